Background: an optimization exercise with open tools, aiming at a short achievable clock period and few clock cycles. Do not read the settings as production practice. At most, simulation tests tie the RTL to the original design; equivalence was not proved. Runs are listed by start time; runs that overlapped did not see each other's results, and the first one shown may already differ from the original design. Not every run is shown, and edits may drop behaviour that the tests do not exercise. No functional check of the RTL was part of run 1.

File: run.sh
#!/bin/bash
# synth_recipe.tcl (not shown) runs the flow's synth.tcl, then flattens the netlist and writes it again
# the make line also repeats each setting of config.mk as NAME=value (left out here)
make -C /OpenROAD-flow-scripts/flow DESIGN_CONFIG=/design/flow/config.mk WORK_HOME=/design/flow/orfs CLKGATE_MAP_FILE= SYNTH_SCRIPT=/design/flow/synth_recipe.tcl finish
File: config.mk
export PLATFORM = sky130hd
export DESIGN_NAME = chip8_core
export DESIGN_NICKNAME = chip8_core
export VERILOG_FILES = /design/flow/design.v
export SDC_FILE = /design/flow/constraint.sdc
export NUM_CORES = 4
export LEC_CHECK = 0
export CAP_MARGIN = 20
export CORE_MARGIN = 2
export CORE_UTILIZATION = 40
export SLEW_MARGIN = 20
File: constraint.sdc
create_clock -name core_clock -period 8.0 [get_ports {clk_in}]
set_input_delay 1.6000 -clock core_clock [delete_from_list [all_inputs] [get_ports {clk_in}]]
set_output_delay 1.6000 -clock core_clock [all_outputs]
set_load 0.01 [all_outputs]
File: design.v
package chip8_isa_pkg;
  typedef enum logic [3:0] {
    JP,
    CALL,
    RET,
    SKIP,       
    LD,         
    ALU,        
    LD_I,
    ADD_I,
    STORE_BLK,  
    LOAD_BLK,   
    ILLEGAL
  } instr_class_e;
  typedef enum logic [3:0] {
    ALU_OR,
    ALU_AND,
    ALU_XOR,
    ALU_ADD,
    ALU_SUB,
    ALU_SUBN,
    ALU_SHR,
    ALU_SHL,
    ALU_PASS,
    ALU_EQ,
    ALU_NE
  } alu_op_e;
  typedef struct packed {
    instr_class_e             cls;
    alu_op_e                  alu_op;
    logic [3:0]               vx;
    logic [3:0]               vy;
    logic [7:0]               imm8;
    logic [12-1:0] addr12;
    logic                     use_imm;  
    logic                     sets_vf;
  } decoded_t;
endpackage
package chip8_bus_pkg;
  typedef struct packed {
    logic [12-1:0] addr;
    logic [7:0]               data;
  } mem_wr_t;
endpackage
`timescale 1ns/100ps
module chip8_decoder (
  input  logic [15:0]             opcode_i,
  output chip8_isa_pkg::decoded_t dec_o
);
  always_comb begin
    dec_o.cls     = chip8_isa_pkg::ILLEGAL;
    dec_o.alu_op  = chip8_isa_pkg::ALU_PASS;
    dec_o.vx      = opcode_i[11:8];
    dec_o.vy      = opcode_i[7:4];
    dec_o.imm8    = opcode_i[7:0];
    dec_o.addr12  = opcode_i[11:0];
    dec_o.use_imm = 1'b0;
    dec_o.sets_vf = 1'b0;
    casez (opcode_i)
      16'h00EE: dec_o.cls = chip8_isa_pkg::RET;  
      16'h1???: dec_o.cls = chip8_isa_pkg::JP;
      16'h2???: dec_o.cls = chip8_isa_pkg::CALL;
      16'h3???: begin
        dec_o.cls     = chip8_isa_pkg::SKIP;
        dec_o.alu_op  = chip8_isa_pkg::ALU_EQ;
        dec_o.use_imm = 1'b1;
      end
      16'h4???: begin
        dec_o.cls     = chip8_isa_pkg::SKIP;
        dec_o.alu_op  = chip8_isa_pkg::ALU_NE;
        dec_o.use_imm = 1'b1;
      end
      16'h5??0: begin
        dec_o.cls    = chip8_isa_pkg::SKIP;
        dec_o.alu_op = chip8_isa_pkg::ALU_EQ;
      end
      16'h6???: begin
        dec_o.cls     = chip8_isa_pkg::LD;
        dec_o.use_imm = 1'b1;
      end
      16'h7???: begin
        dec_o.cls     = chip8_isa_pkg::ALU;
        dec_o.alu_op  = chip8_isa_pkg::ALU_ADD;
        dec_o.use_imm = 1'b1;  
      end
      16'h8???: begin
        dec_o.cls     = chip8_isa_pkg::ALU;
        dec_o.sets_vf = 1'b1;
        case (opcode_i[3:0])
          4'h0: begin
            dec_o.cls     = chip8_isa_pkg::LD;
            dec_o.sets_vf = 1'b0;
          end
          4'h1: dec_o.alu_op = chip8_isa_pkg::ALU_OR;
          4'h2: dec_o.alu_op = chip8_isa_pkg::ALU_AND;
          4'h3: dec_o.alu_op = chip8_isa_pkg::ALU_XOR;
          4'h4: dec_o.alu_op = chip8_isa_pkg::ALU_ADD;
          4'h5: dec_o.alu_op = chip8_isa_pkg::ALU_SUB;
          4'h6: dec_o.alu_op = chip8_isa_pkg::ALU_SHR;
          4'h7: dec_o.alu_op = chip8_isa_pkg::ALU_SUBN;
          4'hE: dec_o.alu_op = chip8_isa_pkg::ALU_SHL;
          default: begin
            dec_o.cls     = chip8_isa_pkg::ILLEGAL;
            dec_o.sets_vf = 1'b0;
          end
        endcase
      end
      16'h9??0: begin
        dec_o.cls    = chip8_isa_pkg::SKIP;
        dec_o.alu_op = chip8_isa_pkg::ALU_NE;
      end
      16'hA???: dec_o.cls = chip8_isa_pkg::LD_I;
      16'hF?1E: dec_o.cls = chip8_isa_pkg::ADD_I;
      16'hF?55: dec_o.cls = chip8_isa_pkg::STORE_BLK;
      16'hF?65: dec_o.cls = chip8_isa_pkg::LOAD_BLK;
      default: ;
    endcase
  end
endmodule
`timescale 1ns/100ps
module chip8_alu (
  input  chip8_isa_pkg::alu_op_e op_i,
  input  logic [7:0]             a_i,
  input  logic [7:0]             b_i,
  output logic [7:0]             result_o,
  output logic                   flag_o,
  output logic                   cond_o
);
  logic [8:0] sum;
  assign sum = {1'b0, a_i} + {1'b0, b_i};
  always_comb begin
    result_o = b_i;  
    flag_o   = 1'b0;
    cond_o   = 1'b0;
    case (op_i)
      chip8_isa_pkg::ALU_OR:  result_o = a_i | b_i;
      chip8_isa_pkg::ALU_AND: result_o = a_i & b_i;
      chip8_isa_pkg::ALU_XOR: result_o = a_i ^ b_i;
      chip8_isa_pkg::ALU_ADD: begin
        result_o = sum[7:0];
        flag_o   = sum[8];
      end
      chip8_isa_pkg::ALU_SUB: begin
        result_o = a_i - b_i;
        flag_o   = (a_i >= b_i);  
      end
      chip8_isa_pkg::ALU_SUBN: begin
        result_o = b_i - a_i;
        flag_o   = (b_i >= a_i);
      end
      chip8_isa_pkg::ALU_SHR: begin
        result_o = {1'b0, a_i[7:1]};
        flag_o   = a_i[0];
      end
      chip8_isa_pkg::ALU_SHL: begin
        result_o = {a_i[6:0], 1'b0};
        flag_o   = a_i[7];
      end
      chip8_isa_pkg::ALU_EQ: cond_o = (a_i == b_i);
      chip8_isa_pkg::ALU_NE: cond_o = (a_i != b_i);
      default: ;
    endcase
  end
endmodule
`timescale 1ns/100ps
module chip8_regfile (
  input  logic                     clk_in,
  input  logic                     rst_i,
  input  logic [3:0]               rx_sel_i,
  input  logic [3:0]               ry_sel_i,
  input  logic                     we_i,
  input  logic [3:0]               wsel_i,
  input  logic [7:0]               wdata_i,
  input  logic                     vf_we_i,
  input  logic                     vf_i,
  input  logic                     i_we_i,
  input  logic [12-1:0] i_data_i,
  output logic [7:0]               vx_o,
  output logic [7:0]               vy_o,
  output logic [12-1:0] i_o
);
  logic [7:0]               v_q [16];
  logic [12-1:0] i_q;
  always_ff @(posedge clk_in) begin
    if (rst_i) begin
      for (int k = 0; k < 16; k++) begin
        v_q[k] <= 8'h00;
      end
      i_q <= '0;
    end else begin
      if (we_i) v_q[wsel_i] <= wdata_i;
      if (vf_we_i) v_q[16-1] <= {7'd0, vf_i};
      if (i_we_i) i_q <= i_data_i;
    end
  end
  assign vx_o = v_q[rx_sel_i];
  assign vy_o = v_q[ry_sel_i];
  assign i_o  = i_q;
endmodule
`timescale 1ns/100ps
module chip8_sequencer (
  input  logic                     clk_in,
  input  logic                     rst_i,
  input  logic [7:0]               rd_data_i,
  input  chip8_isa_pkg::decoded_t  dec_i,
  input  logic [7:0]               vx_i,
  input  logic [7:0]               vy_i,
  input  logic [12-1:0] i_i,
  input  logic [7:0]               alu_result_i,
  input  logic                     alu_flag_i,
  input  logic                     alu_cond_i,
  input  logic                     wr_ready_i,
  output logic [15:0]              opcode_o,
  output logic [12-1:0] rd_addr_o,
  output chip8_bus_pkg::mem_wr_t   wr_req_o,
  output logic                     wr_valid_o,
  output logic                     halted_o,
  output logic                     rf_we_o,
  output logic [3:0]               rf_wsel_o,
  output logic [7:0]               rf_wdata_o,
  output logic                     vf_we_o,
  output logic                     vf_o,
  output logic                     i_we_o,
  output logic [12-1:0] i_data_o
);
  localparam int SP_W = $clog2(16);
  typedef enum logic [2:0] {
    FETCH_HI,
    FETCH_LO,
    CAPTURE,
    EXEC,
    BLK_RD,
    BLK_WR,
    HALT
  } state_e;
  state_e                   state_q;
  logic [12-1:0] pc_q;
  logic [12-1:0] pc_next;
  logic [12-1:0] stack_q [16];
  logic [SP_W-1:0]          sp_q;
  logic [15:0]              opcode_q;
  logic [3:0]               blk_cnt;
  logic                     rd_phase;  
  logic                     in_exec;
  logic                     in_blk;
  logic                     blk_done;
  assign in_exec  = (state_q == EXEC);
  assign in_blk   = (state_q == BLK_RD) || (state_q == BLK_WR);
  assign blk_done = (blk_cnt == opcode_q[11:8]);
  assign halted_o = (state_q == HALT);
  assign opcode_o = in_blk ? {opcode_q[15:12], blk_cnt, opcode_q[7:0]} : opcode_q;
  always_comb begin
    pc_next = pc_q + 2'd2;
    case (dec_i.cls)
      chip8_isa_pkg::JP, chip8_isa_pkg::CALL: pc_next = dec_i.addr12;
      chip8_isa_pkg::RET:      pc_next = stack_q[sp_q - 1'b1] + 2'd2;
      chip8_isa_pkg::SKIP: begin
        if (alu_cond_i) pc_next = pc_q + 3'd4;
      end
      default: ;
    endcase
  end
  always_comb begin
    rf_we_o    = 1'b0;
    rf_wdata_o = alu_result_i;
    if (state_q == BLK_RD) begin
      rf_we_o    = rd_phase;
      rf_wdata_o = rd_data_i;
    end else if (in_exec && dec_i.cls == chip8_isa_pkg::LD) begin
      rf_we_o    = 1'b1;
      rf_wdata_o = dec_i.use_imm ? dec_i.imm8 : vy_i;
    end else if (in_exec && dec_i.cls == chip8_isa_pkg::ALU) begin
      rf_we_o = 1'b1;
    end
  end
  assign rf_wsel_o = dec_i.vx;
  assign vf_we_o   = in_exec && dec_i.cls == chip8_isa_pkg::ALU && dec_i.sets_vf;
  assign vf_o      = alu_flag_i;
  assign i_we_o    = in_exec && (dec_i.cls == chip8_isa_pkg::LD_I || dec_i.cls == chip8_isa_pkg::ADD_I);
  assign i_data_o  = (dec_i.cls == chip8_isa_pkg::LD_I) ? dec_i.addr12
                                         : i_i + {{(12-8){1'b0}}, vx_i};
  always_ff @(posedge clk_in) begin
    if (in_exec && dec_i.cls == chip8_isa_pkg::CALL) begin
      stack_q[sp_q] <= pc_q;  
    end
  end
  always_ff @(posedge clk_in) begin
    if (rst_i) begin
      state_q    <= FETCH_HI;
      pc_q       <= 12'h200;
      rd_addr_o  <= 12'h200;
      sp_q       <= '0;
      blk_cnt    <= '0;
      rd_phase   <= 1'b0;
      wr_valid_o <= 1'b0;
    end else begin
      case (state_q)
        FETCH_HI: begin
          rd_addr_o <= pc_q + 1'b1;
          state_q   <= FETCH_LO;
        end
        FETCH_LO: begin
          opcode_q[15:8] <= rd_data_i;
          state_q        <= CAPTURE;
        end
        CAPTURE: begin
          opcode_q[7:0] <= rd_data_i;
          state_q       <= EXEC;
        end
        EXEC: begin
          blk_cnt  <= '0;
          rd_phase <= 1'b0;
          case (dec_i.cls)
            chip8_isa_pkg::STORE_BLK: state_q <= BLK_WR;
            chip8_isa_pkg::LOAD_BLK: begin
              rd_addr_o <= i_i;
              state_q   <= BLK_RD;
            end
            chip8_isa_pkg::ILLEGAL: state_q <= HALT;
            default: begin
              pc_q      <= pc_next;
              rd_addr_o <= pc_next;
              state_q   <= FETCH_HI;
            end
          endcase
          if (dec_i.cls == chip8_isa_pkg::CALL) sp_q <= sp_q + 1'b1;
          else if (dec_i.cls == chip8_isa_pkg::RET) sp_q <= sp_q - 1'b1;
        end
        BLK_RD: begin
          rd_phase <= ~rd_phase;
          if (rd_phase) begin
            if (blk_done) begin
              pc_q      <= pc_next;
              rd_addr_o <= pc_next;
              state_q   <= FETCH_HI;
            end else begin
              blk_cnt   <= blk_cnt + 1'b1;
              rd_addr_o <= i_i + {{(12-4){1'b0}}, blk_cnt + 4'd1};
            end
          end
        end
        BLK_WR: begin
          if (!wr_valid_o) begin
            wr_req_o.addr <= i_i + {{(12-4){1'b0}}, blk_cnt};
            wr_req_o.data <= vx_i;
            wr_valid_o    <= 1'b1;
          end else if (wr_ready_i) begin  
            wr_valid_o <= 1'b0;
            blk_cnt    <= blk_cnt + 1'b1;
            if (blk_done) begin
              pc_q      <= pc_next;
              rd_addr_o <= pc_next;
              state_q   <= FETCH_HI;
            end
          end
        end
        default: ;  
      endcase
    end
  end
endmodule
`timescale 1ns/100ps
module chip8_core (
  input  logic                     clk_in,
  input  logic                     rst_i,
  input  logic [7:0]               rd_data_i,
  input  logic                     wr_ready_i,
  output logic [12-1:0] rd_addr_o,
  output logic [12-1:0] wr_addr_o,
  output logic [7:0]               wr_data_o,
  output logic                     wr_valid_o,
  output logic                     halted_o
);
  logic [15:0]              opcode;
  chip8_isa_pkg::decoded_t                 dec;
  logic [7:0]               vx;
  logic [7:0]               vy;
  logic [7:0]               alu_b;
  logic [7:0]               alu_result;
  logic                     alu_flag;
  logic                     alu_cond;
  logic [12-1:0] i_reg;
  logic                     rf_we;
  logic [3:0]               rf_wsel;
  logic [7:0]               rf_wdata;
  logic                     vf_we;
  logic                     vf;
  logic                     i_we;
  logic [12-1:0] i_data;
  chip8_bus_pkg::mem_wr_t   wr_req;
  assign wr_addr_o = wr_req.addr;
  assign wr_data_o = wr_req.data;
  assign alu_b = dec.use_imm ? dec.imm8 : vy;  
  chip8_sequencer u_seq (
    .clk_in       (clk_in),
    .rst_i        (rst_i),
    .rd_data_i    (rd_data_i),
    .dec_i        (dec),
    .vx_i         (vx),
    .vy_i         (vy),
    .i_i          (i_reg),
    .alu_result_i (alu_result),
    .alu_flag_i   (alu_flag),
    .alu_cond_i   (alu_cond),
    .wr_ready_i   (wr_ready_i),
    .opcode_o     (opcode),
    .rd_addr_o    (rd_addr_o),
    .wr_req_o     (wr_req),
    .wr_valid_o   (wr_valid_o),
    .halted_o     (halted_o),
    .rf_we_o      (rf_we),
    .rf_wsel_o    (rf_wsel),
    .rf_wdata_o   (rf_wdata),
    .vf_we_o      (vf_we),
    .vf_o         (vf),
    .i_we_o       (i_we),
    .i_data_o     (i_data)
  );
  chip8_decoder u_dec (
    .opcode_i (opcode),
    .dec_o    (dec)
  );
  chip8_alu u_alu (
    .op_i     (dec.alu_op),
    .a_i      (vx),
    .b_i      (alu_b),
    .result_o (alu_result),
    .flag_o   (alu_flag),
    .cond_o   (alu_cond)
  );
  chip8_regfile u_rf (
    .clk_in   (clk_in),
    .rst_i    (rst_i),
    .rx_sel_i (dec.vx),
    .ry_sel_i (dec.vy),
    .we_i     (rf_we),
    .wsel_i   (rf_wsel),
    .wdata_i  (rf_wdata),
    .vf_we_i  (vf_we),
    .vf_i     (vf),
    .i_we_i   (i_we),
    .i_data_i (i_data),
    .vx_o     (vx),
    .vy_o     (vy),
    .i_o      (i_reg)
  );
endmodule
==> results_dict.tcl, run 1 <==
set metrics [dict create \
    status "finished clean" \
    multi_input_area_mm2 0.009996 \
    skew_ns 0.04512 \
    yosys_warnings 4 \
    diodes 0 \
    startpoint "u_seq.state_q[2]" \
    synth-seq-cells 405 \
    grt_max_degree 49 \
    ys.flop_type "edfxtp_1" \
    cts.sinks 405 \
    cts_buffer_depth 3 \
    start_kind "flop" \
    dieArea_mm2 0.05780 \
    critical_path_peak_fanout 16 \
    synth_top_area_share_pct 47.81 \
    fin_setup_tns_ns 0 \
    start_util_pct 40.50 \
    cts_setup_buffers 0 \
    track_usage_pct 22.14 \
    drv_cap 0 \
    max_slew.worst_pin.slew_ns 1.106 \
    fill_cells 4981 \
    synth_cells 1826 \
    rrSetupSlack_ns 1.10 \
    hold_buffers 0 \
    rsz0062_at_grt "no" \
    ant_nets 0 \
    ios 45 \
    die_h_um 240.4 \
    hold_viol 0 \
    core_mm2 0.05520 \
    synth_area_leaders "edfxtp_1 (48%), mux4_2 (12%), dfxtp_1 (4.4%)" \
    synth_fp_nets 1907 \
    grt-ovfl-total 0 \
    hold_class "reg -> reg" \
    rr_startpoint "u_seq.state_q[2]" \
    cts_tree "built" \
    yosysUniqueCellTypes 93 \
    viasPerCell 5.921 \
    numCtsBuffers 44 \
    worstPathRequired_ns 8.51 \
    cp-endpoint "u_seq.rd_addr_o[11]" \
    area_delta_synth_final_pct 12.85 \
    relSlewSlack_pct 24.68 \
    io_buffers 44 \
    layout_common_cells "edfxtp_1 (356), nor2_1 (256), nand2_1 (138)" \
    async_flop_share_pct 0 \
    drt-initial-drc-count 1634 \
    h-tree-depth 2 \
    drv_slew 0 \
    ctsResizeCount 0 \
    r2r_end "u_seq.rd_addr_o[11]" \
    grt_pass1_wl_mm 96.00 \
    yosysSeqAreaShare_pct 52.20 \
    clk_latency_ns 0.59 \
    wirelength_mm 63.22 \
    synth_area_per_cell_um2 12.24 \
    worst_setup_path_end_kind "flop" \
    fp.dieW_um 240.4 \
    min_period_ns 6.904 \
    synth_largest_area_cell "edfxtp_1" \
    finalCritPeriodShare_pct 86.29 \
    max_freq_mhz 144.9 \
    first_pass_iters 6 \
    grt_pass1_vias 15174 \
    synth_area_mm2 0.02236 \
    mostFrequentLayoutCell "edfxtp_1" \
    wl_per_cell_um 24.07 \
    layout-drive-gt1-share_pct 15.17 \
    num_vias 15554 \
    cts.clk_slew.worst_paths_ns 0.06 \
    register_area_mm2 0.01167 \
    clockRootBuffer "clkbuf_16" \
    ff2ff_path_depth 17 \
    finalSetupViolations 0 \
    layout.nets 1925 \
    critPathKind "reg -> reg" \
    rows 86 \
    crit_arrival_ns 7.41 \
    antenna_found_initial 0 \
    drc 0 \
    finalWeightedCongestion 0.9290 \
    hpwl_mm 43.76 \
    synth_edf_count 356 \
]
## state kept, by name, indices dropped and copies added, names as in the netlist
name	count
u_rf.i_q	12
u_rf.v_q	128
u_seq.blk_cnt	4
u_seq.opcode_q	16
u_seq.pc_q	12
u_seq.rd_addr_o	12
u_seq.rd_phase	1
u_seq.sp_q	4
u_seq.stack_q	192
u_seq.state_q	3
u_seq.wr_req_o	20
u_seq.wr_valid_o	1
## worst min path at each step
| stage | start | endpoint | slack (ns) | cells past startpoint |
|---|---|---|---|---|
| 2_1_floorplan | u_seq.rd_phase | u_seq.rd_phase | 0.47 | 2 |
| 3_3_place_gp | u_seq.rd_addr_o[2] | u_seq.rd_addr_o[2] | 0.45 | 2 |
| 3_5_place_dp | u_seq.rd_addr_o[2] | u_seq.rd_addr_o[2] | 0.47 | 2 |
| 4_1_cts | u_seq.rd_addr_o[2] | u_seq.rd_addr_o[2] | 0.48 | 2 |
| 5_1_grt | u_seq.rd_addr_o[2] | u_seq.rd_addr_o[2] | 0.50 | 2 |
| 6_report | u_seq.rd_addr_o[2] | u_seq.rd_addr_o[2] | 0.47 | 2 |
## worst max-delay path: stages, from the launching register on
cell and delay [ns]:
dfxtp_1 0.67, nand2b_1 0.58, mux2i_4 1.01, buf_4 0.35, mux4_2 0.50, nor2b_1 0.14, a211oi_1 0.36, nor2_1 0.27
ha_1 0.42, and4b_1 0.33, nand4_1 0.26, nor3_1 0.55, o21ai_2 0.17, mux2i_1 0.22, or4_1 0.49, nand3_1 0.12
o2111ai_1 0.13, a31oi_1 0.21
## area by class of cell
cell class                 count  area share [%]
tap                          748           3.709
timing repair buffer          93           3.184
multi-input combinational   1245           39.62
clock buffer                  49           4.523
sequential                   405           46.27
inverter                      55          0.8183
clock inverter                32           1.875
## metal layers
layer  GRT usage [%]  part of all wire, %
met1           30.97                   43
met4           6.550                  2.9
met5               0                    0
met2           35.04                   46
met3           4.214                  7.3
## Yosys cell counts, drive strengths merged, types with 6 or more instances
library cell,count
nand4,9
o21ai,82
and3,15
mux4,124
a211oi,23
nor4,10
and2,11
o311ai,7
dfxtp,49
xnor2,40
clkbuf,59
ha,64
nor2,256
a31oi,17
nand2,139
mux2,6
a21oi,73
xor2,36
o22ai,11
o211ai,16
nand3,32
nor2b,19
inv,55
buf,62
a21o,13
edfxtp,356
a22oi,8
fa,6
nand2b,37
nor3,40
or4,6
mux2i,53
a221oi,7
## per-stage QoR
step / area (µm²) / instances / setup slack [ns] / util, % / hold WS [ns]
after floorplan: 22360 / 1826 / 3.124 / - / 0.4651
final: 25230 / 2627 / 1.096 / 45.71 / 0.4664
after global placement: 23600 / 2546 / 1.422 / 42.75 / 0.4456
after CTS: 25210 / 2627 / 1.236 / 45.68 / 0.4793
after global routing: 25230 / 2627 / 0.6978 / 45.71 / 0.4993
after detailed placement: 23600 / 2546 / 1.264 / 42.75 / 0.4654
## kinds of logic (layout without fill, tap and decap cells)
logic type	after synthesis	count (layout)	synth area share, %
AO/OA/AOI/OAI	313	313	9.430
multiplexers	183	183	15.27
AND/OR/NAND/NOR	603	603	12.52
buffers and inverters	176	229	3.475
XOR/XNOR	76	76	2.977
flip-flops	405	405	52.20
adder cells (fa/ha/maj)	70	70	4.119
Power of run 1 is not shown: the default activity estimate is doubtful for this run.
==> run 2, diff against run 1 <==
==> design.v (replaced) <==
package chip8_isa_pkg;
  typedef enum logic [3:0] {
    JP,
    CALL,
    RET,
    SKIP,       
    LD,         
    ALU,        
    LD_I,
    ADD_I,
    STORE_BLK,  
    LOAD_BLK,   
    ILLEGAL
  } instr_class_e;
  typedef enum logic [3:0] {
    ALU_OR,
    ALU_AND,
    ALU_XOR,
    ALU_ADD,
    ALU_SUB,
    ALU_SUBN,
    ALU_SHR,
    ALU_SHL,
    ALU_PASS,
    ALU_EQ,
    ALU_NE
  } alu_op_e;
  typedef struct packed {
    instr_class_e             cls;
    alu_op_e                  alu_op;
    logic [3:0]               vx;
    logic [3:0]               vy;
    logic [7:0]               imm8;
    logic [12-1:0] addr12;
    logic                     use_imm;  
    logic                     sets_vf;
  } decoded_t;
endpackage
package chip8_bus_pkg;
  typedef struct packed {
    logic [12-1:0] addr;
    logic [7:0]               data;
  } mem_wr_t;
endpackage
`timescale 1ns/100ps
module chip8_core (
  input  logic                     clk_in,
  input  logic                     rst_i,
  input  logic [7:0]               rd_data_i,
  input  logic                     wr_ready_i,
  output logic [12-1:0] rd_addr_o,
  output logic [12-1:0] wr_addr_o,
  output logic [7:0]               wr_data_o,
  output logic                     wr_valid_o,
  output logic                     halted_o
);
  localparam logic [1:0] K_NONE = 2'd0;
  localparam logic [1:0] K_HI   = 2'd1;
  localparam logic [1:0] K_LO   = 2'd2;
  localparam logic [1:0] K_LD   = 2'd3;
  localparam logic [1:0] S_RUN  = 2'd0;
  localparam logic [1:0] S_W55  = 2'd1;  
  localparam logic [1:0] S_HALT = 2'd2;  
  logic [7:0]  v_q [16];
  logic [11:0] i_q;
  logic [11:0] stack_q [16];
  logic [3:0]  sp_q;
  logic [11:0] pc_q;         
  logic [11:0] ra_q;         
  logic [1:0]  rk_q;         
  logic [3:0]  rcnt_q;       
  logic [1:0]  dk_q;         
  logic [3:0]  dcnt_q;       
  logic [3:0]  ldx_q;        
  logic [7:0]  hi_q;         
  logic [1:0]  st_q;
  logic        halted_q;
  logic        e_valid_q;
  logic [15:0] e_op_q;
  logic [7:0]  sb_data_q [16];
  logic [11:0] sb_base_q;
  logic [3:0]  sb_x_q;
  logic [3:0]  sb_idx_q;
  logic [11:0] wa_q;
  logic [7:0]  wd_q;
  logic        wv_q;
  logic        fwd_q;
  logic [7:0]  fwd_data_q;
  assign rd_addr_o  = ra_q;
  assign wr_addr_o  = wa_q;
  assign wr_data_o  = wd_q;
  assign wr_valid_o = wv_q;
  assign halted_o   = halted_q;
  logic [7:0] byte_in;
  assign byte_in = fwd_q ? fwd_data_q : rd_data_i;
  logic [15:0] op;
  assign op = {hi_q, byte_in};
  logic [7:0] vx_d, vy_d;
  assign vx_d = v_q[hi_q[3:0]];
  assign vy_d = v_q[byte_in[7:4]];
  logic is_ret, is_jp, is_call, is_skip, skip_take, is_ld, is_st, is_ex, is_ill;
  always_comb begin
    is_ret    = 1'b0;
    is_jp     = 1'b0;
    is_call   = 1'b0;
    is_skip   = 1'b0;
    skip_take = 1'b0;
    is_ld     = 1'b0;
    is_st     = 1'b0;
    is_ex     = 1'b0;
    is_ill    = 1'b0;
    case (hi_q[7:4])
      4'h0: if (hi_q[3:0] == 4'h0 && byte_in == 8'hEE) is_ret = 1'b1;
            else is_ill = 1'b1;
      4'h1: is_jp = 1'b1;
      4'h2: is_call = 1'b1;
      4'h3: begin is_skip = 1'b1; skip_take = (vx_d == byte_in); end
      4'h4: begin is_skip = 1'b1; skip_take = (vx_d != byte_in); end
      4'h5: if (byte_in[3:0] == 4'h0) begin is_skip = 1'b1; skip_take = (vx_d == vy_d); end
            else is_ill = 1'b1;
      4'h9: if (byte_in[3:0] == 4'h0) begin is_skip = 1'b1; skip_take = (vx_d != vy_d); end
            else is_ill = 1'b1;
      4'h6, 4'h7, 4'hA: is_ex = 1'b1;
      4'h8: case (byte_in[3:0])
              4'h0, 4'h1, 4'h2, 4'h3, 4'h4, 4'h5, 4'h6, 4'h7, 4'hE: is_ex = 1'b1;
              default: is_ill = 1'b1;
            endcase
      4'hF: case (byte_in)
              8'h1E: is_ex = 1'b1;
              8'h55: is_st = 1'b1;
              8'h65: is_ld = 1'b1;
              default: is_ill = 1'b1;
            endcase
      default: is_ill = 1'b1;
    endcase
  end
  logic [11:0] ret_tgt;
  assign ret_tgt = stack_q[sp_q - 4'd1] + 12'd2;
  logic d_now;    
  assign d_now = (st_q == S_RUN) && (dk_q == K_LO);
  logic snap;     
  assign snap = !wv_q && (((st_q == S_RUN) && (dk_q == K_LO) && is_st) || (st_q == S_W55));
  logic [11:0] d_old, d_new;
  logic        hit_old, hit_new;
  assign d_old   = ra_q - sb_base_q;
  assign d_new   = ra_q - i_q;
  assign hit_old = wv_q && (d_old[11:4] == 8'd0) && (d_old[3:0] <= sb_x_q);
  assign hit_new = (d_new[11:4] == 8'd0) && (d_new[3:0] <= hi_q[3:0]);
  always_ff @(posedge clk_in) begin
    if (snap) begin
      fwd_q      <= hit_new;
      fwd_data_q <= v_q[d_new[3:0]];
    end else begin
      fwd_q      <= hit_old;
      fwd_data_q <= sb_data_q[d_old[3:0]];
    end
  end
  always_ff @(posedge clk_in) begin
    if (rst_i) begin
      ra_q     <= 12'h200;
      rk_q     <= K_HI;
      rcnt_q   <= 4'd0;
      dk_q     <= K_NONE;
      dcnt_q   <= 4'd0;
      pc_q     <= 12'h200;
      sp_q     <= 4'd0;
      st_q     <= S_RUN;
      halted_q <= 1'b0;
      e_valid_q <= 1'b0;
    end else begin
      e_valid_q <= 1'b0;
      dk_q      <= rk_q;
      dcnt_q    <= rcnt_q;
      ra_q <= ra_q + 12'd1;
      rk_q <= (rk_q == K_HI) ? K_LO : K_HI;
      if (rk_q == K_LD) begin
        if (rcnt_q == ldx_q) begin
          ra_q <= pc_q;
          rk_q <= K_HI;
        end else begin
          rk_q   <= K_LD;
          rcnt_q <= rcnt_q + 4'd1;
        end
      end
      case (st_q)
        S_RUN: begin
          if (dk_q == K_HI) begin
            hi_q <= byte_in;
            if (byte_in == 8'h00) begin
              ra_q <= ret_tgt;
              rk_q <= K_HI;
            end
          end else if (dk_q == K_LO) begin
            if (is_ex) begin
              e_valid_q <= 1'b1;
              e_op_q    <= op;
            end
            if (is_ill) begin
              st_q <= S_HALT;
            end else if (is_ret) begin
              pc_q <= ret_tgt;
              sp_q <= sp_q - 4'd1;
            end else if (is_jp || is_call) begin
              pc_q   <= op[11:0];
              ra_q   <= op[11:0];
              rk_q   <= K_HI;
              dk_q   <= K_NONE;
              if (is_call) sp_q <= sp_q + 4'd1;
            end else if (is_skip && skip_take) begin
              pc_q <= pc_q + 12'd4;
              ra_q <= pc_q + 12'd4;
              rk_q <= K_HI;
              dk_q <= K_NONE;
            end else if (is_ld) begin
              pc_q   <= pc_q + 12'd2;
              ra_q   <= i_q;
              rk_q   <= K_LD;
              rcnt_q <= 4'd0;
              ldx_q  <= hi_q[3:0];
              dk_q   <= K_NONE;
            end else if (is_st && wv_q) begin
              pc_q <= pc_q + 12'd2;
              st_q <= S_W55;
              ra_q <= ra_q;
              rk_q <= K_HI;
            end else begin
              pc_q <= pc_q + 12'd2;
            end
          end
        end
        S_W55: begin
          if (!wv_q) begin
            st_q <= S_RUN;
          end else begin
            ra_q <= ra_q;
            rk_q <= K_HI;
            dk_q <= K_NONE;
          end
        end
        default: begin
          if (!wv_q) halted_q <= 1'b1;
        end
      endcase
    end
  end
  always_ff @(posedge clk_in) begin
    if (d_now && is_call) stack_q[sp_q] <= pc_q;
  end
  logic [3:0] e_x, e_y;
  logic [7:0] e_kk, e_vx, e_vy;
  assign e_x  = e_op_q[11:8];
  assign e_y  = e_op_q[7:4];
  assign e_kk = e_op_q[7:0];
  assign e_vx = v_q[e_x];
  assign e_vy = v_q[e_y];
  logic       e_wx, e_wf, e_wi;
  logic [7:0] e_res;
  logic       e_flag;
  logic [11:0] e_i;
  always_comb begin
    e_wx   = 1'b0;
    e_wf   = 1'b0;
    e_wi   = 1'b0;
    e_res  = e_vy;
    e_flag = 1'b0;
    e_i    = e_op_q[11:0];
    case (e_op_q[15:12])
      4'h6: begin e_wx = 1'b1; e_res = e_kk; end
      4'h7: begin e_wx = 1'b1; e_res = e_vx + e_kk; end
      4'h8: begin
        e_wx = 1'b1;
        e_wf = (e_op_q[3:0] != 4'h0);
        case (e_op_q[3:0])
          4'h1: e_res = e_vx | e_vy;
          4'h2: e_res = e_vx & e_vy;
          4'h3: e_res = e_vx ^ e_vy;
          4'h4: {e_flag, e_res} = {1'b0, e_vx} + {1'b0, e_vy};
          4'h5: begin e_res = e_vx - e_vy; e_flag = (e_vx >= e_vy); end
          4'h6: begin e_res = {1'b0, e_vx[7:1]}; e_flag = e_vx[0]; end
          4'h7: begin e_res = e_vy - e_vx; e_flag = (e_vy >= e_vx); end
          4'hE: begin e_res = {e_vx[6:0], 1'b0}; e_flag = e_vx[7]; end
          default: ;
        endcase
      end
      4'hA: e_wi = 1'b1;
      4'hF: begin e_wi = 1'b1; e_i = i_q + {4'd0, e_vx}; end
      default: ;
    endcase
  end
  always_ff @(posedge clk_in) begin
    if (rst_i) begin
      for (int k = 0; k < 16; k++) v_q[k] <= 8'h00;
      i_q <= 12'h000;
    end else begin
      if (e_valid_q && e_wx) v_q[e_x] <= e_res;
      if (e_valid_q && e_wf) v_q[15] <= {7'd0, e_flag};
      if (dk_q == K_LD) v_q[dcnt_q] <= byte_in;
      if (e_valid_q && e_wi) i_q <= e_i;
    end
  end
  always_ff @(posedge clk_in) begin
    if (rst_i) begin
      wv_q <= 1'b0;
    end else if (!wv_q) begin
      if (snap) wv_q <= 1'b1;
    end else if (wr_ready_i) begin
      if (sb_idx_q == sb_x_q) wv_q <= 1'b0;
    end
  end
  always_ff @(posedge clk_in) begin
    if (!wv_q) begin
      for (int k = 0; k < 16; k++) sb_data_q[k] <= v_q[k];
      sb_base_q <= i_q;
      sb_x_q    <= hi_q[3:0];
      sb_idx_q  <= 4'd0;
      wa_q      <= i_q;
      wd_q      <= v_q[0];
    end else if (wr_ready_i) begin
      sb_idx_q <= sb_idx_q + 4'd1;
      wa_q     <= wa_q + 12'd1;
      wd_q     <= sb_data_q[sb_idx_q + 4'd1];
    end
  end
endmodule
==> results_dict.tcl, run 2 <==
set metrics [dict create \
    synth_area_mm2 0.03629 \
    hold_viol 0 \
    clockRootBuffer "clkbuf_16" \
    rows 110 \
    status "finished clean" \
    antenna_found_initial 2 \
    grt_max_degree 75 \
    max_stage_delay_ns 0.79 \
    hold_buffers 0 \
    post-place-cells 4188 \
    drv_slew 0 \
    cp_cell_sequence "buf_4, mux4_2, mux4_2, inv_1, ha_1, a21o_1, a21oi_1, o21bai_1, a21oi_1, o21bai_1, a21oi_1, xnor2_1, a221oi_1, o22ai_1, a21oi_1, buf_4, o22ai_1" \
    cts_buffer_depth 3 \
    skew_ns 0.03794 \
    start_kind "flop" \
    critPathKind "reg -> reg" \
    worstPathRequired_ns 8.33 \
    rrSetupSlack_ns 2.27 \
    critical_path_peak_fanout 21 \
    largest_register "stack_q" \
    layout-drive-gt1-share_pct 15.73 \
    wl_per_cell_um 29.99 \
    io_buffers 44 \
    max_slew.worst_pin.slew_ns 1.131 \
    crit_path_top_delay_cell "dfxtp_2" \
    worst_setup_path_end_kind "flop" \
    reg_top3 "stack_q x192, sb_data_q x128, v_q x128" \
    finalSetupViolations 0 \
    track_usage_pct 27.18 \
    drv_cap 0 \
    rsz0062_at_grt "no" \
    async_flop_share_pct 0 \
    fill_cells 8254 \
    cts_setup_buffers 0 \
    drt-initial-drc-count 4349 \
    dieArea_mm2 0.09316 \
    clk_latency_ns 0.65 \
    core_mm2 0.09001 \
    min_period_ns 5.726 \
    fin_cells 4319 \
    cts.sinks 594 \
    ctsResizeCount 0 \
    largest_register_ffs 192 \
    crit_arrival_ns 6.05 \
    num_vias 29034 \
    numCtsBuffers 69 \
    ys.flop_type "edfxtp_1" \
    cp_common_cell "a21oi_1" \
    ant_nets 0 \
    fin_setup_tns_ns 0 \
    yosysUniqueCellTypes 101 \
    grt_pass1_vias 27186 \
    layout_common_cells "edfxtp_1 (512), nand2_1 (245), mux4_2 (225)" \
    cts_tree "built" \
    hpwl_mm 93.66 \
    mostFrequentLayoutCell "edfxtp_1" \
    yosys_warnings 2 \
    finalWeightedCongestion 1.008 \
    synth_area_leaders "edfxtp_1 (42%), mux4_2 (14%), dfxtp_1 (4.5%)" \
    wirelength_mm 129.5 \
    synth_area_per_cell_um2 11.67 \
    cts.clk_slew.worst_paths_ns 0.06 \
    ios 45 \
    drc 0 \
    max_freq_mhz 174.6 \
    grt-ovfl-total 0 \
    path_delay_family "compound AO/OA/AOI/OAI gates" \
    hold_class "reg -> reg" \
    place_area_mm2 0.03798 \
    die_h_um 305.2 \
    final_core_util_pct 44.79 \
    cp_num_buf_inv 3 \
    viasPerCell 6.722 \
    finalCritPeriodShare_pct 71.58 \
    synth_largest_area_cell "edfxtp_1" \
    h-tree-depth 3 \
    synth_commonest_cells "edfxtp_1 (512), nand2_1 (245), mux4_2 (225), nor2_1 (197), o22ai_1 (177)" \
    grt_pass1_wl_mm 188.5 \
    synth_cells 3110 \
    synth-seq-cells 594 \
    yosysSeqAreaShare_pct 46.89 \
    yosysMostFrequentCell "edfxtp_1" \
    synth_edf_count 512 \
    fp.dieW_um 305.2 \
    finalInstanceArea_mm2 0.04032 \
    start_util_pct 40.32 \
    synth_top_area_share_pct 42.36 \
    area_delta_synth_final_pct 11.09 \
    first_pass_iters 9 \
    synth_fp_nets 3221 \
    layout.nets 3196 \
    relSlewSlack_pct 24.28 \
]
## run 2: changes by cell type after synthesis, sizes merged, moves of 33 or more
cell,delta
o22ai,+166
edfxtp,+156
nand2,+106
mux4,+101
a21oi,+91
clkbuf,+89
inv,+73
a221oi,+65
nor2,-58
o21ai,+58
a22oi,+57
dfxtp,+33
## run 2: layout make-up
type | count | area [µm²] | area share (%)
clock buffer | 93 | 1887 | 4.680
antenna | 2 | 5.005 | 0.01241
sequential | 594 | 17030 | 42.24
clock inverter | 34 | 419.2 | 1.040
multi-input combinational | 2158 | 17910 | 44.43
inverter | 130 | 493.0 | 1.223
tap | 1176 | 1471 | 3.649
timing repair buffer | 132 | 1097 | 2.722
## run 2: path summary, 6_finish.rpt
kind | endpoint | from | cells after the start
setup / recovery | v_q[13][7] | flop | 17
hold reg to reg | dk_q[1] | rk_q[1] | 2
setup reg to reg | v_q[13][7] | flop | 17
hold / removal | dk_q[1] | rk_q[1] | 2
## run 2: worst register-to-register path: stages (launching register included)
cell and delay, ns:
dfxtp_2 0.79, buf_4 0.40, mux4_2 0.53, mux4_2 0.65, inv_1 0.18, ha_1 0.31, a21o_1 0.18, a21oi_1 0.28
o21bai_1 0.12, a21oi_1 0.32, o21bai_1 0.12, a21oi_1 0.22, xnor2_1 0.09, a221oi_1 0.35, o22ai_1 0.22, a21oi_1 0.18
buf_4 0.33, o22ai_1 0.17
## run 2: stage by stage
step	hold WS, ns	setup slack [ns]
floorplan	0.4064	2.581
global placement	0.4632	1.765
detailed placement	0.4704	1.766
CTS	0.4786	2.360
global route	0.5019	2.058
finish	0.4820	2.274
## run 2: logic make-up after synthesis
kind of cell	after synthesis	synth area share [%]
adders and majority gates	100	3.592
and+or+nand+nor	761	10.03
xor gates and xnor gates	103	2.486
buffers and inverters	358	4.123
DFF	594	46.89
muxes	302	16.19
AOI/OAI and AO/OA	892	16.69
## run 2: metal layers
metal	up-vias	GRT usage, %	wire [µm]
met3	375	5.505	14630
met1	14284	37.85	51510
li1	12300	-	-
met4	4	12.75	6543
met5	-	0	27
met2	2071	40.85	56840
Testbench counts for the RTL of run 2, summed over its fixed seeds: cycles 752,600.
Power of run 2 is not shown: the default activity estimate is doubtful for this run.
==> run 3, diff against run 2 <==
--- a/config.mk
+++ b/config.mk
@@ -5,7 +5,9 @@
 export SDC_FILE = /design/flow/constraint.sdc
 export NUM_CORES = 4
 export LEC_CHECK = 0
+export ABC_CLOCK_PERIOD_IN_PS = 3500
 export CAP_MARGIN = 20
 export CORE_MARGIN = 2
 export CORE_UTILIZATION = 40
+export SETUP_SLACK_MARGIN = 4.0
 export SLEW_MARGIN = 20
==> results_dict.tcl, run 3 <==
set metrics [dict create \
    worst_setup_path_end_kind "flop" \
    clockRootBuffer "clkbuf_16" \
    finalCritPeriodShare_pct 56.01 \
    critical_path_peak_fanout 8 \
    synth_area_per_cell_um2 11.67 \
    ios 45 \
    h-tree-depth 3 \
    max_stage_delay_ns 0.64 \
    drv_cap 0 \
    yosysUniqueCellTypes 101 \
    crit_arrival_ns 4.82 \
    relSlewSlack_pct 20.55 \
    grt_pass1_wl_mm 206.0 \
    synth_cells 3110 \
    mostFrequentLayoutCell "edfxtp_1" \
    finalWeightedCongestion 1.028 \
    path_delay_family "compound AO/OA/AOI/OAI gates" \
    clk_latency_ns 0.65 \
    yosys_warnings 2 \
    synth_area_mm2 0.03629 \
    synth-seq-cells 594 \
    io_buffers 44 \
    yosysSeqAreaShare_pct 46.89 \
    start_kind "flop" \
    synth_top_area_share_pct 42.36 \
    yosysMostFrequentCell "edfxtp_1" \
    max_slew.worst_pin.slew_ns 1.189 \
    reg_top3 "stack_q x192, sb_data_q x128, v_q x128" \
    viasPerCell 6.732 \
    track_usage_pct 29.91 \
    cts_buffer_depth 3 \
    cts_tree "built" \
    first_pass_iters 8 \
    ant_nets 0 \
    synth_area_leaders "edfxtp_1 (42%), mux4_2 (14%), dfxtp_1 (4.5%)" \
    hold_end "dcnt_q[3]" \
    ff2ff_path_depth 17 \
    min_path_cells 1 \
    drv_slew 0 \
    rows 110 \
    cts.clk_slew.worst_paths_ns 0.06 \
    rrSetupSlack_ns 3.52 \
    fp.dieW_um 305.2 \
    rsz0062_at_grt "yes" \
    largest_register_ffs 192 \
    core_mm2 0.09001 \
    wl_per_cell_um 30.97 \
    status "finished clean" \
    ys.flop_type "edfxtp_1" \
    drc 0 \
    hold_class "reg -> reg" \
    antenna_found_initial 3 \
    cp_num_buf_inv 4 \
    grt_pass1_vias 29343 \
    numCtsBuffers 69 \
    crit_path_top_delay_cell "mux4_2" \
    place_area_mm2 0.03818 \
    dieArea_mm2 0.09316 \
    grt-ovfl-total 0 \
    layout-drive-gt1-share_pct 28.15 \
    finalInstanceArea_mm2 0.04443 \
    max_freq_mhz 223.2 \
    num_vias 30989 \
    synth_commonest_cells "edfxtp_1 (512), nand2_1 (245), mux4_2 (225), nor2_1 (197), o22ai_1 (177)" \
    synth_largest_area_cell "edfxtp_1" \
    drt-initial-drc-count 4728 \
    rr_startpoint "v_q[4][0]" \
    fin_setup_tns_ns 0 \
    grt_max_degree 150 \
    hp-start "rcnt_q[3]" \
    hold_viol 0 \
    layout.nets 3479 \
    critPathKind "reg -> reg" \
    area_delta_synth_final_pct 22.43 \
    layout_common_cells "edfxtp_1 (512), buf_4 (286), nand2_1 (244)" \
    skew_ns 0.03826 \
    hpwl_mm 94.81 \
    wirelength_mm 142.6 \
    synth_fp_nets 3221 \
    worstPathRequired_ns 8.34 \
    post-place-cells 4181 \
    start_util_pct 40.32 \
    cts.sinks 594 \
    die_h_um 305.2 \
    min_period_ns 4.481 \
    largest_register "stack_q" \
    synth_edf_count 512 \
    cp_cell_sequence "mux4_2, mux4_2, inv_2, ha_4, inv_2, fa_2, a21oi_2, o21bai_2, a21o_1, a21oi_2, o22ai_2, o21ai_2, o21ai_2, a31oi_4, buf_12, buf_12, o22ai_1" \
    async_flop_share_pct 0 \
    fin_cells 4603 \
    finalSetupViolations 0 \
    r2r_end "v_q[5][6]" \
]
==> run 3: cell counts after synthesis <==
No cell type changed its count.
==> run 3: repair_timing <==
action,in CTS,in global routing
gates cloned,11,0
setup buffers,237,42
gates resized for setup,178,132
pin swaps,43,57
endpoints found under the setup margin,209,175
hold buffers,0,0
==> run 3: worst max path at each step <==
stage | startpoint | endpoint | slack (ns) | cells after the start
6_report | v_q[4][0] | v_q[5][6] | 3.52 | 17
2_1_floorplan | rd_data_i[5] | ra_q[5] | 3.44 | 15
4_1_cts | flop | v_q[9][7] | 3.65 | 19
3_5_place_dp | rd_data_i[6] | rk_q[0] | 1.87 | 11
5_1_grt | v_q[14][0] | v_q[9][6] | 3.45 | 17
3_3_place_gp | rd_data_i[6] | rk_q[0] | 1.83 | 11
==> run 3: layer usage <==
layer,global-route usage [%],up-vias,share of wire (%)
li1,-,12870,-
met1,40.23,15198,38
met2,43.77,2446,42
met3,9.630,467,14
met4,14.22,8,5.7
met5,0,-,0.12
==> run 3: layout make-up <==
| type | instances | area, µm² |
|---|---|---|
| Multi-Input combinational cell | 2163 | 19130 |
| Antenna cell | 2 | 5.005 |
| Clock buffer | 81 | 1812 |
| Fill cell | 7918 | 45580 |
| Tap cell | 1176 | 1471 |
| Inverter | 130 | 510.5 |
| Clock inverter | 47 | 584.3 |
| Sequential cell | 594 | 17050 |
| Timing Repair Buffer | 410 | 3861 |
==> run 3: stage by stage <==
step / util [%] / setup WS, ns / hold WS (ns)
after floorplan: - / 3.438 / 0.4064
after global placement: 42.42 / 1.831 / 0.4661
after detailed placement: 42.42 / 1.875 / 0.4692
after CTS: 48.36 / 3.655 / 0.4836
after global routing: 49.36 / 3.452 / 0.5401
final: 49.36 / 3.519 / 0.5200
==> run 3: cells by family (layout without fill, tap and decap cells) <==
group                    Yosys count  count (layout)  share of synthesized area [%]
AO/OA/AOI/OAI                    892             892                          16.69
adder cells (fa/ha/maj)          100             100                          3.592
multiplexers                     302             303                          16.19
XOR/XNOR                         103             103                          2.486
other                              0               2                              0
flip-flops                       594             594                          46.89
AND/OR/NAND/NOR                  761             765                          10.03
buffers and inverters            358             668                          4.123
Power of run 3 is not shown: the default activity estimate is doubtful for this run.
==> run 4, diff against run 3 <==
--- a/design.v
+++ b/design.v
@@ -76,7 +76,6 @@
   logic [1:0]  st_q;
   logic        halted_q;
   logic        e_valid_q;
-  logic [15:0] e_op_q;
   logic [7:0]  sb_data_q [16];
   logic [11:0] sb_base_q;
   logic [3:0]  sb_x_q;
@@ -191,10 +190,7 @@
               rk_q <= K_HI;
             end
           end else if (dk_q == K_LO) begin
-            if (is_ex) begin
-              e_valid_q <= 1'b1;
-              e_op_q    <= op;
-            end
+            if (is_ex) e_valid_q <= 1'b1;
             if (is_ill) begin
               st_q <= S_HALT;
             end else if (is_ret) begin
@@ -246,56 +242,75 @@
   always_ff @(posedge clk_in) begin
     if (d_now && is_call) stack_q[sp_q] <= pc_q;
   end
-  logic [3:0] e_x, e_y;
-  logic [7:0] e_kk, e_vx, e_vy;
-  assign e_x  = e_op_q[11:8];
-  assign e_y  = e_op_q[7:4];
-  assign e_kk = e_op_q[7:0];
-  assign e_vx = v_q[e_x];
-  assign e_vy = v_q[e_y];
-  logic       e_wx, e_wf, e_wi;
-  logic [7:0] e_res;
-  logic       e_flag;
-  logic [11:0] e_i;
+  logic [3:0] dx_fn;
+  logic       dx_wx, dx_wf, dx_wi, dx_ia;
+  logic [7:0] dx_b;
   always_comb begin
-    e_wx   = 1'b0;
-    e_wf   = 1'b0;
-    e_wi   = 1'b0;
-    e_res  = e_vy;
-    e_flag = 1'b0;
-    e_i    = e_op_q[11:0];
-    case (e_op_q[15:12])
-      4'h6: begin e_wx = 1'b1; e_res = e_kk; end
-      4'h7: begin e_wx = 1'b1; e_res = e_vx + e_kk; end
+    dx_fn = 4'h0;
+    dx_wx = 1'b0;
+    dx_wf = 1'b0;
+    dx_wi = 1'b0;
+    dx_ia = 1'b0;
+    dx_b  = byte_in;
+    case (hi_q[7:4])
+      4'h6: dx_wx = 1'b1;
+      4'h7: begin dx_wx = 1'b1; dx_fn = 4'h4; end
       4'h8: begin
-        e_wx = 1'b1;
-        e_wf = (e_op_q[3:0] != 4'h0);
-        case (e_op_q[3:0])
-          4'h1: e_res = e_vx | e_vy;
-          4'h2: e_res = e_vx & e_vy;
-          4'h3: e_res = e_vx ^ e_vy;
-          4'h4: {e_flag, e_res} = {1'b0, e_vx} + {1'b0, e_vy};
-          4'h5: begin e_res = e_vx - e_vy; e_flag = (e_vx >= e_vy); end
-          4'h6: begin e_res = {1'b0, e_vx[7:1]}; e_flag = e_vx[0]; end
-          4'h7: begin e_res = e_vy - e_vx; e_flag = (e_vy >= e_vx); end
-          4'hE: begin e_res = {e_vx[6:0], 1'b0}; e_flag = e_vx[7]; end
-          default: ;
-        endcase
+        dx_wx = 1'b1;
+        dx_wf = (byte_in[3:0] != 4'h0);
+        dx_fn = byte_in[3:0];
+        dx_b  = vy_d;
       end
-      4'hA: e_wi = 1'b1;
-      4'hF: begin e_wi = 1'b1; e_i = i_q + {4'd0, e_vx}; end
+      4'hA: begin dx_wi = 1'b1; dx_ia = 1'b1; end
+      4'hF: dx_wi = 1'b1;
+      default: ;
+    endcase
+  end
+  logic [3:0]  e_x_q, e_fn_q;
+  logic        e_wx_q, e_wf_q, e_wi_q, e_ia_q;
+  logic [7:0]  e_a_q, e_b_q;
+  logic [11:0] e_nnn_q;
+  always_ff @(posedge clk_in) begin
+    if (d_now && is_ex) begin
+      e_x_q   <= hi_q[3:0];
+      e_fn_q  <= dx_fn;
+      e_wx_q  <= dx_wx;
+      e_wf_q  <= dx_wf;
+      e_wi_q  <= dx_wi;
+      e_ia_q  <= dx_ia;
+      e_a_q   <= vx_d;
+      e_b_q   <= dx_b;
+      e_nnn_q <= op[11:0];
+    end
+  end
+  logic [7:0]  e_res;
+  logic        e_flag;
+  logic [11:0] e_i;
+  always_comb begin
+    e_res  = e_b_q;
+    e_flag = 1'b0;
+    case (e_fn_q)
+      4'h1: e_res = e_a_q | e_b_q;
+      4'h2: e_res = e_a_q & e_b_q;
+      4'h3: e_res = e_a_q ^ e_b_q;
+      4'h4: {e_flag, e_res} = {1'b0, e_a_q} + {1'b0, e_b_q};
+      4'h5: begin e_res = e_a_q - e_b_q; e_flag = (e_a_q >= e_b_q); end
+      4'h6: begin e_res = {1'b0, e_a_q[7:1]}; e_flag = e_a_q[0]; end
+      4'h7: begin e_res = e_b_q - e_a_q; e_flag = (e_b_q >= e_a_q); end
+      4'hE: begin e_res = {e_a_q[6:0], 1'b0}; e_flag = e_a_q[7]; end
       default: ;
     endcase
+    e_i = e_ia_q ? e_nnn_q : i_q + {4'd0, e_a_q};
   end
   always_ff @(posedge clk_in) begin
     if (rst_i) begin
       for (int k = 0; k < 16; k++) v_q[k] <= 8'h00;
       i_q <= 12'h000;
     end else begin
-      if (e_valid_q && e_wx) v_q[e_x] <= e_res;
-      if (e_valid_q && e_wf) v_q[15] <= {7'd0, e_flag};
+      if (e_valid_q && e_wx_q) v_q[e_x_q] <= e_res;
+      if (e_valid_q && e_wf_q) v_q[15] <= {7'd0, e_flag};
       if (dk_q == K_LD) v_q[dcnt_q] <= byte_in;
-      if (e_valid_q && e_wi) i_q <= e_i;
+      if (e_valid_q && e_wi_q) i_q <= e_i;
     end
   end
   always_ff @(posedge clk_in) begin
==> config.mk (replaced) <==
export PLATFORM = sky130hd
export DESIGN_NAME = chip8_core
export DESIGN_NICKNAME = chip8_core
export VERILOG_FILES = /design/flow/design.v
export SDC_FILE = /design/flow/constraint.sdc
export NUM_CORES = 4
export LEC_CHECK = 0
export ABC_CLOCK_PERIOD_IN_PS = 3000
export CAP_MARGIN = 20
export CORE_MARGIN = 2
export CORE_UTILIZATION = 50
export SETUP_SLACK_MARGIN = 4.5
export SLEW_MARGIN = 20
==> results_dict.tcl, run 4 <==
set metrics [dict create \
    status "finished clean" \
    finalWeightedCongestion 0.9764 \
    synth_comb_area_leader "compound AO/OA/AOI/OAI gates" \
    crit_path_top_delay_cell "o31a_4" \
    hold_end "dk_q[1]" \
    io_buffers 44 \
    max_slew.worst_pin.slew_ns 1.108 \
    max_freq_mhz 234.6 \
    min_path_cells 2 \
    synth_largest_area_cell "edfxtp_1" \
    cts_tree "built" \
    hp-start "rk_q[1]" \
    die_h_um 260.9 \
    timing.final.ws_setup_ns 3.738 \
    rsz0062_at_grt "yes" \
    pre_cts_slack_ns 1.793 \
    finalSetupViolations 0 \
    ant_nets 0 \
    synth-seq-cells 606 \
    wl_per_cell_um 33.19 \
    synth_area_mm2 0.03300 \
    fin_setup_tns_ns 0 \
    clockRootBuffer "clkbuf_16" \
    grt-ovfl-total 0 \
    ff2ff_path_depth 14 \
    num_vias 26863 \
    yosysUniqueCellTypes 87 \
    synth-xor-area-share_pct 2.809 \
    worstPathRequired_ns 8.54 \
    synth_fp_nets 2901 \
    min_period_ns 4.262 \
    cp_cell_sequence "buf_12, buf_12, or3_4, a21boi_4, buf_12, o22ai_1, o32ai_2, a31oi_4, xor2_2, nand4_4, o31a_4, nand2_8, mux2_4, a21o_1, a31o_1" \
    reg_top3 "stack_q x192, sb_data_q x128, v_q x128" \
    synth_fa_ha_area_share_pct 3.624 \
    layout.nets 3008 \
    synth_edf_count 532 \
    hpwl_mm 87.78 \
    dieArea_mm2 0.06808 \
    hold_slack_ns 0.5211 \
    cts_buffer_depth 3 \
    grt_pass1_vias 24737 \
    ios 45 \
    yosysSeqAreaShare_pct 52.89 \
    synth_compound_area_share_pct 15.82 \
    synth_top_area_share_pct 48.41 \
    crit_arrival_ns 4.80 \
    layout-drive-gt1-share_pct 21.53 \
    synth_area_leaders "edfxtp_1 (48%), mux4_2 (9.4%), dfxtp_1 (4.5%)" \
    r2r_end "pc_q[7]" \
    fp.dieW_um 260.9 \
    path_delay_family "compound AO/OA/AOI/OAI gates" \
    synth_mux_area_share_pct 10.86 \
    ys.flop_type "edfxtp_1" \
    skew_ns 0.04937 \
    core_mm2 0.06551 \
    cts.sinks 606 \
    synth_area_per_cell_um2 11.80 \
    numCtsBuffers 68 \
    grt_max_degree 83 \
    largest_register "stack_q" \
    wirelength_mm 127.0 \
    h-tree-depth 3 \
    antenna_found_initial 5 \
    hold_viol 0 \
    cts.clk_slew.worst_paths_ns 0.06 \
    register_area_mm2 0.01747 \
    finalCritPeriodShare_pct 53.28 \
    critical_path_peak_fanout 6 \
    rr_startpoint "fwd_q" \
    track_usage_pct 36.23 \
    max_stage_delay_ns 0.47 \
    largest_register_ffs 192 \
    start_kind "input pin" \
    viasPerCell 7.023 \
    yosys_warnings 2 \
    synth_cells 2798 \
    mostFrequentLayoutCell "edfxtp_1" \
    cp_num_buf_inv 3 \
    layout_common_cells "edfxtp_1 (532), nand2_1 (204), nor2_1 (187)" \
    clk_latency_ns 0.64 \
    drv_slew 0 \
    final_core_util_pct 59.53 \
    yosysMostFrequentCell "edfxtp_1" \
    multi_input_area_mm2 0.01561 \
    relSlewSlack_pct 24.69 \
    async_flop_share_pct 0 \
    area_delta_synth_final_pct 18.17 \
    start_util_pct 50.38 \
    worst_setup_path_end_kind "flop" \
    rrSetupSlack_ns 3.89 \
    drv_cap 0 \
    drt-initial-drc-count 4405 \
    fill_cells 5177 \
    synth_simple_gate_area_share_pct 10.54 \
    hold_class "reg -> reg" \
    critPathKind "in -> reg" \
    synth_commonest_cells "edfxtp_1 (532), nand2_1 (238), nor2_1 (212), o22ai_1 (164), clkbuf_1 (141)" \
    first_pass_iters 6 \
    grt_pass1_wl_mm 176.4 \
    cp_common_cell "buf_12" \
    drc 0 \
    rows 94 \
]
[run 4: cell count changes after synthesis, sizes merged, moves of 15 or more]
cell,previous run,this run
edfxtp,512,532
buf,80,40
o221ai,32,16
inv,128,101
mux4,225,138
mux2i,65,37
nor2,198,213
a221oi,72,51
nand3,58,80
and3,13,28
a21oi,164,137
[run 4: cells by family after synthesis]
group / after synthesis
multiplexers: 183
AO/OA/AOI/OAI: 772
flip-flops: 606
AND/OR/NAND/NOR: 754
XOR/XNOR: 105
buffers and inverters: 286
adder cells (fa/ha/maj): 92
[run 4: area by class of cell]
cell class / count / area share, %
sequential: 606 / 44.79
multi-input combinational: 1913 / 40.01
timing repair buffer: 211 / 5.345
clock buffer: 82 / 4.498
clock inverter: 42 / 1.482
antenna: 2 / 0.01283
tap: 864 / 2.772
inverter: 105 / 1.081
[run 4: repair_timing]
action                     4_1_cts  5_1_grt
setup endpoints to repair      323      295
hold buffers                     0        0
gates resized for setup        169      118
cloned                           6        5
setup buffers                   54       46
pin swaps                       23       45
[run 4: per-stage QoR]
| stage | area, µm² | std cells |
|---|---|---|
| finish | 39000 | 3825 |
| global route | 38990 | 3823 |
| CTS | 38040 | 3772 |
| detailed placement | 34490 | 3588 |
| global placement | 34470 | 3587 |
| floorplan | 33100 | 2798 |
[run 4: tightest hold or removal path, delay by kind of cell (launching register included)]
kind,cells,cell delay [ns]
flops,1,0.36
simple gates,2,0.12
[run 4: worst max-delay path by stage]
| stage | slack, ns | from | depth (start not counted) | endpoint |
|---|---|---|---|---|
| after CTS | 3.80 | rd_data_i[4] | 16 | pc_q[7] |
| after global routing | 3.71 | rd_data_i[4] | 16 | rk_q[0] |
| after detailed placement | 1.79 | rd_data_i[5] | 14 | rk_q[0] |
| final | 3.74 | rd_data_i[4] | 15 | pc_q[7] |
| after global placement | 1.93 | rd_data_i[5] | 14 | rk_q[0] |
| after floorplan | 3.77 | rd_data_i[5] | 12 | pc_q[7] |
[run 4: routing by layer]
layer / vias up / wire length, µm / share of wire (%) / GRT usage [%]
li1: 11169 / - / - / -
met4: 2 / 4429 / 3.5 / 11.71
met3: 337 / 18520 / 15 / 9.887
met1: 13315 / 51620 / 41 / 54.48
met2: 2040 / 52390 / 41 / 50.75
met5: - / 9 / 0.0071 / 0
Testbench counts for the RTL of run 4, summed over its fixed seeds: cycles 752,600.
Power of run 4 is not shown: the default activity estimate is doubtful for this run.
==> run 5, diff against run 4 <==
==> design.v (replaced) <==
package chip8_isa_pkg;
  typedef enum logic [3:0] {
    JP,
    CALL,
    RET,
    SKIP,       
    LD,         
    ALU,        
    LD_I,
    ADD_I,
    STORE_BLK,  
    LOAD_BLK,   
    ILLEGAL
  } instr_class_e;
  typedef enum logic [3:0] {
    ALU_OR,
    ALU_AND,
    ALU_XOR,
    ALU_ADD,
    ALU_SUB,
    ALU_SUBN,
    ALU_SHR,
    ALU_SHL,
    ALU_PASS,
    ALU_EQ,
    ALU_NE
  } alu_op_e;
  typedef struct packed {
    instr_class_e             cls;
    alu_op_e                  alu_op;
    logic [3:0]               vx;
    logic [3:0]               vy;
    logic [7:0]               imm8;
    logic [12-1:0] addr12;
    logic                     use_imm;  
    logic                     sets_vf;
  } decoded_t;
endpackage
package chip8_bus_pkg;
  typedef struct packed {
    logic [12-1:0] addr;
    logic [7:0]               data;
  } mem_wr_t;
endpackage
`timescale 1ns/100ps
module chip8_core (
  input  logic                     clk_in,
  input  logic                     rst_i,
  input  logic [7:0]               rd_data_i,
  input  logic                     wr_ready_i,
  output logic [12-1:0] rd_addr_o,
  output logic [12-1:0] wr_addr_o,
  output logic [7:0]               wr_data_o,
  output logic                     wr_valid_o,
  output logic                     halted_o
);
  localparam int CB = 6;             
  localparam int CN = 1 << CB;       
  localparam int TW = 12 - CB;       
  localparam logic [11:0] PF_DIST = 12'd64;  
  localparam logic [1:0] PF_NONE = 2'd0;
  localparam logic [1:0] PF_HI   = 2'd1;
  localparam logic [1:0] PF_LO   = 2'd2;
  localparam logic [1:0] F_LOOK = 2'd0;  
  localparam logic [1:0] F_HI   = 2'd1;  
  localparam logic [1:0] F_LO   = 2'd2;  
  localparam logic [1:0] F_LD   = 2'd3;  
  localparam logic [1:0] S_RUN  = 2'd0;
  localparam logic [1:0] S_HALT = 2'd2;
  logic [7:0]  v_q [16];
  logic [11:0] i_q;
  logic [11:0] stack_q [16];
  logic [3:0]  sp_q;
  logic [1:0]  st_q;
  logic        halted_q;
  logic [1:0]  fs_q;
  logic [11:0] la_q;       
  logic [11:0] ma_q;       
  logic [11:0] fpc_q;
  logic [7:0]  hi_q;
  logic [3:0]  ld_cnt_q;
  logic [3:0]  ld_x_q;
  logic        dk_ld_q;
  logic [3:0]  dcnt_q;
  logic        ir_v_q;
  logic [15:0] ir_op_q;
  logic [11:0] ir_pc_q;
  logic        ir_pred_q;
  logic        ir_fill_q;
  logic [15:0] ir_xoh_q;
  logic [15:0] ir_aoh_q;    
  logic [15:0] ir_boh_q;    
  logic        ir_bimm_q;   
  logic        ir_binv_q;   
  logic            c_v_q   [CN];
  logic [TW-1:0]   c_tag_q [CN];
  logic [15:0]     c_op_q  [CN];
  logic [1:0]      c_k_q   [CN];   
  logic [9:0]      c_opd_q [CN];   
  logic [7:0]  sb_data_q [3][16];
  logic [11:0] sb_base_q [3];
  logic [3:0]  sb_x_q [3];
  logic        sb_v_q [3];
  logic [1:0]  h_q, t_q;
  logic [3:0]  sb_idx_q;
  logic [11:0] wa_q;
  logic [7:0]  wd_q;
  logic        wv_q;
  logic        fwd_q;
  logic [1:0]  pfs_q;      
  logic [1:0]  pfd_q;      
  logic        pf_ok_q;
  logic [11:0] pr_q;       
  logic [11:0] pfl_q;      
  logic [7:0]  pf_hi_q;
  logic        pf_go;
  logic        pf_fill;
  logic [7:0]  fwd_data_q;
  assign rd_addr_o  = ma_q;
  assign wr_addr_o  = wa_q;
  assign wr_data_o  = wd_q;
  assign wr_valid_o = wv_q;
  assign halted_o   = halted_q;
  logic [7:0] byte_in;
  assign byte_in = fwd_q ? fwd_data_q : rd_data_i;
  function automatic logic [1:0] nxt3(input logic [1:0] i);
    nxt3 = (i == 2'd2) ? 2'd0 : i + 2'd1;
  endfunction
  logic [11:0] fd_d [3];
  logic        fhit [3];
  logic [7:0]  fdat [3];
  always_comb begin
    for (int b = 0; b < 3; b++) begin
      fd_d[b] = ma_q - sb_base_q[b];
      fhit[b] = sb_v_q[b] && (fd_d[b][11:4] == 8'd0) && (fd_d[b][3:0] <= sb_x_q[b]);
      fdat[b] = sb_data_q[b][fd_d[b][3:0]];
    end
  end
  logic [1:0] h1, h2;
  assign h1 = nxt3(h_q);
  assign h2 = nxt3(h1);
  always_ff @(posedge clk_in) begin
    fwd_q <= fhit[0] || fhit[1] || fhit[2];
    if (fhit[h2])      fwd_data_q <= fdat[h2];
    else if (fhit[h1]) fwd_data_q <= fdat[h1];
    else               fwd_data_q <= fdat[h_q];
  end
  logic sb_full;
  assign sb_full = sb_v_q[0] && sb_v_q[1] && sb_v_q[2];
  logic [CB-1:0] l_idx;
  logic [TW-1:0] l_tag;
  logic          l_hit;
  logic [15:0]   l_op;
  assign l_idx = la_q[CB:1];
  assign l_tag = {la_q[11:CB+1], la_q[0]};
  logic          l_block;  
  assign l_hit = c_v_q[l_idx] && (c_tag_q[l_idx] == l_tag) && !l_block;
  assign l_op  = c_op_q[l_idx];
  function automatic logic [1:0] op_kind(input logic [15:0] o);
    if (o[15:12] == 4'h1 || o[15:12] == 4'h2) op_kind = 2'd1;
    else if (o == 16'h00EE) op_kind = 2'd2;
    else if (o[15:12] == 4'hF && o[7:0] == 8'h65) op_kind = 2'd3;
    else op_kind = 2'd0;
  endfunction
  logic [1:0] l_k;
  assign l_k = c_k_q[l_idx];
  function automatic logic [9:0] op_opd(input logic [15:0] o);
    logic is87;
    is87 = (o[15:12] == 4'h8) && (o[3:0] == 4'h7);
    op_opd[9:6] = is87 ? o[7:4] : o[11:8];
    op_opd[5:2] = is87 ? o[11:8] : o[7:4];
    op_opd[1]   = (o[15:12] == 4'h3) || (o[15:12] == 4'h4) ||
                  (o[15:12] == 4'h6) || (o[15:12] == 4'h7);
    op_opd[0]   = (o[15:12] == 4'h8) && ((o[3:0] == 4'h5) || (o[3:0] == 4'h7));
  endfunction
  logic [9:0] l_opd;
  assign l_opd = c_opd_q[l_idx];
  logic [3:0] x_hi, x_n;
  logic [7:0] x_kk;
  assign x_hi = ir_op_q[15:12];
  assign x_n  = ir_op_q[3:0];
  assign x_kk = ir_op_q[7:0];
  logic [7:0] va, vb, b_op, b_add;
  always_comb begin
    va = 8'h00;
    vb = 8'h00;
    for (int k = 0; k < 16; k++) begin
      va = va | (v_q[k] & {8{ir_aoh_q[k]}});
      vb = vb | (v_q[k] & {8{ir_boh_q[k]}});
    end
  end
  assign b_op  = vb | (x_kk & {8{ir_bimm_q}});
  assign b_add = b_op ^ {8{ir_binv_q}};
  logic [4:0] add_lo, add_hi0, add_hi1;
  logic [7:0] x_sum;
  logic       x_cout;
  assign add_lo  = {1'b0, va[3:0]} + {1'b0, b_add[3:0]} + {4'd0, ir_binv_q};
  assign add_hi0 = {1'b0, va[7:4]} + {1'b0, b_add[7:4]};
  assign add_hi1 = {1'b0, va[7:4]} + {1'b0, b_add[7:4]} + 5'd1;
  assign x_sum   = {add_lo[4] ? add_hi1[3:0] : add_hi0[3:0], add_lo[3:0]};
  assign x_cout  = add_lo[4] ? add_hi1[4] : add_hi0[4];
  logic x_eq;
  assign x_eq = (va == b_op);
  logic x_ret, x_jc, x_call, x_skip, x_take, x_ld, x_st, x_ill;
  logic x_wx, x_wf, x_wi;
  always_comb begin
    x_ret  = 1'b0;
    x_jc   = 1'b0;
    x_call = 1'b0;
    x_skip = 1'b0;
    x_take = 1'b0;
    x_ld   = 1'b0;
    x_st   = 1'b0;
    x_ill  = 1'b0;
    x_wx   = 1'b0;
    x_wf   = 1'b0;
    x_wi   = 1'b0;
    case (x_hi)
      4'h0: if (ir_op_q[11:0] == 12'h0EE) x_ret = 1'b1; else x_ill = 1'b1;
      4'h1: x_jc = 1'b1;
      4'h2: begin x_jc = 1'b1; x_call = 1'b1; end
      4'h3: begin x_skip = 1'b1; x_take = x_eq; end
      4'h4: begin x_skip = 1'b1; x_take = !x_eq; end
      4'h5: if (x_n == 4'h0) begin x_skip = 1'b1; x_take = x_eq; end
            else x_ill = 1'b1;
      4'h9: if (x_n == 4'h0) begin x_skip = 1'b1; x_take = !x_eq; end
            else x_ill = 1'b1;
      4'h6, 4'h7: x_wx = 1'b1;
      4'h8: case (x_n)
              4'h0: x_wx = 1'b1;
              4'h1, 4'h2, 4'h3, 4'h4, 4'h5, 4'h6, 4'h7, 4'hE: begin
                x_wx = 1'b1;
                x_wf = 1'b1;
              end
              default: x_ill = 1'b1;
            endcase
      4'hA: x_wi = 1'b1;
      4'hF: case (x_kk)
              8'h1E: x_wi = 1'b1;
              8'h55: x_st = 1'b1;
              8'h65: x_ld = 1'b1;
              default: x_ill = 1'b1;
            endcase
      default: x_ill = 1'b1;
    endcase
  end
  logic [7:0] x_res;
  logic       x_flag;
  always_comb begin
    x_res  = b_op;
    x_flag = 1'b0;
    if (x_hi == 4'h6) x_res = b_op;
    else if (x_hi == 4'h7) x_res = x_sum;
    else case (x_n)
      4'h1: x_res = va | b_op;
      4'h2: x_res = va & b_op;
      4'h3: x_res = va ^ b_op;
      4'h4, 4'h5, 4'h7: begin x_res = x_sum; x_flag = x_cout; end
      4'h6: begin x_res = {1'b0, va[7:1]}; x_flag = va[0]; end
      4'hE: begin x_res = {va[6:0], 1'b0}; x_flag = va[7]; end
      default: ;
    endcase
  end
  logic [11:0] ret_tgt;
  assign ret_tgt = stack_q[sp_q - 4'd1] + 12'd2;
  logic [11:0] ov_d;
  logic        x_ovl;
  assign ov_d  = fpc_q + 12'd2 - i_q;
  assign x_ovl = (ov_d[11:5] == 7'd0) && (ov_d[4:0] <= {1'b0, ir_op_q[11:8]} + 5'd2);
  logic x_act;       
  logic x_stall;     
  assign x_act   = ir_v_q && (st_q == S_RUN);
  assign x_stall = x_act && x_st && sb_full;
  logic x_retire;
  assign x_retire = x_act && !x_stall && !x_ill;
  logic x_snap;
  assign x_snap = x_act && x_st && !sb_full;
  logic        x_redir;
  logic [11:0] x_tgt;
  always_comb begin
    x_redir = 1'b0;
    x_tgt   = ir_pc_q + 12'd2;
    if (x_act) begin
      if (x_jc && !ir_pred_q) begin
        x_redir = 1'b1;
        x_tgt   = ir_op_q[11:0];
      end else if (x_ret && !ir_pred_q) begin
        x_redir = 1'b1;
        x_tgt   = ret_tgt;
      end else if (x_skip && x_take) begin
        x_redir = 1'b1;
        x_tgt   = ir_pc_q + 12'd4;
      end else if (x_st && (sb_full || x_ovl)) begin
        x_redir = 1'b1;
        x_tgt   = ir_pc_q + 12'd2;
      end
    end
  end
  logic [1:0] f_k;
  logic       f_ld;
  assign f_ld = (f_k == 2'd3);
  logic [11:0] f_ret_tgt;
  always_comb begin
    if (ir_v_q && x_call) f_ret_tgt = ir_pc_q + 12'd2;
    else if (ir_v_q && x_ret) f_ret_tgt = stack_q[sp_q - 4'd2] + 12'd2;
    else f_ret_tgt = ret_tgt;
  end
  logic [11:0] x_i;
  assign x_i = (x_hi == 4'hA) ? ir_op_q[11:0] : i_q + {4'd0, va};
  logic [11:0] f_i;
  assign f_i = (x_retire && x_wi) ? x_i : i_q;
  logic [15:0] f_op;
  logic        f_from_mem;
  assign f_from_mem = (fs_q == F_LO);
  assign f_op = f_from_mem ? {hi_q, byte_in} : l_op;
  assign f_k  = f_from_mem ? op_kind({hi_q, byte_in}) : l_k;
  logic        f_pred;
  logic [11:0] f_tgt;
  assign f_pred = (f_k == 2'd1) || (f_k == 2'd2);
  assign f_tgt  = (f_k == 2'd2) ? f_ret_tgt : f_op[11:0];
  logic f_take;  
  logic f_load;  
  assign f_take = (fs_q == F_LOOK || fs_q == F_LO) && (!ir_v_q || x_retire);
  assign f_load = f_take && (fs_q == F_LO || l_hit);
  logic [9:0]  f_opd;
  logic [15:0] f_xoh, f_aoh, f_boh;
  logic        f_bimm, f_binv;
  assign f_opd  = f_from_mem ? op_opd({hi_q, byte_in}) : l_opd;
  assign f_bimm = f_opd[1];
  assign f_binv = f_opd[0];
  always_comb begin
    f_xoh = 16'd0;
    f_aoh = 16'd0;
    f_boh = 16'd0;
    f_xoh[f_op[11:8]] = 1'b1;
    f_aoh[f_opd[9:6]] = 1'b1;
    f_boh[f_opd[5:2]] = !f_opd[1];
  end
  always_ff @(posedge clk_in) begin
    if (rst_i) begin
      fs_q     <= F_LOOK;
      la_q     <= 12'h200; ma_q <= 12'h200;
      fpc_q    <= 12'h200;
      ir_v_q   <= 1'b0;
      sp_q     <= 4'd0;
      st_q     <= S_RUN;
      halted_q <= 1'b0;
      dk_ld_q  <= 1'b0;
    end else begin
      dk_ld_q <= 1'b0;
      dcnt_q  <= ld_cnt_q;
      if (x_retire) begin
        if (x_call) sp_q <= sp_q + 4'd1;
        else if (x_ret) sp_q <= sp_q - 4'd1;
      end
      if (x_act && x_ill) st_q <= S_HALT;
      if (st_q == S_HALT && !wv_q) halted_q <= 1'b1;
      if (x_retire && !f_load) ir_v_q <= 1'b0;
      if (x_redir || x_stall) begin
        fs_q  <= F_LOOK;
        fpc_q <= x_tgt;
        la_q  <= x_tgt; ma_q <= x_tgt;
        if (!x_stall) ir_v_q <= 1'b0;
      end else if (!(x_act && x_ill) && st_q == S_RUN) begin
        if (f_load) ir_v_q <= 1'b1;
        case (fs_q)
          F_LOOK: begin
            if (l_hit) begin
              if (f_load) begin
                fpc_q <= f_pred ? f_tgt : fpc_q + 12'd2;
                la_q  <= f_pred ? f_tgt : fpc_q + 12'd2; ma_q <= f_pred ? f_tgt : fpc_q + 12'd2;
                if (f_ld) begin
                  fs_q <= F_LD;
                  la_q <= f_i; ma_q <= f_i;
                end
              end
            end else if (pfs_q != PF_NONE) begin
              ma_q <= la_q;
            end else begin
              la_q <= la_q + 12'd1; ma_q <= la_q + 12'd1;
              fs_q <= F_HI;
            end
          end
          F_HI: begin
            la_q <= la_q + 12'd1; ma_q <= la_q + 12'd1;
            fs_q <= F_LO;
          end
          F_LO: begin
            if (f_ld) begin
              fpc_q <= fpc_q + 12'd2;
              fs_q  <= F_LD;
              la_q  <= f_i; ma_q <= f_i;
            end else if (f_pred) begin
              fpc_q <= f_tgt;
              la_q  <= f_tgt; ma_q <= f_tgt;
              fs_q  <= F_LOOK;
            end else begin
              fpc_q <= la_q;
              if (l_hit) begin
                fs_q <= F_LOOK;
              end else begin
                la_q <= la_q + 12'd1; ma_q <= la_q + 12'd1;
                fs_q <= F_HI;
              end
            end
          end
          default: begin  
            dk_ld_q <= 1'b1;
            if (ld_cnt_q == ld_x_q) begin
              la_q <= fpc_q; ma_q <= fpc_q;
              fs_q <= F_LOOK;
            end else begin
              la_q <= la_q + 12'd1; ma_q <= la_q + 12'd1;
            end
          end
        endcase
      end
      if (pf_go) begin
        if (pfs_q == PF_HI) ma_q <= pr_q + 12'd1;
        else                ma_q <= pr_q;
      end
    end
  end
  logic [11:0] pf_d;
  logic        pf_allow, pf_reset;
  assign pf_d     = pr_q - fpc_q;
  assign pf_allow = (pf_d[11:1] != 11'd0) && (pf_d < PF_DIST);
  assign pf_reset = (pf_d[11:1] == 11'd0) || (pf_d[11:8] != 4'd0);
  assign pf_go = (fs_q == F_LOOK) && l_hit && f_load && !f_ld &&
                 !x_redir && !x_stall && !x_snap && !(x_act && x_ill) &&
                 (st_q == S_RUN) && pf_allow;
  always_ff @(posedge clk_in) begin
    if (rst_i) begin
      pfs_q <= PF_NONE;
      pfd_q <= PF_NONE;
      pf_ok_q <= 1'b0;
      pr_q  <= 12'h200;
    end else begin
      pfd_q <= pfs_q;
      if (pf_go) begin
        if (pfs_q == PF_HI) begin
          pfs_q <= PF_LO;
          pfl_q <= pr_q;
          pr_q  <= pr_q + 12'd2;
        end else begin
          pfs_q   <= PF_HI;
          pf_ok_q <= 1'b1;
        end
      end else begin
        pfs_q <= PF_NONE;
        if (x_snap) pf_ok_q <= 1'b0;
        if (pfs_q == PF_NONE && pf_reset) pr_q <= fpc_q + 12'd2;
      end
      if (pf_go && x_snap) pf_ok_q <= 1'b0;
    end
    if (pfd_q == PF_HI) pf_hi_q <= byte_in;
  end
  assign pf_fill = (pfd_q == PF_LO) && pf_ok_q;
  always_ff @(posedge clk_in) begin
    if (f_take) begin
      ir_op_q   <= f_op;
      ir_pc_q   <= fpc_q;
      ir_pred_q <= f_pred;
      ir_fill_q <= f_from_mem;
      ir_xoh_q  <= f_xoh;
      ir_aoh_q  <= f_aoh;
      ir_boh_q  <= f_boh;
      ir_bimm_q <= f_bimm;
      ir_binv_q <= f_binv;
    end
    if (fs_q == F_HI) hi_q <= byte_in;
    if (fs_q == F_LD) begin
      ld_cnt_q <= ld_cnt_q + 4'd1;
    end else begin
      ld_cnt_q <= 4'd0;
      ld_x_q   <= f_op[11:8];
    end
  end
  always_ff @(posedge clk_in) begin
    if (x_retire && x_call) stack_q[sp_q] <= ir_pc_q;
  end
  always_ff @(posedge clk_in) begin
    if (rst_i) begin
      for (int k = 0; k < 16; k++) v_q[k] <= 8'h00;
      i_q <= 12'h000;
    end else begin
      for (int k = 0; k < 16; k++) begin
        if (x_retire && x_wx && ir_xoh_q[k]) v_q[k] <= x_res;
      end
      if (x_retire && x_wf) v_q[15] <= {7'd0, x_flag};
      if (dk_ld_q) v_q[dcnt_q] <= byte_in;
      if (x_retire && x_wi) i_q <= x_i;
    end
  end
  logic [11:0]   inv_a0, inv_a1;
  logic [CB-1:0] inv_a0i, inv_a1i;
  assign inv_a0  = i_q - 12'd1;
  assign inv_a1  = i_q + {8'd0, ir_op_q[11:8]};
  assign inv_a0i = inv_a0[CB:1];
  assign inv_a1i = inv_a1[CB:1];
  logic          pi_v_q;
  logic [11:0]   pi_lo_q;
  logic [4:0]    pi_len_q;
  logic [CB-1:0] pi_s_q, pi_n_q;
  logic [TW-2:0] pi_p0_q, pi_p1_q;
  always_ff @(posedge clk_in) begin
    if (rst_i) pi_v_q <= 1'b0;
    else       pi_v_q <= x_snap;
    pi_lo_q  <= inv_a0;
    pi_len_q <= {1'b0, ir_op_q[11:8]} + 5'd1;
    pi_s_q   <= inv_a0i;
    pi_n_q   <= inv_a1i - inv_a0i;
    pi_p0_q  <= inv_a0[11:CB+1];
    pi_p1_q  <= inv_a1[11:CB+1];
  end
  logic [11:0] pi_d;
  assign pi_d    = la_q - pi_lo_q;
  assign l_block = pi_v_q && (pi_d[11:5] == 7'd0) && (pi_d[4:0] <= pi_len_q);
  logic [CB-1:0] fill_idx;
  logic [TW-1:0] fill_tag;
  logic          fill_en;
  assign fill_idx = ir_pc_q[CB:1];
  assign fill_tag = {ir_pc_q[11:CB+1], ir_pc_q[0]};
  assign fill_en  = x_retire && ir_fill_q;
  logic [1:0] fill_k;
  logic [9:0] fill_opd;
  assign fill_k   = op_kind(ir_op_q);
  assign fill_opd = op_opd(ir_op_q);
  logic [15:0] pf_op;
  logic [1:0]  pf_k;
  logic [9:0]  pf_opd;
  assign pf_op  = {pf_hi_q, byte_in};
  assign pf_k   = op_kind(pf_op);
  assign pf_opd = op_opd(pf_op);
  always_ff @(posedge clk_in) begin
    for (int k = 0; k < CN; k++) begin
      logic [CB-1:0] rel;
      logic          inv;
      rel = CB'(k) - pi_s_q;
      inv = pi_v_q && (rel <= pi_n_q) &&
            ((c_tag_q[k][TW-1:1] == pi_p0_q) || (c_tag_q[k][TW-1:1] == pi_p1_q));
      if (rst_i) begin
        c_v_q[k] <= 1'b0;
      end else if (fill_en && fill_idx == CB'(k)) begin
        c_v_q[k]   <= 1'b1;
        c_tag_q[k] <= fill_tag;
        c_op_q[k]  <= ir_op_q;
        c_k_q[k]   <= fill_k;
        c_opd_q[k] <= fill_opd;
      end else if (pf_fill && !fill_en && pfl_q[CB:1] == CB'(k)) begin
        c_v_q[k]   <= 1'b1;
        c_tag_q[k] <= {pfl_q[11:CB+1], pfl_q[0]};
        c_op_q[k]  <= pf_op;
        c_k_q[k]   <= pf_k;
        c_opd_q[k] <= pf_opd;
      end else if (inv) begin
        c_v_q[k] <= 1'b0;
      end
    end
  end
  logic h_done;      
  assign h_done = wv_q && wr_ready_i && (sb_idx_q == sb_x_q[h_q]);
  always_ff @(posedge clk_in) begin
    if (rst_i) begin
      wv_q <= 1'b0;
      h_q  <= 2'd0;
      t_q  <= 2'd0;
      for (int b = 0; b < 3; b++) sb_v_q[b] <= 1'b0;
    end else begin
      if (x_snap) begin
        sb_v_q[t_q] <= 1'b1;
        t_q         <= nxt3(t_q);
      end
      if (h_done) begin
        sb_v_q[h_q] <= 1'b0;
        h_q         <= h1;
        wv_q        <= sb_v_q[h1] || x_snap;
      end else if (x_snap) begin
        wv_q <= 1'b1;
      end
    end
  end
  always_ff @(posedge clk_in) begin
    for (int b = 0; b < 3; b++) begin
      if (!sb_v_q[b]) begin
        for (int k = 0; k < 16; k++) sb_data_q[b][k] <= v_q[k];
        sb_base_q[b] <= i_q;
        sb_x_q[b]    <= ir_op_q[11:8];
      end
    end
    if (!wv_q) begin
      sb_idx_q <= 4'd0;
      wa_q     <= i_q;
      wd_q     <= v_q[0];
    end else if (h_done) begin
      sb_idx_q <= 4'd0;
      if (sb_v_q[h1]) begin
        wa_q <= sb_base_q[h1];
        wd_q <= sb_data_q[h1][0];
      end else begin
        wa_q <= i_q;
        wd_q <= v_q[0];
      end
    end else if (wr_ready_i) begin
      sb_idx_q <= sb_idx_q + 4'd1;
      wa_q     <= wa_q + 12'd1;
      wd_q     <= sb_data_q[h_q][sb_idx_q + 4'd1];
    end
  end
endmodule
--- a/config.mk
+++ b/config.mk
@@ -8,6 +8,7 @@
 export ABC_CLOCK_PERIOD_IN_PS = 3000
 export CAP_MARGIN = 20
 export CORE_MARGIN = 2
-export CORE_UTILIZATION = 50
+export CORE_UTILIZATION = 30
+export PLACE_DENSITY = 0.45
 export SETUP_SLACK_MARGIN = 4.5
 export SLEW_MARGIN = 20
==> results_dict.tcl, run 5 <==
set metrics [dict create \
    die_h_um 768.8 \
    ys.flop_type "edfxtp_1" \
    place_area_mm2 0.1899 \
    track_usage_pct 58.34 \
    grt_max_degree 137 \
    numCtsBuffers 385 \
    synth-seq-cells 3261 \
    io_buffers 44 \
    grt-ovfl-total 148 \
    yosysUniqueCellTypes 114 \
    cts.sinks 3261 \
    synth_cells 16628 \
    synth_edf_count 3064 \
    h-tree-depth 5 \
    start_util_pct 30.15 \
    synth_top_area_share_pct 52.44 \
    lastStage "5_1_grt" \
    synth_area_mm2 0.1755 \
    post-place-cells 23643 \
    synth_fp_nets 16963 \
    tool.error "[ERROR GRT-0116] Global routing finished with congestion. Check the congestion regions in the DRC Viewer." \
    finalWeightedCongestion 1.062 \
    yosysSeqAreaShare_pct 54.68 \
    synth_largest_area_cell "edfxtp_1" \
    synth_area_per_cell_um2 10.55 \
    grt_pass1_vias 188946 \
    fp.dieW_um 768.8 \
    synth_commonest_cells "edfxtp_1 (3064), nand2_1 (2255), clkbuf_1 (1258), nor2_1 (1136), o21ai_0 (1099)" \
    ios 45 \
    hpwl_mm 713.5 \
    hold_buffers 0 \
    clockRootBuffer "clkbuf_16" \
    cts_buffer_depth 4 \
    yosys_warnings 12 \
    async_flop_share_pct 0 \
    status "stopped before the end" \
    grt_pass1_wl_mm 2240 \
    yosysMostFrequentCell "edfxtp_1" \
    rows 280 \
    synth_area_leaders "edfxtp_1 (52%), nand2_1 (4.8%), a22oi_1 (4.4%)" \
]
run 5: how the worst max path moves through the flow:
stage	from	to	slack (ns)	cells after the start
after detailed placement	rd_data_i[4]	la_q[3]	1.39	18
after floorplan	rd_data_i[4]	ma_q[8]	3.59	18
after global placement	rd_data_i[4]	la_q[3]	1.29	18
after CTS	la_q[2]	ma_q[10]	3.19	19
run 5: kinds of logic after synthesis:
group	synth area share (%)
AO/OA/AOI/OAI	15.35
flip-flops	54.68
buffers and inverters	4.043
multiplexers	4.823
XOR/XNOR	4.421
AND/OR/NAND/NOR	14.32
adder cells (fa/ha/maj)	2.357
run 5: timing repair:
item                       4_1_cts
gates resized for setup       5452
setup buffers                 1909
pin swaps                      969
setup endpoints to repair     5173
cloned                         598
run 5: through the flow:
| step | utilization (%) | setup slack, ns |
|---|---|---|
| after floorplan | - | 3.594 |
| after global placement | 32.60 | 1.291 |
| after detailed placement | 32.63 | 1.394 |
| after CTS | 44.17 | 3.190 |
run 5: metal layers:
layer / GRT overflow / GRT usage, %
met1: 3 / 60.33
met3: 10 / 50.49
met2: 70 / 67.75
met4: 64 / 50.88
met5: 1 / 35.41
Testbench counts for the RTL of run 5, summed over its fixed seeds: cycles 542,099.
==> run 6, diff against run 5 <==
--- a/design.v
+++ b/design.v
@@ -97,11 +97,11 @@
   logic [15:0]     c_op_q  [CN];
   logic [1:0]      c_k_q   [CN];   
   logic [9:0]      c_opd_q [CN];   
-  logic [7:0]  sb_data_q [3][16];
-  logic [11:0] sb_base_q [3];
-  logic [3:0]  sb_x_q [3];
-  logic        sb_v_q [3];
-  logic [1:0]  h_q, t_q;
+  logic [7:0]  sb_data_q [2][16];
+  logic [11:0] sb_base_q [2];
+  logic [3:0]  sb_x_q [2];
+  logic        sb_v_q [2];
+  logic        h_q;
   logic [3:0]  sb_idx_q;
   logic [11:0] wa_q;
   logic [7:0]  wd_q;
@@ -123,30 +123,22 @@
   assign halted_o   = halted_q;
   logic [7:0] byte_in;
   assign byte_in = fwd_q ? fwd_data_q : rd_data_i;
-  function automatic logic [1:0] nxt3(input logic [1:0] i);
-    nxt3 = (i == 2'd2) ? 2'd0 : i + 2'd1;
-  endfunction
-  logic [11:0] fd_d [3];
-  logic        fhit [3];
-  logic [7:0]  fdat [3];
-  always_comb begin
-    for (int b = 0; b < 3; b++) begin
-      fd_d[b] = ma_q - sb_base_q[b];
-      fhit[b] = sb_v_q[b] && (fd_d[b][11:4] == 8'd0) && (fd_d[b][3:0] <= sb_x_q[b]);
-      fdat[b] = sb_data_q[b][fd_d[b][3:0]];
-    end
-  end
-  logic [1:0] h1, h2;
-  assign h1 = nxt3(h_q);
-  assign h2 = nxt3(h1);
+  logic [11:0] d0, d1;
+  logic        hit0, hit1;
+  logic [7:0]  fd0, fd1;
+  assign d0   = ma_q - sb_base_q[0];
+  assign d1   = ma_q - sb_base_q[1];
+  assign hit0 = sb_v_q[0] && (d0[11:4] == 8'd0) && (d0[3:0] <= sb_x_q[0]);
+  assign hit1 = sb_v_q[1] && (d1[11:4] == 8'd0) && (d1[3:0] <= sb_x_q[1]);
+  assign fd0  = sb_data_q[0][d0[3:0]];
+  assign fd1  = sb_data_q[1][d1[3:0]];
   always_ff @(posedge clk_in) begin
-    fwd_q <= fhit[0] || fhit[1] || fhit[2];
-    if (fhit[h2])      fwd_data_q <= fdat[h2];
-    else if (fhit[h1]) fwd_data_q <= fdat[h1];
-    else               fwd_data_q <= fdat[h_q];
+    fwd_q <= hit0 || hit1;
+    if (hit0 && hit1) fwd_data_q <= h_q ? fd0 : fd1;
+    else              fwd_data_q <= hit1 ? fd1 : fd0;
   end
   logic sb_full;
-  assign sb_full = sb_v_q[0] && sb_v_q[1] && sb_v_q[2];
+  assign sb_full = sb_v_q[0] && sb_v_q[1];
   logic [CB-1:0] l_idx;
   logic [TW-1:0] l_tag;
   logic          l_hit;
@@ -415,10 +407,7 @@
           end
         endcase
       end
-      if (pf_go) begin
-        if (pfs_q == PF_HI) ma_q <= pr_q + 12'd1;
-        else                ma_q <= pr_q;
-      end
+      if (pf_go) ma_q <= pf_addr;
     end
   end
   logic [11:0] pf_d;
@@ -429,6 +418,14 @@
   assign pf_go = (fs_q == F_LOOK) && l_hit && f_load && !f_ld &&
                  !x_redir && !x_stall && !x_snap && !(x_act && x_ill) &&
                  (st_q == S_RUN) && pf_allow;
+  logic [11:0] pf_addr;
+  always_comb begin
+    case (pfs_q)
+      PF_HI:   pf_addr = pr_q + 12'd1;
+      PF_LO:   pf_addr = pr_q + 12'd2;
+      default: pf_addr = pr_q;
+    endcase
+  end
   always_ff @(posedge clk_in) begin
     if (rst_i) begin
       pfs_q <= PF_NONE;
@@ -437,22 +434,14 @@
       pr_q  <= 12'h200;
     end else begin
       pfd_q <= pfs_q;
-      if (pf_go) begin
-        if (pfs_q == PF_HI) begin
-          pfs_q <= PF_LO;
-          pfl_q <= pr_q;
-          pr_q  <= pr_q + 12'd2;
-        end else begin
-          pfs_q   <= PF_HI;
-          pf_ok_q <= 1'b1;
-        end
-      end else begin
-        pfs_q <= PF_NONE;
-        if (x_snap) pf_ok_q <= 1'b0;
-        if (pfs_q == PF_NONE && pf_reset) pr_q <= fpc_q + 12'd2;
-      end
-      if (pf_go && x_snap) pf_ok_q <= 1'b0;
+      if (pf_go) pfs_q <= (pfs_q == PF_HI) ? PF_LO : PF_HI;
+      else       pfs_q <= PF_NONE;
+      if (pf_go && pfs_q != PF_HI) pf_ok_q <= !x_snap;
+      else if (x_snap)             pf_ok_q <= 1'b0;
+      if (pfs_q == PF_LO) pr_q <= pr_q + 12'd2;
+      else if (pfs_q == PF_NONE && pf_reset) pr_q <= fpc_q + 12'd2;
     end
+    if (pfs_q == PF_HI) pfl_q <= pr_q;
     if (pfd_q == PF_HI) pf_hi_q <= byte_in;
   end
   assign pf_fill = (pfd_q == PF_LO) && pf_ok_q;
@@ -558,30 +547,29 @@
       end
     end
   end
+  logic sb_t;        
   logic h_done;      
+  assign sb_t   = wv_q ? !h_q : h_q;
   assign h_done = wv_q && wr_ready_i && (sb_idx_q == sb_x_q[h_q]);
   always_ff @(posedge clk_in) begin
     if (rst_i) begin
-      wv_q <= 1'b0;
-      h_q  <= 2'd0;
-      t_q  <= 2'd0;
-      for (int b = 0; b < 3; b++) sb_v_q[b] <= 1'b0;
+      wv_q    <= 1'b0;
+      h_q     <= 1'b0;
+      sb_v_q[0] <= 1'b0;
+      sb_v_q[1] <= 1'b0;
     end else begin
-      if (x_snap) begin
-        sb_v_q[t_q] <= 1'b1;
-        t_q         <= nxt3(t_q);
-      end
+      if (x_snap) sb_v_q[sb_t] <= 1'b1;
       if (h_done) begin
         sb_v_q[h_q] <= 1'b0;
-        h_q         <= h1;
-        wv_q        <= sb_v_q[h1] || x_snap;
+        h_q         <= !h_q;
+        wv_q        <= sb_v_q[!h_q] || x_snap;
       end else if (x_snap) begin
         wv_q <= 1'b1;
       end
     end
   end
   always_ff @(posedge clk_in) begin
-    for (int b = 0; b < 3; b++) begin
+    for (int b = 0; b < 2; b++) begin
       if (!sb_v_q[b]) begin
         for (int k = 0; k < 16; k++) sb_data_q[b][k] <= v_q[k];
         sb_base_q[b] <= i_q;
@@ -594,9 +582,9 @@
       wd_q     <= v_q[0];
     end else if (h_done) begin
       sb_idx_q <= 4'd0;
-      if (sb_v_q[h1]) begin
-        wa_q <= sb_base_q[h1];
-        wd_q <= sb_data_q[h1][0];
+      if (sb_v_q[!h_q]) begin
+        wa_q <= sb_base_q[!h_q];
+        wd_q <= sb_data_q[!h_q][0];
       end else begin
         wa_q <= i_q;
         wd_q <= v_q[0];
--- a/config.mk
+++ b/config.mk
@@ -10,5 +10,6 @@
 export CORE_MARGIN = 2
 export CORE_UTILIZATION = 30
 export PLACE_DENSITY = 0.45
-export SETUP_SLACK_MARGIN = 4.5
+export SETUP_SLACK_MARGIN = 4.0
 export SLEW_MARGIN = 20
+export TNS_END_PERCENT = 10
==> results_dict.tcl, run 6 <==
set metrics [dict create \
    grt_max_degree 81 \
    synth_area_per_cell_um2 10.41 \
    ant_nets 0 \
    fp.dieW_um 752.5 \
    post-place-cells 22860 \
    drv_slew 14 \
    skew_ns 0.1434 \
    layout-drive-gt1-share_pct 22.49 \
    synth_fp_nets 16469 \
    num_vias 161932 \
    cts.sinks 3112 \
    dieArea_mm2 0.5662 \
    fin_setup_tns_ns 0 \
    yosysMostFrequentCell "edfxtp_1" \
    synth_largest_area_cell "edfxtp_1" \
    layout.nets 17060 \
    finalCritPeriodShare_pct 64.32 \
    first_pass_iters 9 \
    numCtsBuffers 374 \
    track_usage_pct 38.25 \
    mostFrequentLayoutCell "edfxtp_1" \
    worstPathRequired_ns 8.86 \
    worst_setup_path_end_kind "flop" \
    synth_cells 16150 \
    io_buffers 44 \
    critPathKind "reg -> reg" \
    critical_path_peak_fanout 17 \
    grt_pass1_wl_mm 1451 \
    finalSetupViolations 0 \
    grt_pass1_vias 142276 \
    yosys_warnings 9 \
    drv_cap 2 \
    drc 0 \
    synth_commonest_cells "edfxtp_1 (2920), nand2_1 (2408), clkbuf_1 (1275), nor2_1 (1153), o21ai_0 (1013)" \
    hold_class "reg -> reg" \
    die_h_um 752.5 \
    max_slew.worst_pin.slew_ns 1.585 \
    viasPerCell 6.584 \
    wl_per_cell_um 46.28 \
    core_mm2 0.5574 \
    cts_tree "built" \
    wirelength_mm 1138 \
    failed_checks "max-capacitance violations, max-slew violations" \
    cts_buffer_depth 4 \
    crit_arrival_ns 6.01 \
    grt-ovfl-total 0 \
    start_kind "flop" \
    yosysSeqAreaShare_pct 54.46 \
    synth_mux_area_share_pct 4.992 \
    largest_register_ffs 1024 \
    synth_area_leaders "edfxtp_1 (52%), nand2_1 (5.4%), a22oi_1 (4.4%)" \
    relSlewSlack_pct -5.907 \
    yosysUniqueCellTypes 98 \
    ios 45 \
    synth_compound_area_share_pct 14.87 \
    ff2ff_path_depth 17 \
    synth_comb_area_leader "compound AO/OA/AOI/OAI gates" \
    rows 274 \
    finalWeightedCongestion 1.023 \
    start_util_pct 30.15 \
    reg_top3 "c_op_q x1024, c_opd_q x640, c_tag_q x384" \
    async_flop_share_pct 0 \
    max_freq_mhz 194.3 \
    synth_area_mm2 0.1681 \
    synth_simple_gate_area_share_pct 14.69 \
    synth-seq-cells 3112 \
    ys.flop_type "edfxtp_1" \
    synth_fa_ha_area_share_pct 2.338 \
    min_path_cells 1 \
    hpwl_mm 694.6 \
    antenna_found_initial 145 \
    synth-xor-area-share_pct 4.529 \
    clk_latency_ns 1.13 \
    fin_cells 24596 \
    clockRootBuffer "clkbuf_16" \
    fill_cells 54620 \
    h-tree-depth 5 \
    synth_top_area_share_pct 52.17 \
    area_delta_synth_final_pct 25.07 \
    min_period_ns 5.146 \
    cts.clk_slew.worst_paths_ns 0.06 \
    synth_edf_count 2920 \
    status "complete, but fails checks" \
    hold_viol 0 \
    drt-initial-drc-count 31886 \
    largest_register "c_op_q" \
    layout_common_cells "edfxtp_1 (2920), nand2_1 (2325), buf_4 (1096)" \
    rsz0062_at_grt "yes" \
]
[run 6: logic make-up after synthesis]
group	after synthesis
AND/OR/NAND/NOR	5493
AO/OA/AOI/OAI	3928
flip-flops	3112
buffers and inverters	1794
XOR/XNOR	869
multiplexers	646
adder cells (fa/ha/maj)	308
[run 6: worst max-delay path, stage by stage, from the launching register on]
cell and delay (ns):
dfxtp_4 0.36, buf_12 0.15, bufbuf_16 0.31, nor4b_4 0.16
buf_8 0.19, buf_4 0.27, nand3_1 0.17, nand4_1 0.23
nor4_2 0.56, nand4_1 0.62, a31oi_2 0.49, buf_4 0.26
a21oi_2 0.10, mux2i_1 0.15, nor3_1 0.07, or4_4 0.56
or4b_4 0.23, a21oi_2 0.04
[run 6: final cells by class]
type                       count  area, µm²  area share [%]
multi-input combinational  11281      77500           36.87
sequential                  3112      91630           43.59
timing repair inverter         1      6.256        0.002976
clock buffer                 479       9898           4.709
tap                         7452       9324           4.436
timing repair buffer        1705      18530           8.815
inverter                     266       1079          0.5131
clock inverter               195       1971          0.9375
antenna                      105      262.8          0.1250
[run 6: final timing paths]
path / startpoint / to / slack [ns]
worst max-delay path: la_q[5] / ma_q[3] / 2.85
worst min-delay path: c_v_q[48] / c_v_q[48] / 0.48
worst max register to register: la_q[5] / ma_q[3] / 2.85
worst min register to register: c_v_q[48] / c_v_q[48] / 0.48
[run 6: layer usage]
metal	vias to the layer above	wire [µm]	global-route usage, %	share of wire, %
met5	-	1860	0.9091	0.16
met4	71	106200	28.71	9.3
met3	4199	164000	14.96	14
met2	15371	456500	53.39	40
met1	81080	409800	47.34	36
li1	61211	-	-	-
[run 6: timing repair]
| action | in CTS | in global routing |
|---|---|---|
| endpoints found under the setup margin | 5063 | 3178 |
| gates cloned | 67 | 16 |
| setup buffers | 680 | 190 |
| gates resized for setup | 1135 | 475 |
| pin swaps | 324 | 192 |
| hold buffers | 0 | 0 |
[run 6: through the flow]
stage          setup slack (ns)  utilization [%]  hold slack, ns  area [µm²]
3_5_place_dp              1.245            32.47          0.4688      181000
6_report                  2.854            37.71          0.4822      210200
4_1_cts                   3.330            36.94          0.4808      205900
3_3_place_gp              1.058            32.44          0.4593      180800
5_1_grt                   3.057            37.66          0.5111      209900
2_1_floorplan             3.671                -          0.4064      169100
Testbench counts for the RTL of run 6, summed over its fixed seeds: cycles 545,413.
Power of run 6 is not shown: the default activity estimate is doubtful for this run.
==> run 7, diff against run 6 <==
--- a/config.mk
+++ b/config.mk
@@ -8,8 +8,8 @@
 export ABC_CLOCK_PERIOD_IN_PS = 3000
 export CAP_MARGIN = 20
 export CORE_MARGIN = 2
-export CORE_UTILIZATION = 30
-export PLACE_DENSITY = 0.45
+export CORE_UTILIZATION = 22
+export PLACE_DENSITY = 0.32
 export SETUP_SLACK_MARGIN = 4.0
 export SLEW_MARGIN = 20
 export TNS_END_PERCENT = 10
==> results_dict.tcl, run 7 <==
set metrics [dict create \
    yosysUniqueCellTypes 98 \
    fin_setup_tns_ns 0 \
    yosysSeqAreaShare_pct 54.46 \
    ys.flop_type "edfxtp_1" \
    viasPerCell 5.776 \
    core_mm2 0.7627 \
    crit_path_top_delay_cell "and2_2" \
    ios 45 \
    yosysMostFrequentCell "edfxtp_1" \
    synth_cells 16150 \
    drc 0 \
    drv_slew 0 \
    dieArea_mm2 0.7709 \
    wl_met2_mm 537.5 \
    max_stage_delay_ns 0.44 \
    critical_path_peak_fanout 17 \
    reg_top3 "c_op_q x1024, c_opd_q x640, c_tag_q x384" \
    start_kind "flop" \
    layout-drive-gt1-share_pct 22.19 \
    synth_area_mm2 0.1681 \
    synth_commonest_cells "edfxtp_1 (2920), nand2_1 (2408), clkbuf_1 (1275), nor2_1 (1153), o21ai_0 (1013)" \
    synth_area_per_cell_um2 10.41 \
    async_flop_share_pct 0 \
    critPathKind "reg -> reg" \
    synth_edf_count 2920 \
    finalSetupViolations 0 \
    synth-seq-cells 3112 \
    fp.dieW_um 878.0 \
    rows 321 \
    cts.clk_slew.worst_paths_ns 0.07 \
    grt-ovfl-total 0 \
    crit_arrival_ns 5.87 \
    skew_ns 0.1800 \
    rsz0062_at_grt "yes" \
    relSlewSlack_pct 16.71 \
    mostFrequentLayoutCell "edfxtp_1" \
    start_util_pct 22.04 \
    maxUsedRoutingLayer "met5" \
    cts_tree "built" \
    layout_common_cells "edfxtp_1 (2920), nand2_1 (2333), buf_4 (1077)" \
    num_vias 157654 \
    cts_buffer_depth 4 \
    grt_pass1_vias 141667 \
    layout.nets 17027 \
    largest_register_ffs 1024 \
    cts.sinks 3112 \
    io_buffers 44 \
    hpwl_mm 792.0 \
    min_period_ns 5.016 \
    cp_num_buf_inv 8 \
    die_h_um 878.0 \
    cp_common_cell "buf_4" \
    max_slew.worst_pin.slew_ns 1.248 \
    worstPathRequired_ns 8.85 \
    max_freq_mhz 199.4 \
    path_delay_family "simple AND/OR/NAND/NOR gates" \
    drv_cap 0 \
    cp_cell_sequence "buf_8, buf_4, buf_4, and2_2, nand3_1, nand4_1, nor4_1, and4_1, nor3_1, nor4b_2, nand4_1, buf_6, buf_12, buf_4, buf_4, mux2i_4, nand4_1, buf_4, nand3_1, a21oi_1" \
    synth_area_leaders "edfxtp_1 (52%), nand2_1 (5.4%), a22oi_1 (4.4%)" \
    grt_max_degree 86 \
    hold_class "reg -> reg" \
    status "finished clean" \
    drt-initial-drc-count 27268 \
    hold_viol 0 \
    synth_top_area_share_pct 52.17 \
    grt_pass1_wl_mm 1595 \
    finalCritPeriodShare_pct 62.70 \
    track_usage_pct 31.27 \
    antenna_found_initial 179 \
    wl_met1_mm 501.3 \
    synth_fp_nets 16469 \
    clk_latency_ns 1.19 \
    clockRootBuffer "clkbuf_16" \
    yosys_warnings 9 \
    worst_setup_path_end_kind "flop" \
    wl_per_cell_um 46.37 \
    area_delta_synth_final_pct 26.78 \
    synth_largest_area_cell "edfxtp_1" \
    wl_met3_mm 133.4 \
    numCtsBuffers 401 \
    wirelength_mm 1266 \
    finalWeightedCongestion 0.9724 \
    largest_register "c_op_q" \
    first_pass_iters 6 \
    h-tree-depth 5 \
    ant_nets 0 \
]
-- run 7: cell counts after synthesis --
No cell type changed its count.
-- run 7: area by class of cell --
type / count / area, µm²
Antenna cell: 90 / 225.2
Clock buffer: 513 / 10680
Clock inverter: 215 / 1818
Fill cell: 79157 / 549600
Inverter: 266 / 1074
Multi-Input combinational cell: 11274 / 76960
Sequential cell: 3112 / 91630
Tap cell: 10174 / 12730
Timing Repair Buffer: 1653 / 17950
-- run 7: kinds of logic (layout without fill, tap and decap cells) --
family	after synthesis	in the layout	share of synthesized area [%]
simple gates	5493	5516	14.69
compound gates	3928	3932	14.87
flops	3112	3112	54.46
buf+inv	1794	2647	4.127
xor+xnor	869	872	4.529
mux	646	646	4.992
fa+ha+maj	308	308	2.338
other cells	0	90	0
-- run 7: routing by layer --
| metal | GRT usage [%] | up-vias |
|---|---|---|
| li1 | - | 61157 |
| met1 | 40.77 | 81559 |
| met2 | 46.70 | 11983 |
| met3 | 7.942 | 2908 |
| met4 | 18.54 | 47 |
| met5 | 0.1846 | - |
-- run 7: metrics by stage --
step                cell area (µm²)  hold WS (ns)  worst slack [ns]  instances  utilization, %
finish                       213100        0.4935             2.984      27297           27.94
CTS                          209900        0.4854             3.168      27070           27.52
global route                 212900        0.5084             2.975      27218           27.91
floorplan                    169100        0.4064             3.671      16150               -
global placement             184800        0.4607             1.236      25620           24.23
detailed placement           185000        0.4696             1.301      25626           24.25
-- run 7: what timing repair did --
item / in CTS / in global routing
hold buffers: 0 / 0
setup endpoints to repair: 5080 / 3529
resized for setup: 1030 / 401
cloned: 55 / 11
pin swaps: 280 / 156
setup buffers: 661 / 124
-- run 7: worst paths after layout --
kind	cells past startpoint	end	from	slack, ns
max	20	la_q[11]	la_q[2]	2.98
min	1	c_v_q[29]	c_v_q[29]	0.49
max reg2reg	20	la_q[11]	la_q[2]	2.98
min reg2reg	1	c_v_q[29]	c_v_q[29]	0.49
-- run 7: worst reg2reg max path, delay by kind of cell (launching register included) --
family / cells / cell delay, ns
AND/OR/NAND/NOR: 10 / 2.86
buffers and inverters: 8 / 1.32
flip-flops: 1 / 0.36
multiplexers: 1 / 0.25
AO/OA/AOI/OAI: 1 / 0.06
Power of run 7 is not shown: the default activity estimate is doubtful for this run.

## what the ideal ports hide
The flow's constraints put no driver on any port. The routed layouts listed below were extracted and timed again, unchanged, in two steps. Step 1 assumes that a clkbuf_16 drives the clock port and a buf_2 every other input. Step 2, shift: input delay + t, output delay - t, t = (earliest + latest rising clock arrival at the registers) / 2. This alone moves slack from input paths to output paths. a / b / c = no drivers / after step 1 / after step 2; a / b = the first two.
run | shift t [ns] | slack for setup (ns) | worst hold slack (ns)
run 1 | 0.631 | 1.096 / 1.096 / 1.096 | 0.466 / 0.466 / 0.466
run 2 | 0.701 | 2.274 / 2.274 / 1.637 | 0.482 / 0.482 / 0.482
run 3 | 0.690 | 3.519 / 3.519 / 3.004 | 0.520 / 0.520 / 0.520
run 4 | 0.680 | 3.738 / 3.744 / 3.064 | 0.521 / 0.521 / 0.521
run 6 | 1.198 | 2.854 / 2.854 / 2.294 | 0.482 / 0.482 / 0.482
run 7 | 1.243 | 2.984 / 2.984 / 2.137 | 0.493 / 0.493 / 0.493
The setup slack of run 7, which loses most, moves by 0.000 ns with the drivers and by -0.847 ns with both steps.
